Background: an optimization exercise with open tools, aiming at small area, a short achievable clock period and few clock cycles per item. Do not read the settings as production practice.
The RTL was checked by simulation tests, not by an equivalence proof against the original design.
The runs stand in the order in which they began. Some may have run side by side, so a run need not build on the results above it, and the first need not be the original design.
The series may have gaps, and a smaller design here may also do less where the tests do not look.

[config.mk]
export PLATFORM = sky130hd
export DESIGN_NAME = huff_top
export DESIGN_NICKNAME = huff_top
export VERILOG_FILES = /design/flow/design.v
export SDC_FILE = /design/flow/constraint.sdc
export NUM_CORES = 4
export LEC_CHECK = 0
export CAP_MARGIN = 20
export CORE_MARGIN = 2
export CORE_UTILIZATION = 40
export SLEW_MARGIN = 20
[constraint.sdc]
create_clock -name core_clock -period 10.0 [get_ports {clk}]
set_input_delay 2.0000 -clock core_clock [delete_from_list [all_inputs] [get_ports {clk}]]
set_output_delay 2.0000 -clock core_clock [all_outputs]
set_load 0.01 [all_outputs]
[design.v]
`timescale 1ns/1ps
package huff_pkg;
    localparam int NUM_SYMBOLS  = 8;
    localparam int NUM_MERGES   = 7;
    localparam int MAX_CODE_LEN = 7;
    localparam int EMIT_COUNT   = 5;
    localparam int NODE_W = 10;
    localparam logic [3:0] SYM_V = 4'd7;
    localparam logic [3:0] SYM_O = 4'd8;
    localparam logic [3:0] SYM_L = 4'd9;
    localparam logic [3:0] SYM_I = 4'd10;
    localparam logic [3:0] SYM_E = 4'd11;
    localparam logic [3:0] SYM_C = 4'd12;
    localparam logic [3:0] SYM_B = 4'd13;
    localparam logic [3:0] SYM_A = 4'd14;
    localparam logic [1:0] PHASE_IDLE  = 2'd0;
    localparam logic [1:0] PHASE_LOAD  = 2'd1;
    localparam logic [1:0] PHASE_BUILD = 2'd2;
    localparam logic [1:0] PHASE_EMIT  = 2'd3;
    localparam logic [3:0] FIRST_MERGE_ID = 4'd6;
    localparam logic [3:0] FIRST_LEAF_ID  = 4'd7;
    localparam logic [3:0] LAST_LEAF_ID   = 4'd14;
    localparam logic [9:0] DEAD_NODE = {4'hf, 6'h3f};
endpackage
`timescale 1ns/1ps
module huff_step_counter (
    input  logic       clk,
    input  logic       rst_n,
    input  logic       clear,
    input  logic [3:0] limit,
    output logic [3:0] count,
    output logic       last
);
    assign last = (count == limit);
    always_ff @(posedge clk or negedge rst_n)
    begin
        if (!rst_n)
            count <= '0;
        else if (clear || last)
            count <= '0;
        else
            count <= count + 4'd1;
    end
endmodule
`timescale 1ns/1ps
module huff_node_sorter (
    input  logic [79:0] nodes,
    output logic [9:0]  lowest,
    output logic [9:0]  second
);
    logic [23:0] rank;
    function automatic logic outranks(input logic [9:0] a, input logic [9:0] b);
        outranks = (a[5:0] > b[5:0]) || ((a[5:0] == b[5:0]) && (a[9:6] > b[9:6]));
    endfunction
    always_comb
    begin
        rank = '0;
        for (int i = 0; i < huff_pkg::NUM_SYMBOLS; i++)
        begin
            for (int j = 0; j < huff_pkg::NUM_SYMBOLS; j++)
            begin
                if (outranks(nodes[10*j +: 10], nodes[10*i +: 10]))
                    rank[3*i +: 3] = rank[3*i +: 3] + 3'd1;
            end
        end
    end
    always_comb
    begin
        lowest = huff_pkg::DEAD_NODE;
        second = huff_pkg::DEAD_NODE;
        for (int i = 0; i < huff_pkg::NUM_SYMBOLS; i++)
        begin
            if (rank[3*i +: 3] == 3'(huff_pkg::NUM_SYMBOLS - 1))
                lowest = nodes[10*i +: 10];
            if (rank[3*i +: 3] == 3'(huff_pkg::NUM_SYMBOLS - 2))
                second = nodes[10*i +: 10];
        end
    end
endmodule
`timescale 1ns/1ps
module huff_tree_builder (
    input  logic       clk,
    input  logic       rst_n,
    input  logic       load_en,
    input  logic [3:0] load_slot,
    input  logic [2:0] in_weight,
    input  logic       merge_en,
    input  logic [3:0] merge_id,
    input  logic       emit_en,
    input  logic [6:0] emit,
    input  logic       clear,
    output logic [2:0] sym_len,
    output logic       out_code
);
    logic [79:0] nodes;
    logic [9:0]  lowest;
    logic [9:0]  second;
    logic [5:0]  merged_weight;
    logic [55:0] sub_mask;
    logic [7:0]  low_mask;
    logic [7:0]  sec_mask;
    logic [55:0] code;
    logic [23:0] code_len;
    logic [2:0]  load_idx;
    logic [2:0]  emit_idx;
    logic [2:0]  merge_idx;
    logic [3:0]  emit_sym;
    logic [2:0]  emit_bit;
    logic [3:0]  low_id;
    logic [3:0]  sec_id;
    huff_node_sorter huff_node_sorter_inst (
        .nodes  (nodes),
        .lowest (lowest),
        .second (second)
    );
    function automatic logic [7:0] leaf_mask(input logic [3:0] id);
        leaf_mask = 8'd1 << (id - huff_pkg::FIRST_LEAF_ID);
    endfunction
    assign emit_sym      = emit[6:3];
    assign emit_bit      = emit[2:0];
    assign low_id        = lowest[9:6];
    assign sec_id        = second[9:6];
    assign load_idx      = 3'(load_slot - huff_pkg::FIRST_LEAF_ID);
    assign emit_idx      = 3'(emit_sym - huff_pkg::FIRST_LEAF_ID);
    assign merge_idx     = merge_id[2:0];
    assign merged_weight = lowest[5:0] + second[5:0];
    assign sym_len       = code_len[3*emit_idx +: 3];
    always_comb
    begin
        if (low_id >= huff_pkg::FIRST_LEAF_ID)
            low_mask = leaf_mask(low_id);
        else
            low_mask = sub_mask[8*low_id[2:0] +: 8];
        if (sec_id >= huff_pkg::FIRST_LEAF_ID)
            sec_mask = leaf_mask(sec_id);
        else
            sec_mask = sub_mask[8*sec_id[2:0] +: 8];
    end
    always_ff @(posedge clk)
    begin
        for (int k = 0; k < huff_pkg::NUM_SYMBOLS; k++)
        begin
            if (load_en)
            begin
                if (load_idx == 3'(k))
                    nodes[10*k +: 10] <= {load_slot, 3'b000, in_weight};
            end
            else if (merge_en)
            begin
                if (nodes[10*k+6 +: 4] == low_id)
                    nodes[10*k +: 10] <= {merge_id, merged_weight};
                else if (nodes[10*k+6 +: 4] == sec_id)
                    nodes[10*k +: 10] <= huff_pkg::DEAD_NODE;
            end
        end
    end
    always_ff @(posedge clk)
    begin
        for (int m = 0; m < huff_pkg::NUM_MERGES; m++)
        begin
            if (clear)
                sub_mask[8*m +: 8] <= '0;
            else if (merge_en && (merge_idx == 3'(m)))
                sub_mask[8*m +: 8] <= low_mask | sec_mask;
        end
    end
    always_ff @(posedge clk)
    begin
        for (int s = 0; s < huff_pkg::NUM_SYMBOLS; s++)
        begin
            if (clear)
                code[7*s +: 7] <= '0;
            else if (merge_en)
            begin
                if (low_mask[s])
                    code[7*s +: 7] <= {code[7*s +: 6], 1'b1};
                else if (sec_mask[s])
                    code[7*s +: 7] <= {code[7*s +: 6], 1'b0};
            end
        end
    end
    always_ff @(posedge clk or negedge rst_n)
    begin
        if (!rst_n)
            code_len <= '0;
        else
        begin
            for (int s = 0; s < huff_pkg::NUM_SYMBOLS; s++)
            begin
                if (clear)
                    code_len[3*s +: 3] <= '0;
                else if (merge_en && (low_mask[s] || sec_mask[s]))
                    code_len[3*s +: 3] <= code_len[3*s +: 3] + 3'd1;
            end
        end
    end
    always_ff @(posedge clk or negedge rst_n)
    begin
        if (!rst_n)
            out_code <= 1'b0;
        else if (emit_en)
            out_code <= code[7*emit_idx + 32'(emit_bit)];
        else
            out_code <= 1'b0;
    end
endmodule
`timescale 1ns/1ps
module huff_ctrl_fsm (
    input  logic       clk,
    input  logic       rst_n,
    input  logic       in_valid,
    input  logic       out_mode,
    input  logic [2:0] sym_len,
    output logic       load_en,
    output logic       merge_en,
    output logic       emit_en,
    output logic [3:0] load_slot,
    output logic [3:0] merge_id,
    output logic [6:0] emit,
    output logic       step_clear,
    output logic       out_valid
);
    logic [1:0] phase;
    logic [1:0] phase_next;
    logic       mode;
    logic [2:0] slot;
    logic [3:0] step_limit;
    logic [3:0] step_count;
    logic       step_last;
    logic [3:0] emit_sym;
    huff_step_counter huff_step_counter_inst (
        .clk   (clk),
        .rst_n (rst_n),
        .clear (step_clear),
        .limit (step_limit),
        .count (step_count),
        .last  (step_last)
    );
    always_comb
    begin
        if (!mode)
        begin
            case (slot)
                3'd0:    emit_sym = huff_pkg::SYM_I;
                3'd1:    emit_sym = huff_pkg::SYM_L;
                3'd2:    emit_sym = huff_pkg::SYM_O;
                3'd3:    emit_sym = huff_pkg::SYM_V;
                default: emit_sym = huff_pkg::SYM_E;
            endcase
        end
        else
        begin
            case (slot)
                3'd0:    emit_sym = huff_pkg::SYM_I;
                3'd1:    emit_sym = huff_pkg::SYM_C;
                3'd2:    emit_sym = huff_pkg::SYM_L;
                3'd3:    emit_sym = huff_pkg::SYM_A;
                default: emit_sym = huff_pkg::SYM_B;
            endcase
        end
    end
    assign step_clear = (phase == huff_pkg::PHASE_IDLE) && !in_valid;
    always_comb
    begin
        case (phase)
            huff_pkg::PHASE_BUILD: step_limit = 4'(huff_pkg::NUM_MERGES - 1);
            huff_pkg::PHASE_EMIT:  step_limit = {1'b0, sym_len} - 4'd1;
            default:               step_limit = 4'(huff_pkg::NUM_SYMBOLS - 1);
        endcase
    end
    assign load_en   = (phase == huff_pkg::PHASE_LOAD) || ((phase == huff_pkg::PHASE_IDLE) && in_valid);
    assign load_slot = huff_pkg::LAST_LEAF_ID - step_count;
    assign merge_en = (phase == huff_pkg::PHASE_BUILD);
    assign merge_id = huff_pkg::FIRST_MERGE_ID - step_count;
    assign emit_en = (phase == huff_pkg::PHASE_EMIT);
    assign emit    = {emit_sym, step_count[2:0]};
    always_comb
    begin
        phase_next = phase;
        case (phase)
            huff_pkg::PHASE_IDLE:
                if (in_valid)
                    phase_next = huff_pkg::PHASE_LOAD;
            huff_pkg::PHASE_LOAD:
                if (step_last)
                    phase_next = huff_pkg::PHASE_BUILD;
            huff_pkg::PHASE_BUILD:
                if (step_last)
                    phase_next = huff_pkg::PHASE_EMIT;
            huff_pkg::PHASE_EMIT:
                if (step_last && (slot == 3'(huff_pkg::EMIT_COUNT - 1)))
                    phase_next = huff_pkg::PHASE_IDLE;
            default:
                phase_next = huff_pkg::PHASE_IDLE;
        endcase
    end
    always_ff @(posedge clk or negedge rst_n)
    begin
        if (!rst_n)
        begin
            phase     <= huff_pkg::PHASE_IDLE;
            mode      <= 1'b0;
            slot      <= '0;
            out_valid <= 1'b0;
        end
        else
        begin
            phase     <= phase_next;
            out_valid <= emit_en;
            if ((phase == huff_pkg::PHASE_IDLE) && in_valid)
                mode <= out_mode;
            if (emit_en && step_last)
                slot <= (slot == 3'(huff_pkg::EMIT_COUNT - 1)) ? 3'd0 : slot + 3'd1;
        end
    end
endmodule
`timescale 1ns/1ps
module huff_top (
    input  logic       clk,
    input  logic       rst_n,
    input  logic       in_valid,
    input  logic       out_mode,
    input  logic [2:0] in_weight,
    output logic       out_valid,
    output logic       out_code
);
    logic       load_en;
    logic       merge_en;
    logic       emit_en;
    logic       step_clear;
    logic [3:0] load_slot;
    logic [3:0] merge_id;
    logic [6:0] emit;
    logic [2:0] sym_len;
    huff_ctrl_fsm huff_ctrl_fsm_inst (
        .clk        (clk),
        .rst_n      (rst_n),
        .in_valid   (in_valid),
        .out_mode   (out_mode),
        .sym_len    (sym_len),
        .load_en    (load_en),
        .merge_en   (merge_en),
        .emit_en    (emit_en),
        .load_slot  (load_slot),
        .merge_id   (merge_id),
        .emit       (emit),
        .step_clear (step_clear),
        .out_valid  (out_valid)
    );
    huff_tree_builder huff_tree_builder_inst (
        .clk       (clk),
        .rst_n     (rst_n),
        .load_en   (load_en),
        .load_slot (load_slot),
        .in_weight (in_weight),
        .merge_en  (merge_en),
        .merge_id  (merge_id),
        .emit_en   (emit_en),
        .emit      (emit),
        .clear     (step_clear),
        .sym_len   (sym_len),
        .out_code  (out_code)
    );
endmodule
[run.sh]
#!/bin/bash
# synth_recipe.tcl (not shown) runs the flow's synth.tcl, then flattens the netlist and writes it again
# the make line also repeats each setting of config.mk as NAME=value (left out here)
make -C /OpenROAD-flow-scripts/flow DESIGN_CONFIG=/design/flow/config.mk WORK_HOME=/design/flow/orfs CLKGATE_MAP_FILE= SYNTH_SCRIPT=/design/flow/synth_recipe.tcl finish
==> qor.txt, run 1 <==
status -> no timing/DRC/antenna violations
buffers from clock root to sink, at most -> 3
Syn Nets -> 3139
leftover overflow at the end of global routing -> 0
Setup Total Neg Slack -> 0 ns
remaining design rule violation count -> 0
clock insertion delay at the later pin of the skew report -> 0.56 ns
max-cap check violation count -> 0
Fin. Hold Viols -> 0
setup clock skew after layout -> 0.0351 ns
router iterations before antenna repair -> 6
Mapped Area -> 24100 µm²
maximum fanout encountered on the critical timing path -> 10
number of global-route vias before repair -> 21300
number of violations reported at the end of detailed-routing iteration 0 -> 2083
number of primary I/O pins -> 9
height of the die -> 249 µm
final setup violation count -> 0
# H-tree levels -> 1
syn avg cell area -> 8.71 µm²
launching instance or port of the critical path -> huff_tree_builder_inst.nodes[34]
final number of max-transition violations -> 0
Worst setup SP type -> register
Detail Route Antenna Nets -> 0
remaining max-slew budget at the tightest pin -> 28.0%
Final GP Congestion -> 1.02
slew at the pin with the worst max-slew slack -> 1.07 ns
leading cell types by total area after synthesis -> ha_1 19%, edfxtp_1 10%, dfxtp_1 9.3%
Non-Filler Instances -> 3582
clock-pin slew reported for the worst setup and hold paths after clock tree synthesis -> 0.06 ns
pin count of the biggest net entering global routing -> 111
EDFF count, synth -> 80
die boundary width -> 249 µm
fillers -> 5804
area grow syn2layout -> 9.28%
CTS root buf -> clkbuf_16
path type of the worst min-delay path -> register to register
Worst Setup Slack post-DPL -> 0.678 ns
setup slack after layout -> 0.456 ns
total vias in the final route -> 22500
maximum achievable frequency -> 105 MHz
main flop type after synthesis -> dfxtp_1
vias per std cell -> 6.27
fraction of the yosys area taken by sequential cells -> 23.1%
Worst path most repeated cell -> ha_1
number of buffers inserted to repair setup after CTS -> 0
port buffer count -> 8
source of the worst hold timing path -> huff_tree_builder_inst.code[34]
post-route clock period utilization -> 95.4%
crit-path leading delay family -> simple AND/OR/NAND/NOR gates
area share of the largest cell type after synthesis -> 19.2%
met3 usage -> 5.25%
combined global-route utilization of all metal layers -> 28.2%
crit path capture type -> register
half-perimeter wire length of the detailed placement result -> 70200 µm
Sinks on Clock Net -> 228
number of placement rows -> 89
time the final worst path needs with I/O delays and setup -> 9.54 ns
classification of the worst setup path -> register to register
Placeable Area -> 59200 µm²
placed cell count -> 3534
GR Layer Usage met2 -> 44.1%
total die area -> 62100 µm²
initial antenna violation count -> 1
share of synthesized cell area in and, or, nand and nor gates -> 17.6%
CP Data Required Time -> 10.48 ns
xor-xnor portion of the synthesized cell area -> 5.75%
share of cells above drive strength 1 -> 10.4%
TritonCTS buffer count -> 26
fraction of registers with async set or reset after synthesis -> 15.8%
Placed Area -> 25400 µm²
Top Usage Layer GRT -> met2
number of warnings printed during yosys synthesis -> 4
number of synthesized register bits -> 228
fraction of the mapped netlist area in compound gates -> 22.1%
per-cell routed wire length -> 25.2 µm
top cells by instance count after synthesis -> 369 x ha_1, 293 x nand2_1, 206 x a21oi_1
main combinational cell family by area after synthesis -> compound AO/OA/AOI/OAI gates
Critical Path Slowest Stage Cell -> edfxtp_1
Initial Util -> 40.6%
stage delay of the slowest cell on the critical path -> 0.63 ns
Post-layout nets -> 3167
hold-fix buffer count after cts -> 0
global routing usage on met1 -> 39.2%
Routed Wire Length -> 90400 µm
largest area contributor in the synthesized netlist -> ha_1
number of unique standard cell types used by synthesis -> 132
leading cell type by number of instances after synthesis -> ha_1
clock tree from TritonCTS -> built
diode count -> 0
worst path buffer plus inverter count -> 2
Data arrival, critical path -> 10.02 ns
number of instances in the synthesized netlist -> 2761
critical register-to-register path startpoint -> huff_tree_builder_inst.nodes[34]
post-synthesis mux area share -> 7.50%
post-route cell area -> 26300 µm²
post-synthesis adder-cell area fraction -> 19.4%
wire length of the first global-routing pass -> 134000 µm
setup repair after global routing missed its margin -> no
## registers in the layout (all words and copies together) (netlist names)
name                                             count
huff_ctrl_fsm_inst.huff_step_counter_inst.count      4
huff_tree_builder_inst.sub_mask                     56
huff_tree_builder_inst.code                         56
huff_tree_builder_inst.code_len                     24
huff_ctrl_fsm_inst.slot                              3
huff_tree_builder_inst.out_code                      1
huff_ctrl_fsm_inst.phase                             2
huff_ctrl_fsm_inst.mode                              1
huff_tree_builder_inst.nodes                        80
huff_ctrl_fsm_inst.out_valid                         1
## through the flow
step                util, %  hold slack [ns]
floorplan                 -            0.425
global placement       42.9            0.442
detailed placement     42.9            0.454
CTS                    44.4            0.449
global route           44.4            0.481
finish                 44.4            0.459
## logic make-up after synthesis
logic type,after synthesis
and+or+nand+nor,856
adders and majority gates,371
muxes,148
buffers and inverters,270
DFF,228
xor gates and xnor gates,134
AOI/OAI and AO/OA,754
## cell type report
| class | count | area [µm²] | share of cell area (%) |
|---|---|---|---|
| Clock buffer | 30 | 708 | 2.69 |
| Clock inverter | 18 | 174 | 0.662 |
| Inverter | 169 | 634 | 2.41 |
| Multi-Input combinational cell | 2263 | 17500 | 66.5 |
| Sequential cell | 228 | 5550 | 21.1 |
| Tap cell | 773 | 967 | 3.68 |
| Timing Repair Buffer | 101 | 773 | 2.94 |
## worst register-to-register path, delay by kind of cell, from the launching register on
| family | cells | cell delay (ns) |
|---|---|---|
| compound gates | 8 | 2.18 |
| fa+ha+maj | 6 | 1.76 |
| mux | 2 | 0.52 |
| simple gates | 11 | 2.96 |
| xor+xnor | 3 | 0.97 |
| buf+inv | 2 | 0.47 |
| flops | 1 | 0.63 |
## cells in the final DEF, fill, tap and decap left out, drive strengths merged, types with 33 or more instances in the layout
master,netlist,routed
nand2,296,296
o21ai,173,173
nand2b,38,38
nand3,70,70
o211ai,33,33
dfxtp,112,112
a21oi,212,212
nor3,49,49
mux2i,104,104
xnor2,98,98
buf,46,94
nor2,186,186
inv,165,167
and3,34,34
a21o,37,37
nand4,41,41
ha,369,369
dfrtp,36,36
a211oi,47,47
edfxtp,80,80
## final timing paths
path	end	slack, ns	depth (start not counted)
min in group asynchronous	huff_tree_builder_inst.code_len[5]	1.55	1
setup / recovery	huff_tree_builder_inst.code_len[7]	0.46	32
hold / removal	huff_tree_builder_inst.code[34]	0.46	2
max in group asynchronous	huff_ctrl_fsm_inst.slot[0]	7.87	1
hold reg to reg	huff_tree_builder_inst.code[34]	0.46	2
setup reg to reg	huff_tree_builder_inst.code_len[7]	0.46	32
## per-layer routing
layer	wire (µm)	share of wire, %
met2	39200	43
met5	7	0.0077
met4	3170	3.5
met1	39000	43
met3	9010	10
## timing repair
| action | 4_1_cts | 5_1_grt |
|---|---|---|
| endpoints found under the setup margin | 0 | 28 |
| gates resized for setup | 0 | 1 |
| endpoints found under the hold margin | 0 | 0 |
Testbench counts, summed over its fixed seeds: cycles 17,123, jobs 512.
Power of run 1 is left out: the tool's default activity adds up to more than one toggle a clock period on the data nets, which glitch-free logic cannot reach.
==> run 2, diff against run 1 <==
==> design.v (replaced) <==
`timescale 1ns/1ps
module huff_top (
    input  logic       clk,
    input  logic       rst_n,
    input  logic       in_valid,
    input  logic       out_mode,
    input  logic [2:0] in_weight,
    output logic       out_valid,
    output logic       out_code
);
    localparam logic [1:0] S_IDLE  = 2'd0;
    localparam logic [1:0] S_LOAD  = 2'd1;
    localparam logic [1:0] S_MERGE = 2'd2;
    localparam logic [1:0] S_EMIT  = 2'd3;
    logic [1:0]  state;
    logic [2:0]  cnt;
    logic        mode;
    logic [2:0]  win;
    logic [39:0] w;         
    logic [14:0] ptr;       
    logic [34:0] code;      
    logic [2:0]  cur;
    logic        rd;
    logic        load;
    logic        merge;
    logic        last_merge;
    logic [4:0]  sum;
    logic [4:0]  nval;
    logic [9:0]  lt;        
    logic [9:0]  wx [0:9];
    logic [7:0]  ins;       
    logic [2:0]  pos;
    logic [7:0]  live;
    logic [7:0]  bnd;
    logic [39:0] w_next;
    logic [14:0] ptr_next;
    logic [34:0] code_next;
    logic [4:0]  arrive;
    assign load       = (state == S_LOAD);
    assign merge      = (state == S_MERGE);
    assign last_merge = merge && (cnt == 3'd5);
    assign sum        = w[4:0] + w[9:5];
    assign nval       = load ? {2'b00, win} : sum;
    always_comb
    begin
        for (int k = 0; k < 8; k++)
        begin
            live[k] = (k + 32'(cnt)) >= 8;
            bnd[k]  = (k + 32'(cnt)) == 7;
        end
        for (int k = 0; k < 10; k++)
            lt[k] = 1'b0;
        for (int k = 0; k < 8; k++)
        begin
            if (load)
                lt[k] = live[k] && (w[5*k +: 5] < nval);
            else if (k >= 2)
                lt[k] = (w[5*k +: 5] < nval);
        end
        ins = '0;
        for (int k = 0; k < 8; k++)
        begin
            if (load)
                ins[k] = !lt[k+1] && (lt[k] || bnd[k]);
            else
                ins[k] = !lt[k+2] && (lt[k+1] || (k == 0));
        end
        pos = '0;
        for (int k = 0; k < 8; k++)
            if (ins[k])
                pos = pos | 3'(k);
        for (int k = 0; k < 8; k++)
        begin
            w_next[5*k +: 5] = w[5*k +: 5];
            if (load)
            begin
                if (lt[k+1])
                    w_next[5*k +: 5] = w[5*k+5 +: 5];
                else if (ins[k])
                    w_next[5*k +: 5] = nval;
            end
            else if (merge)
            begin
                if (lt[k+2])
                    w_next[5*k +: 5] = (k + 2 < 8) ? w[(5*k+10) % 40 +: 5] : 5'h1f;
                else if (ins[k])
                    w_next[5*k +: 5] = nval;
                else
                    w_next[5*k +: 5] = (k + 1 < 8) ? w[(5*k+5) % 40 +: 5] : 5'h1f;
            end
        end
    end
    always_comb
    begin
        arrive[0] = (cnt == 3'd4);
        arrive[1] = mode ? (cnt == 3'd2) : (cnt == 3'd5);
        arrive[2] = mode ? (cnt == 3'd5) : (cnt == 3'd6);
        arrive[3] = mode ? (cnt == 3'd0) : (cnt == 3'd7);
        arrive[4] = mode ? (cnt == 3'd1) : (cnt == 3'd3);
    end
    always_comb
    begin
        for (int i = 0; i < 5; i++)
        begin
            ptr_next[3*i +: 3]  = ptr[3*i +: 3];
            code_next[7*i +: 7] = code[7*i +: 7];
            if (load)
            begin
                if (arrive[i])
                    ptr_next[3*i +: 3] = pos;
                else
                    ptr_next[3*i +: 3] = ptr[3*i +: 3] - 3'(lt[ptr[3*i +: 3]]);
                if (cnt == 3'd0)
                    code_next[7*i +: 7] = 7'd1;
            end
            else if (merge)
            begin
                if (ptr[3*i+1 +: 2] == 2'd0)
                begin
                    ptr_next[3*i +: 3]  = pos;
                    code_next[7*i +: 7] = {code[7*i +: 6], !ptr[3*i]};
                end
                else
                    ptr_next[3*i +: 3] = ptr[3*i +: 3] - 3'd1 - 3'(lt[ptr[3*i +: 3]]);
            end
            else if ((state == S_EMIT) && rd && (cur == 3'(i)))
                code_next[7*i +: 7] = {1'b0, code[7*i+1 +: 6]};
        end
    end
    logic [2:0] cur_ptr;
    logic [6:0] cur_code;
    logic       sym_end;
    logic       emit_bit;
    always_comb
    begin
        cur_ptr  = ptr[2:0];
        cur_code = code[6:0];
        for (int i = 1; i < 5; i++)
            if (cur == 3'(i))
            begin
                cur_ptr  = ptr[3*i +: 3];
                cur_code = code[7*i +: 7];
            end
        if (rd)
        begin
            emit_bit = cur_code[0];
            sym_end  = (cur_code[6:2] == 5'd0);
        end
        else
        begin
            emit_bit = !cur_ptr[0];
            sym_end  = (cur_code[6:1] == 6'd0);
        end
    end
    always_ff @(posedge clk or negedge rst_n)
    begin
        if (!rst_n)
        begin
            state     <= S_IDLE;
            out_valid <= 1'b0;
        end
        else
        begin
            out_valid <= last_merge || (state == S_EMIT);
            case (state)
                S_IDLE:  if (in_valid) state <= S_LOAD;
                S_LOAD:  if (cnt == 3'd7) state <= S_MERGE;
                S_MERGE: if (cnt == 3'd5) state <= S_EMIT;
                default: if (sym_end && (cur == 3'd4)) state <= S_IDLE;
            endcase
        end
    end
    always_ff @(posedge clk)
    begin
        win  <= in_weight;
        w    <= w_next;
        ptr  <= ptr_next;
        code <= code_next;
        if (state == S_IDLE)
        begin
            mode <= out_mode;
            cnt  <= 3'd0;
        end
        else
            cnt <= cnt + 3'd1;
        if (last_merge)
        begin
            out_code <= !ptr_next[0];
            if (code_next[6:0] == 7'd1)
            begin
                cur <= 3'd1;
                rd  <= 1'b0;
            end
            else
            begin
                cur <= 3'd0;
                rd  <= 1'b1;
            end
        end
        else if (state == S_EMIT)
        begin
            out_code <= emit_bit;
            if (sym_end)
            begin
                cur <= cur + 3'd1;
                rd  <= 1'b0;
            end
            else
                rd <= 1'b1;
        end
    end
endmodule
==> run 2 against run 1 <==
Net effect:
- core utilization shrank 0.90 points
- sequential cell count shrank 124
- die area shrank 64%
- setup slack gained 3.0 ns
- first-iteration DRC count shrank 67%
- global-route usage shrank 5.8 points
- register-to-register slack gained 3.0 ns
- synthesized cell count shrank 67%
- critical path type unchanged
==> qor.txt, run 2 <==
maximum fanout encountered on the critical timing path -> 45 (was 10)
number of synthesized register bits -> 104 (was 228)
register-to-register path setup slack -> 3.51 ns (was 0.46 ns)
top cells by instance count after synthesis -> 88 x edfxtp_1, 78 x ha_1, 73 x nor2_1 (was 369 x ha_1, 293 x nand2_1, 206 x a21oi_1)
CTS root buf -> clkbuf_16 (unchanged)
TritonCTS buffer count -> 9 (was 26)
initial antenna violation count -> 0 (was 1)
number of buffers inserted to repair setup after CTS -> 0 (unchanged)
number of gates on the worst path with buffers counted -> 18 (was 32)
leading cell types by total area after synthesis -> edfxtp_1 31%, ha_1 11%, mux2i_1 5.9% (was ha_1 19%, edfxtp_1 10%, dfxtp_1 9.3%)
most common cell after layout, fill and taps aside -> edfxtp_1 (was ha_1)
path type of the worst min-delay path -> register to register (unchanged)
Critical Path Slowest Stage Cell -> a21boi_0 (was edfxtp_1)
slew at the pin with the worst max-slew slack -> 1.12 ns (was 1.07 ns)
remaining design rule violation count -> 0 (unchanged)
syn avg cell area -> 9.44 µm² (was 8.71 µm²)
depth of the most critical reg-to-reg path -> 18 (was 32)
height of the die -> 150 µm (was 249 µm)
leftover overflow at the end of global routing -> 0 (unchanged)
status -> no timing/DRC/antenna violations (unchanged)
half-perimeter wire length of the detailed placement result -> 17700 µm (was 70200 µm)
fraction of the yosys area taken by sequential cells -> 34.9% (was 23.1%)
Initial Util -> 40.7% (was 40.6%)
main flop type after synthesis -> edfxtp_1 (was dfxtp_1)
Worst setup SP type -> register (unchanged)
max reg flops -> 39 (was 80)
Mapped Area -> 8520 µm² (was 24100 µm²)
vias per std cell -> 6.30 (was 6.27)
clock-pin slew reported for the worst setup and hold paths after clock tree synthesis -> 0.08 ns (was 0.06 ns)
final number of max-transition violations -> 0 (unchanged)
Placeable Area -> 21000 µm² (was 59200 µm²)
routed wl met3 -> 1770 µm (was 9010 µm)
crit-path leading delay family -> compound AO/OA/AOI/OAI gates (was simple AND/OR/NAND/NOR gates)
placed cell count -> 1142 (was 3534)
largest area contributor in the synthesized netlist -> edfxtp_1 (was ha_1)
Final GP Congestion -> 0.865 (was 1.02)
final setup violation count -> 0 (unchanged)
Routed Wire Length -> 24700 µm (was 90400 µm)
source of the worst hold timing path -> code[4] (was huff_tree_builder_inst.code[34])
Data arrival, critical path -> 6.71 ns (was 10.02 ns)
time the final worst path needs with I/O delays and setup -> 6.49 ns (was 9.54 ns)
area share of the largest cell type after synthesis -> 31.0% (was 19.2%)
maximum achievable frequency -> 154 MHz (was 105 MHz)
setup clock skew after layout -> 0.0107 ns (was 0.0351 ns)
number of unique standard cell types used by synthesis -> 79 (was 132)
diode count -> 0 (unchanged)
wire length of the first global-routing pass -> 39100 µm (was 134000 µm)
Worst Hold Path Cells -> 2 (unchanged)
pin count of the biggest net entering global routing -> 70 (was 111)
chain of cells forming the critical path -> inv_1 > ha_4 > inv_2 > buf_4 > a21boi_0 > inv_1 > ha_1 > a21oi_1 > o21ai_1 > nor2_1 > nand2_1 > mux4_2 > a21oi_1 > ha_1 > o21a_1 > a31oi_1 > o21ai_0 > o22ai_1
setup repair after global routing missed its margin -> no (unchanged)
total die area -> 22500 µm² (was 62100 µm²)
remaining max-slew budget at the tightest pin -> 25.0% (was 28.0%)
number of instances in the synthesized netlist -> 903 (was 2761)
length of routed wiring on met1 -> 11500 µm (was 39000 µm)
share of cells above drive strength 1 -> 7.34% (was 10.4%)
stage delay of the slowest cell on the critical path -> 0.69 ns (was 0.63 ns)
most frequent cells in the layout -> 88 x edfxtp_1, 76 x ha_1, 73 x nor2_1 (was 369 x ha_1, 293 x nand2_1, 205 x a21oi_1)
capture endpoint of the worst hold path -> code[4] (was huff_tree_builder_inst.code[34])
Non-Filler Instances -> 1161 (was 3582)
Detail Route met2 WL -> 11100 µm (was 39200 µm)
clock insertion delay at the later pin of the skew report -> 0.36 ns (was 0.56 ns)
crit path capture type -> register (unchanged)
number of warnings printed during yosys synthesis -> 2 (was 4)
total vias in the final route -> 7319 (was 22500)
critical register-to-register path startpoint -> state[1] (was huff_tree_builder_inst.nodes[34])
Sinks on Clock Net -> 104 (was 228)
number of placement rows -> 53 (was 89)
Syn Nets -> 989 (was 3139)
post_cts resized -> 0 (unchanged)
# H-tree levels -> 3 (was 1)
clock tree from TritonCTS -> built (unchanged)
CP Data Required Time -> 10.22 ns (was 10.48 ns)
port buffer count -> 8 (unchanged)
leading cell type by number of instances after synthesis -> edfxtp_1 (was ha_1)
end of the worst register-to-register path -> out_code (was huff_tree_builder_inst.code_len[7])
post-route clock period utilization -> 64.9% (was 95.4%)
fraction of registers with async set or reset after synthesis -> 2.88% (was 15.8%)
number of primary I/O pins -> 9 (unchanged)
number of violations reported at the end of detailed-routing iteration 0 -> 690 (was 2083)
combined global-route utilization of all metal layers -> 22.4% (was 28.2%)
buffers from clock root to sink, at most -> 2 (was 3)
Post-layout nets -> 967 (was 3167)
Detail Route Antenna Nets -> 0 (unchanged)
worst path buffer plus inverter count -> 4 (was 2)
Setup Total Neg Slack -> 0 ns (unchanged)
area grow syn2layout -> 6.88% (was 9.28%)
max-cap check violation count -> 0 (unchanged)
Top Layer Used -> met4 (was met5)
per-cell routed wire length -> 21.3 µm (was 25.2 µm)
leading registers by flop count -> w (39), code (35), ptr (14) (was huff_tree_builder_inst.nodes (80), huff_tree_builder_inst.code (56), huff_tree_builder_inst.sub_mask (56))
EDFF count, synth -> 88 (was 80)
hold-fix buffer count after cts -> 0 (unchanged)
classification of the worst setup path -> register to register (unchanged)
die boundary width -> 150 µm (was 249 µm)
number of global-route vias before repair -> 6846 (was 21300)
router iterations before antenna repair -> 5 (was 6)
Most flops, register -> w (was huff_tree_builder_inst.nodes)
Fin. Hold Viols -> 0 (unchanged)
## run 2: kinds of logic (layout without fill, tap and decap cells)
group | Yosys count | count (layout) | synth area share, %
compound gates | 284 | 284 | 24.1
simple gates | 256 | 256 | 14.4
flops | 104 | 104 | 34.9
buf+inv | 102 | 85 | 4.70
fa+ha+maj | 79 | 79 | 11.7
mux | 67 | 67 | 9.04
xor+xnor | 11 | 11 | 1.13
## run 2: per-layer routing
| metal | up-vias | GRT usage (%) |
|---|---|---|
| li1 | 3428 | - |
| met1 | 3558 | 33.3 |
| met2 | 307 | 33.6 |
| met3 | 26 | 3.93 |
| met4 | 0 | 5.75 |
| met5 | - | 0 |
## run 2: final cells by class
| class | count | area (µm²) |
|---|---|---|
| Fill cell | 2074 | 11800 |
| Multi-Input combinational cell | 697 | 5160 |
| Sequential cell | 104 | 2980 |
| Tap cell | 275 | 344 |
| Clock buffer | 9 | 225 |
| Inverter | 51 | 191 |
| Timing Repair Buffer | 18 | 148 |
| Clock inverter | 7 | 63.8 |
## run 2: worst reg2reg max path: stages, from the launching register on
cell and delay [ns]:
dfrtp_1 0.43, inv_1 0.15, ha_4 0.50, inv_2 0.33
buf_4 0.36, a21boi_0 0.70, inv_1 0.45, ha_1 0.42
a21oi_1 0.14, o21ai_1 0.16, nor2_1 0.61, nand2_1 0.39
mux4_2 0.55, a21oi_1 0.17, ha_1 0.28, o21a_1 0.21
a31oi_1 0.21, o21ai_0 0.13, o22ai_1 0.18
## run 2: metrics by stage
stage,hold WS (ns),setup slack [ns],util (%),area [µm²]
floorplan,0.482,4.95,-,8520
global placement,0.525,3.98,42.0,8800
detailed placement,0.529,3.66,42.0,8810
CTS,0.545,3.63,43.4,9090
global route,0.567,3.00,43.5,9110
finish,0.537,3.51,43.5,9110
## run 2: worst max path at each step
stage / slack, ns / to / start
floorplan: 4.95 / register / state[1]
finish: 3.51 / out_code / state[1]
global placement: 3.98 / register / state[1]
global route: 3.00 / out_code / state[1]
CTS: 3.63 / out_code / state[1]
detailed placement: 3.66 / register / state[1]
Testbench counts for the RTL of run 2, summed over its fixed seeds: cycles 16,611, jobs 512.
Power of run 2 is left out for the same reason.
==> run 3, diff against run 2 <==
==> design.v (replaced) <==
`timescale 1ns/1ps
module huff_top (
    input  logic       clk,
    input  logic       rst_n,
    input  logic       in_valid,
    input  logic       out_mode,
    input  logic [2:0] in_weight,
    output logic       out_valid,
    output logic       out_code
);
    localparam logic [1:0] S_IDLE  = 2'd0;
    localparam logic [1:0] S_LOAD  = 2'd1;
    localparam logic [1:0] S_MERGE = 2'd2;
    localparam logic [1:0] S_EMIT  = 2'd3;
    logic [1:0]  state;
    logic [2:0]  cnt;
    logic        mode;
    logic [2:0]  win;
    logic [2:0]  t;         
    logic        idle;
    logic        mode_t;
    logic [39:0] w;         
    logic [14:0] ptr;       
    logic [34:0] code;      
    logic [2:0]  cur;
    logic        rd;
    logic        load;
    logic        merge;
    logic        last_merge;
    logic [4:0]  sum;
    logic [4:0]  sum_next;
    logic [4:0]  add_a;
    logic [4:0]  add_b;
    logic [4:0]  add_c;
    logic [7:0]  livem;
    logic [7:0]  live;
    logic [7:0]  ltl;       
    logic [7:0]  ltm;       
    logic [8:0]  th;        
    logic [7:0]  ins;       
    logic [2:0]  pos;
    logic [7:0]  mv;        
    logic [39:0] w_next;
    logic [14:0] ptr_next;
    logic [34:0] code_next;
    logic [4:0]  arrive;
    assign idle       = (state == S_IDLE);
    assign load       = idle || (state == S_LOAD);
    assign t          = idle ? 3'd0 : cnt;
    assign win        = in_weight;
    assign mode_t     = idle ? out_mode : mode;
    assign merge      = (state == S_MERGE);
    assign last_merge = merge && (cnt == 3'd5);
    assign add_a    = load ? w[9:5] : w[14:10];
    assign add_b    = load ? w[14:10] : w[19:15];
    assign add_c    = load ? {2'b00, win} : sum;
    assign sum_next = (load ? ltl[2] : ltm[3]) ? (add_a + add_b) : (add_a + add_c);
    always_comb
    begin
        for (int k = 0; k < 8; k++)
        begin
            live[k]  = (k + 32'(t)) >= 8;
            livem[k] = (k + 32'(cnt)) <= 7;
            ltl[k]   = live[k] && (w[5*k +: 3] < win);
            ltm[k]   = (k >= 2) && livem[k] && (w[5*k +: 5] < sum);
        end
        th[0] = 1'b1;
        th[8] = 1'b0;
        for (int j = 1; j < 8; j++)
            th[j] = load ? (!live[j] || ltl[j]) : ((j < 7) && ltm[j+1]);
        for (int k = 0; k < 8; k++)
        begin
            ins[k] = th[k] && !th[k+1];
            mv[k]  = load ? ((k < 7) && ltl[(k+1) % 8]) : th[k+1];
        end
        pos[0] = (th[1] && !th[2]) || (th[3] && !th[4]) || (th[5] && !th[6]) || th[7];
        pos[1] = (th[2] && !th[4]) || th[6];
        pos[2] = th[4];
        for (int k = 0; k < 8; k++)
        begin
            if (load)
            begin
                if (mv[k])
                    w_next[5*k +: 5] = w[(5*k+5) % 40 +: 5];
                else if (ins[k])
                    w_next[5*k +: 5] = {2'b00, win};
                else
                    w_next[5*k +: 5] = w[5*k +: 5];
            end
            else
            begin
                if (mv[k])
                    w_next[5*k +: 5] = w[(5*k+10) % 40 +: 5];
                else if (ins[k])
                    w_next[5*k +: 5] = sum;
                else
                    w_next[5*k +: 5] = w[(5*k+5) % 40 +: 5];
            end
        end
    end
    always_comb
    begin
        arrive[0] = (t == 3'd4);
        arrive[1] = mode ? (t == 3'd2) : (t == 3'd5);
        arrive[2] = mode ? (t == 3'd5) : (t == 3'd6);
        arrive[3] = mode_t ? (t == 3'd0) : (t == 3'd7);
        arrive[4] = mode ? (t == 3'd1) : (t == 3'd3);
    end
    always_comb
    begin
        for (int i = 0; i < 5; i++)
        begin
            ptr_next[3*i +: 3]  = ptr[3*i +: 3];
            code_next[7*i +: 7] = code[7*i +: 7];
            if (load)
            begin
                if (arrive[i])
                    ptr_next[3*i +: 3] = pos;
                else if (ltl[ptr[3*i +: 3]])
                    ptr_next[3*i +: 3] = ptr[3*i +: 3] - 3'd1;
                if (idle)
                    code_next[7*i +: 7] = 7'd1;
            end
            else if (merge)
            begin
                if (ptr[3*i+1 +: 2] == 2'd0)
                begin
                    ptr_next[3*i +: 3]  = pos;
                    code_next[7*i +: 7] = {code[7*i +: 6], !ptr[3*i]};
                end
                else if (ltm[ptr[3*i +: 3]])
                    ptr_next[3*i +: 3] = ptr[3*i +: 3] - 3'd2;
                else
                    ptr_next[3*i +: 3] = ptr[3*i +: 3] - 3'd1;
            end
            else if ((state == S_EMIT) && rd && (cur == 3'(i)))
                code_next[7*i +: 7] = {1'b0, code[7*i+1 +: 6]};
        end
    end
    logic [2:0] cur_ptr;
    logic [6:0] cur_code;
    logic       sym_end;
    logic       emit_bit;
    logic       root0;
    always_comb
    begin
        cur_ptr  = ptr[2:0];
        cur_code = code[6:0];
        for (int i = 1; i < 5; i++)
            if (cur == 3'(i))
            begin
                cur_ptr  = ptr[3*i +: 3];
                cur_code = code[7*i +: 7];
            end
        if (rd)
        begin
            emit_bit = cur_code[0];
            sym_end  = (cur_code[6:2] == 5'd0);
        end
        else
        begin
            emit_bit = !cur_ptr[0];
            sym_end  = (cur_code[6:1] == 6'd0);
        end
    end
    assign root0 = (ptr[2:1] == 2'd0) ? !ltm[2] : ltm[2];
    always_ff @(posedge clk or negedge rst_n)
    begin
        if (!rst_n)
        begin
            state     <= S_IDLE;
            out_valid <= 1'b0;
        end
        else
        begin
            out_valid <= last_merge || (state == S_EMIT);
            case (state)
                S_IDLE:  if (in_valid) state <= S_LOAD;
                S_LOAD:  if (cnt == 3'd7) state <= S_MERGE;
                S_MERGE: if (cnt == 3'd5) state <= S_EMIT;
                default: if (sym_end && (cur == 3'd4)) state <= S_IDLE;
            endcase
        end
    end
    always_ff @(posedge clk)
    begin
        sum  <= sum_next;
        for (int k = 0; k < 8; k++)
        begin
            if (k == 7)
                w[5*k +: 5] <= {2'b00, w_next[5*k +: 3]};
            else if (k >= 3)
                w[5*k +: 5] <= {1'b0, w_next[5*k +: 4]};
            else
                w[5*k +: 5] <= w_next[5*k +: 5];
        end
        ptr  <= ptr_next;
        code <= code_next;
        if (idle)
        begin
            mode <= out_mode;
            cnt  <= 3'd1;
        end
        else
            cnt <= cnt + 3'd1;
        if (last_merge)
        begin
            out_code <= root0;
            if ((ptr[2:1] != 2'd0) && (code[6:1] == 6'd0))
            begin
                cur <= 3'd1;
                rd  <= 1'b0;
            end
            else
            begin
                cur <= 3'd0;
                rd  <= 1'b1;
            end
        end
        else if (state == S_EMIT)
        begin
            out_code <= emit_bit;
            if (sym_end)
            begin
                cur <= cur + 3'd1;
                rd  <= 1'b0;
            end
            else
                rd <= 1'b1;
        end
    end
endmodule
--- a/config.mk
+++ b/config.mk
@@ -8,4 +8,5 @@
 export CAP_MARGIN = 20
 export CORE_MARGIN = 2
 export CORE_UTILIZATION = 40
+export SETUP_SLACK_MARGIN = 5
 export SLEW_MARGIN = 20
==> run 3 against run 2 <==
Net effect:
- still clean
- clock skew rose by 0.0013 ns
- final area fell by 3.9%
- final cell count fell by 4.3%
- clock-buffer cell count rose by 1
- maximum frequency rose by 35%
- worst hold slack improved by 0.038 ns
- critical path depth fell by 3
- first-iteration DRC count rose by 13%
- sequential cell count fell by 5
- wire length fell by 10%
- critical path type is now input port to register
==> qor.txt, run 3 <==
share of synthesized cell area in and, or, nand and nor gates -> 14.8% (was 14.4%)
number of warnings printed during yosys synthesis -> 2 (unchanged)
height of the die -> 146 µm (was 150 µm)
buffers from clock root to sink, at most -> 2 (unchanged)
Mapped Area -> 8080 µm² (was 8520 µm²)
number of global-route vias before repair -> 6084 (was 6846)
wire length of the first global-routing pass -> 35100 µm (was 39100 µm)
end of the worst register-to-register path -> sum[4] (was out_code)
Worst Setup Slack post-DPL -> 4.07 ns (was 3.66 ns)
Initial Util -> 41.1% (was 40.7%)
die boundary width -> 146 µm (was 150 µm)
most common cell after layout, fill and taps aside -> edfxtp_1 (unchanged)
fraction of the yosys area taken by sequential cells -> 35.5% (was 34.9%)
path type of the worst min-delay path -> register to register (unchanged)
diode count -> 0 (unchanged)
depth of the most critical reg-to-reg path -> 16 (was 18)
leading registers by flop count -> code (35), w (32), ptr (15) (was w (39), code (35), ptr (14))
leftover overflow at the end of global routing -> 0 (unchanged)
Setup Total Neg Slack -> 0 ns (unchanged)
vias per std cell -> 5.96 (was 6.30)
slew at the pin with the worst max-slew slack -> 1.06 ns (was 1.12 ns)
clock tree from TritonCTS -> built (unchanged)
number of unique standard cell types used by synthesis -> 81 (was 79)
final setup violation count -> 0 (unchanged)
total die area -> 21400 µm² (was 22500 µm²)
remaining max-slew budget at the tightest pin -> 29.1% (was 25.0%)
CP Data Required Time -> 10.30 ns (was 10.22 ns)
hold-fix buffer count after cts -> 0 (unchanged)
setup clock skew after layout -> 0.0121 ns (was 0.0107 ns)
number of synthesized register bits -> 99 (was 104)
port buffer count -> 8 (unchanged)
Critical Path Slowest Stage Cell -> fa_1 (was a21boi_0)
Worst Hold Path Cells -> 2 (unchanged)
capture endpoint of the worst hold path -> w[37] (was code[4])
area grow syn2layout -> 8.35% (was 6.88%)
number of primary I/O pins -> 9 (unchanged)
fraction of registers with async set or reset after synthesis -> 3.03% (was 2.88%)
# H-tree levels -> 3 (unchanged)
largest area contributor in the synthesized netlist -> edfxtp_1 (unchanged)
initial antenna violation count -> 0 (unchanged)
fraction of the mapped netlist area in compound gates -> 20.4% (was 24.1%)
TritonCTS buffer count -> 9 (unchanged)
Worst setup SP type -> input port (was register)
total vias in the final route -> 6620 (was 7319)
register-to-register path setup slack -> 5.73 ns (was 3.51 ns)
final number of max-transition violations -> 0 (unchanged)
max-cap check violation count -> 0 (unchanged)
Detail Route Antenna Nets -> 0 (unchanged)
top cells by instance count after synthesis -> 87 x edfxtp_1, 86 x nand2_1, 71 x nor2_1 (was 88 x edfxtp_1, 78 x ha_1, 73 x nor2_1)
combined global-route utilization of all metal layers -> 20.6% (was 22.4%)
source of the worst hold timing path -> w[2] (was code[4])
area share of the largest cell type after synthesis -> 32.3% (was 31.0%)
maximum fanout encountered on the critical timing path -> 8 (was 45)
post-route clock period utilization -> 48.0% (was 64.9%)
remaining design rule violation count -> 0 (unchanged)
half-perimeter wire length of the detailed placement result -> 16100 µm (was 17700 µm)
Post-layout nets -> 912 (was 967)
leading cell type by number of instances after synthesis -> edfxtp_1 (unchanged)
share of cells above drive strength 1 -> 10.2% (was 7.34%)
stage delay of the slowest cell on the critical path -> 0.41 ns (was 0.69 ns)
pin count of the biggest net entering global routing -> 61 (was 70)
Data arrival, critical path -> 5.09 ns (was 6.71 ns)
main combinational cell family by area after synthesis -> compound AO/OA/AOI/OAI gates (unchanged)
classification of the worst setup path -> input port to register (was register to register)
number of violations reported at the end of detailed-routing iteration 0 -> 783 (was 690)
critical register-to-register path startpoint -> state[0] (was state[1])
syn avg cell area -> 9.56 µm² (was 9.44 µm²)
Routed Wire Length -> 22200 µm (was 24700 µm)
xor-xnor portion of the synthesized cell area -> 1.30% (was 1.13%)
Syn Nets -> 916 (was 989)
time the final worst path needs with I/O delays and setup -> 4.80 ns (was 6.49 ns)
Fin. Hold Viols -> 0 (unchanged)
crit path capture type -> register (unchanged)
max reg flops -> 35 (was 39)
fillers -> 1917 (was 2074)
setup repair after global routing missed its margin -> no (unchanged)
clock-pin slew reported for the worst setup and hold paths after clock tree synthesis -> 0.07 ns (was 0.08 ns)
clock insertion delay at the later pin of the skew report -> 0.37 ns (was 0.36 ns)
Placeable Area -> 19700 µm² (was 21000 µm²)
chain of cells forming the critical path -> clkdlybuf4s18_2 > inv_2 > ha_1 > nand2_1 > o2111ai_1 > buf_4 > nor2_4 > a21oi_4 > mux2i_2 > a21oi_1 > ha_1 > fa_1 > a21o_1 > a21oi_1 > xor2_1 (was inv_1 > ha_4 > inv_2 > buf_4 > a21boi_0 > inv_1 > ha_1 > a21oi_1 > o21ai_1 > nor2_1 > nand2_1 > mux4_2 > a21oi_1 > ha_1 > o21a_1 > a31oi_1 > o21ai_0 > o22ai_1)
maximum achievable frequency -> 208 MHz (was 154 MHz)
post-synthesis mux area share -> 13.5% (was 9.04%)
most frequent cells in the layout -> 87 x edfxtp_1, 85 x nand2_1, 69 x nor2_1 (was 88 x edfxtp_1, 76 x ha_1, 73 x nor2_1)
setup slack after layout -> 5.20 ns (was 3.51 ns)
Most flops, register -> code (was w)
number of instances in the synthesized netlist -> 845 (was 903)
post-synthesis adder-cell area fraction -> 10.0% (was 11.7%)
leading cell types by total area after synthesis -> edfxtp_1 32%, ha_1 9.8%, mux2i_1 6.8% (was edfxtp_1 31%, ha_1 11%, mux2i_1 5.9%)
router iterations before antenna repair -> 5 (unchanged)
EDFF count, synth -> 87 (was 88)
status -> no timing/DRC/antenna violations (unchanged)
per-cell routed wire length -> 20.0 µm (was 21.3 µm)
Sinks on Clock Net -> 99 (was 104)
CTS root buf -> clkbuf_16 (unchanged)
main flop type after synthesis -> edfxtp_1 (unchanged)
Final GP Congestion -> 0.893 (was 0.865)
number of placement rows -> 51 (was 53)
==> run 3: repair_timing <==
action	in CTS	in global routing
setup endpoints to repair	28	1
setup buffers	0	6
gates resized for setup	10	6
pin swaps	0	0
==> run 3: logic make-up (layout without fill, tap and decap cells) <==
kind of cell	after synthesis	count (layout)
xor gates and xnor gates	12	12
muxes	87	87
and+or+nand+nor	258	258
buffers and inverters	89	90
DFF	99	99
adders and majority gates	64	64
AOI/OAI and AO/OA	236	236
==> run 3: metal layers <==
layer	up-vias	track usage, %	wire (µm)
met4	0	5.83	397
met1	3196	30.7	10800
met5	-	0	0
li1	3172	-	-
met2	224	31.4	9740
met3	28	2.72	1270
==> run 3: how the worst max path moves through the flow <==
stage                       startpoint     end  slack (ns)  cells after the start
after detailed placement  in_weight[1]  sum[4]        4.07                     15
final                     in_weight[2]  sum[4]        5.20                     15
after floorplan           in_weight[2]  sum[4]        5.19                     14
after global placement    in_weight[2]  sum[4]        4.20                     15
after global routing      in_weight[2]  sum[4]        5.00                     15
after CTS                 in_weight[1]  sum[4]        5.06                     15
==> run 3: stage by stage <==
step	cell area [µm²]	instances	hold slack [ns]	utilization, %
after global routing	8750	1111	0.602	44.5
after global placement	8380	1087	0.552	42.6
after detailed placement	8380	1087	0.517	42.6
after floorplan	8080	845	0.484	-
final	8750	1111	0.575	44.5
after CTS	8690	1103	0.570	44.2
==> run 3: critical path: cells and delay by family <==
family                     cells  cell delay [ns]
AOI/OAI and AO/OA              5             0.89
xor gates and xnor gates       1             0.14
adders and majority gates      3             0.97
buffers and inverters          3             0.67
muxes                          1             0.28
and+or+nand+nor                2             0.12
==> run 3: area by class of cell <==
| class | count | area (µm²) | area share (%) |
|---|---|---|---|
| Clock buffer | 10 | 229 | 2.62 |
| Clock inverter | 6 | 72.6 | 0.829 |
| Inverter | 52 | 199 | 2.27 |
| Multi-Input combinational cell | 657 | 4880 | 55.8 |
| Sequential cell | 99 | 2870 | 32.8 |
| Tap cell | 265 | 332 | 3.79 |
| Timing Repair Buffer | 22 | 174 | 1.99 |
Testbench counts for the RTL of run 3, summed over its fixed seeds: cycles 16,099, jobs 512.
Power of run 3 is left out for the same reason.
==> run 4, diff against run 3 <==
--- a/design.v
+++ b/design.v
@@ -16,9 +16,6 @@
     logic [2:0]  cnt;
     logic        mode;
     logic [2:0]  win;
-    logic [2:0]  t;         
-    logic        idle;
-    logic        mode_t;
     logic [39:0] w;         
     logic [14:0] ptr;       
     logic [34:0] code;      
@@ -44,11 +41,7 @@
     logic [14:0] ptr_next;
     logic [34:0] code_next;
     logic [4:0]  arrive;
-    assign idle       = (state == S_IDLE);
-    assign load       = idle || (state == S_LOAD);
-    assign t          = idle ? 3'd0 : cnt;
-    assign win        = in_weight;
-    assign mode_t     = idle ? out_mode : mode;
+    assign load       = (state == S_LOAD);
     assign merge      = (state == S_MERGE);
     assign last_merge = merge && (cnt == 3'd5);
     assign add_a    = load ? w[9:5] : w[14:10];
@@ -59,7 +52,7 @@
     begin
         for (int k = 0; k < 8; k++)
         begin
-            live[k]  = (k + 32'(t)) >= 8;
+            live[k]  = (k + 32'(cnt)) >= 8;
             livem[k] = (k + 32'(cnt)) <= 7;
             ltl[k]   = live[k] && (w[5*k +: 3] < win);
             ltm[k]   = (k >= 2) && livem[k] && (w[5*k +: 5] < sum);
@@ -100,11 +93,11 @@
     end
     always_comb
     begin
-        arrive[0] = (t == 3'd4);
-        arrive[1] = mode ? (t == 3'd2) : (t == 3'd5);
-        arrive[2] = mode ? (t == 3'd5) : (t == 3'd6);
-        arrive[3] = mode_t ? (t == 3'd0) : (t == 3'd7);
-        arrive[4] = mode ? (t == 3'd1) : (t == 3'd3);
+        arrive[0] = (cnt == 3'd4);
+        arrive[1] = mode ? (cnt == 3'd2) : (cnt == 3'd5);
+        arrive[2] = mode ? (cnt == 3'd5) : (cnt == 3'd6);
+        arrive[3] = mode ? (cnt == 3'd0) : (cnt == 3'd7);
+        arrive[4] = mode ? (cnt == 3'd1) : (cnt == 3'd3);
     end
     always_comb
     begin
@@ -118,7 +111,7 @@
                     ptr_next[3*i +: 3] = pos;
                 else if (ltl[ptr[3*i +: 3]])
                     ptr_next[3*i +: 3] = ptr[3*i +: 3] - 3'd1;
-                if (idle)
+                if (cnt == 3'd0)
                     code_next[7*i +: 7] = 7'd1;
             end
             else if (merge)
@@ -184,6 +177,7 @@
     end
     always_ff @(posedge clk)
     begin
+        win  <= in_weight;
         sum  <= sum_next;
         for (int k = 0; k < 8; k++)
         begin
@@ -196,10 +190,10 @@
         end
         ptr  <= ptr_next;
         code <= code_next;
-        if (idle)
+        if (state == S_IDLE)
         begin
             mode <= out_mode;
-            cnt  <= 3'd1;
+            cnt  <= 3'd0;
         end
         else
             cnt <= cnt + 3'd1;
==> flow/run.sh (new file) <==
#!/bin/bash
set -euo pipefail
bash standard.sh SETUP_SLACK_MARGIN=7 finish > flow_make.log 2>&1
==> standard.sh (new file) <==
#!/bin/bash
# synth_recipe.tcl (not shown) runs the flow's synth.tcl, then flattens the netlist and writes it again
# the make line also repeats each setting of config.mk as NAME=value (left out here)
make -C /OpenROAD-flow-scripts/flow DESIGN_CONFIG=/design/flow/config.mk WORK_HOME=/design/flow/orfs CLKGATE_MAP_FILE= SYNTH_SCRIPT=/design/flow/synth_recipe.tcl "${@:-finish}"
--- a/config.mk
+++ b/config.mk
@@ -5,8 +5,8 @@
 export SDC_FILE = /design/flow/constraint.sdc
 export NUM_CORES = 4
 export LEC_CHECK = 0
+export ABC_AREA = 1
 export CAP_MARGIN = 20
 export CORE_MARGIN = 2
 export CORE_UTILIZATION = 40
-export SETUP_SLACK_MARGIN = 5
 export SLEW_MARGIN = 20
removed: run.sh
==> run 4 against run 3 <==
Net effect:
- worst hold slack got worse by 0.059 ns
- non-clock buffer count rose by 9
- core utilization rose by 0.15 points
- critical path type is now register to output pin
==> qor.txt, run 4 <==
path type of the worst min-delay path -> register to register (unchanged)
clock-pin slew reported for the worst setup and hold paths after clock tree synthesis -> 0.08 ns (was 0.07 ns)
classification of the worst setup path -> register to output pin (was input port to register)
hold-fix buffer count after cts -> 0 (unchanged)
final setup violation count -> 0 (unchanged)
die boundary width -> 147 µm (was 146 µm)
number of instances in the synthesized netlist -> 1122 (was 845)
number of synthesized register bits -> 102 (was 99)
setup repair after global routing missed its margin -> yes (was no)
number of primary I/O pins -> 9 (unchanged)
Critical Path Slowest Stage Cell -> dfrtp_1 (was fa_1)
number of gates on the worst path with buffers counted -> 1 (was 15)
initial antenna violation count -> 1 (was 0)
# H-tree levels -> 3 (unchanged)
pin count of the biggest net entering global routing -> 74 (was 61)
buffers from clock root to sink, at most -> 2 (unchanged)
height of the die -> 147 µm (was 146 µm)
chain of cells forming the critical path -> clkdlybuf4s15_1 (was clkdlybuf4s18_2 > inv_2 > ha_1 > nand2_1 > o2111ai_1 > buf_4 > nor2_4 > a21oi_4 > mux2i_2 > a21oi_1 > ha_1 > fa_1 > a21o_1 > a21oi_1 > xor2_1)
per-cell routed wire length -> 17.7 µm (was 20.0 µm)
register-to-register path setup slack -> 7.08 ns (was 5.73 ns)
leading registers by flop count -> code (35), w (32), ptr (15) (unchanged)
number of global-route vias before repair -> 7228 (was 6084)
TritonCTS buffer count -> 9 (unchanged)
largest area contributor in the synthesized netlist -> edfxtp_1 (unchanged)
number of warnings printed during yosys synthesis -> 2 (unchanged)
Detail Route Antenna Nets -> 0 (unchanged)
maximum fanout encountered on the critical timing path -> 1 (was 8)
final number of max-transition violations -> 0 (unchanged)
time the final worst path needs with I/O delays and setup -> 2.96 ns (was 4.80 ns)
Post-layout nets -> 1201 (was 912)
end of the worst register-to-register path -> sum[4] (unchanged)
port buffer count -> 8 (unchanged)
maximum achievable frequency -> 338 MHz (was 208 MHz)
total die area -> 21500 µm² (was 21400 µm²)
leading cell type by number of instances after synthesis -> nand2_1 (was edfxtp_1)
number of violations reported at the end of detailed-routing iteration 0 -> 692 (was 783)
post-route clock period utilization -> 29.6% (was 48.0%)
combined global-route utilization of all metal layers -> 23.2% (was 20.6%)
Final GP Congestion -> 0.927 (was 0.893)
stage delay of the slowest cell on the critical path -> 0.37 ns (was 0.41 ns)
remaining max-slew budget at the tightest pin -> 54.5% (was 29.1%)
number of unique standard cell types used by synthesis -> 48 (was 81)
Mapped Area -> 8140 µm² (was 8080 µm²)
syn avg cell area -> 7.26 µm² (was 9.56 µm²)
crit path capture type -> output pin (was register)
max reg flops -> 35 (unchanged)
Syn Nets -> 1192 (was 916)
wire length of the first global-routing pass -> 39300 µm (was 35100 µm)
Sinks on Clock Net -> 102 (was 99)
share of cells above drive strength 1 -> 10.2% (about the same)
Worst setup SP type -> register (was input port)
most frequent cells in the layout -> 287 x nand2_1, 108 x inv_1, 104 x nor2_1 (was 87 x edfxtp_1, 85 x nand2_1, 69 x nor2_1)
most common cell after layout, fill and taps aside -> nand2_1 (was edfxtp_1)
worst path buffer plus inverter count -> 1 (was 3)
fraction of registers with async set or reset after synthesis -> 2.94% (was 3.03%)
crit-path leading delay family -> flip-flops (was adder cells)
clock insertion delay at the later pin of the skew report -> 0.37 ns (about the same)
vias per std cell -> 5.58 (was 5.96)
setup clock skew after layout -> 0.0129 ns (was 0.0121 ns)
router iterations before antenna repair -> 5 (unchanged)
fraction of the yosys area taken by sequential cells -> 36.1% (was 35.5%)
EDFF count, synth -> 88 (was 87)
main flop type after synthesis -> edfxtp_1 (unchanged)
leftover overflow at the end of global routing -> 0 (unchanged)
half-perimeter wire length of the detailed placement result -> 17800 µm (was 16100 µm)
fillers -> 2059 (was 1917)
status -> no timing/DRC/antenna violations (unchanged)
total vias in the final route -> 7839 (was 6620)
area share of the largest cell type after synthesis -> 32.5% (was 32.3%)
Data arrival, critical path -> 0.96 ns (was 5.09 ns)
CP Data Required Time -> 8.00 ns (was 10.30 ns)
diode count -> 0 (unchanged)
top cells by instance count after synthesis -> 290 x nand2_1, 113 x inv_1, 106 x nor2_1 (was 87 x edfxtp_1, 86 x nand2_1, 71 x nor2_1)
number of placement rows -> 52 (was 51)
Routed Wire Length -> 24900 µm (was 22200 µm)
launching instance or port of the critical path -> out_valid (was in_weight[2])
depth of the most critical reg-to-reg path -> 18 (was 16)
slew at the pin with the worst max-slew slack -> 0.682 ns (was 1.06 ns)
Most flops, register -> code (unchanged)
Placeable Area -> 20100 µm² (was 19700 µm²)
remaining design rule violation count -> 0 (unchanged)
Fin. Hold Viols -> 0 (unchanged)
critical register-to-register path startpoint -> win[1] (was state[0])
clock tree from TritonCTS -> built (unchanged)
capturing instance or port of the critical path -> out_valid (was sum[4])
leading cell types by total area after synthesis -> edfxtp_1 32%, nand2_1 13%, ha_1 9.5% (was edfxtp_1 32%, ha_1 9.8%, mux2i_1 6.8%)
area grow syn2layout -> 10.4% (was 8.35%)
Initial Util -> 40.5% (was 41.1%)
Setup Total Neg Slack -> 0 ns (unchanged)
max-cap check violation count -> 0 (unchanged)
CTS root buf -> clkbuf_16 (unchanged)
run 4: cells by family (layout without fill, tap and decap cells):
| logic type | Yosys count | count (layout) | share of synthesized area, % |
|---|---|---|---|
| AOI/OAI and AO/OA | 225 | 225 | 15.3 |
| and+or+nand+nor | 554 | 554 | 29.6 |
| buffers and inverters | 168 | 182 | 8.11 |
| DFF | 102 | 102 | 36.1 |
| adders and majority gates | 63 | 63 | 9.77 |
| xor gates and xnor gates | 10 | 10 | 1.08 |
run 4: what timing repair did:
action                     4_1_cts  5_1_grt
setup endpoints to repair       48       31
pin swaps                        0        5
gates resized for setup         18       22
setup buffers                    4       15
run 4: routing by layer:
layer / GRT usage, % / vias up / share of wire, %
met2: 36.2 / 306 / 45
met5: 0 / - / 0.052
met4: 8.16 / 2 / 2.7
li1: - / 3821 / -
met3: 4.09 / 50 / 7.6
met1: 32.5 / 3660 / 45
run 4: through the flow:
| step | hold WS [ns] | setup slack, ns | instances | area [µm²] | util [%] |
|---|---|---|---|---|---|
| after CTS | 0.526 | 6.82 | 1391 | 8820 | 43.9 |
| after floorplan | 0.445 | 7.12 | 1122 | 8140 | - |
| after global routing | 0.550 | 6.88 | 1406 | 8980 | 44.7 |
| final | 0.516 | 7.04 | 1406 | 8980 | 44.7 |
| after global placement | 0.497 | 6.60 | 1371 | 8440 | 42.0 |
| after detailed placement | 0.509 | 6.50 | 1371 | 8440 | 42.0 |
run 4: how the worst min path moves through the flow:
stage	depth (start not counted)	slack [ns]	start	to
global route	1	0.55	cnt[0]	cnt[0]
global placement	1	0.50	cnt[0]	cnt[0]
CTS	1	0.53	cnt[0]	cnt[0]
floorplan	1	0.44	cnt[0]	cnt[0]
detailed placement	1	0.51	cnt[0]	cnt[0]
finish	1	0.52	cnt[0]	cnt[0]
run 4: final cells by class:
| class | count | area, µm² | share of cell area (%) |
|---|---|---|---|
| Timing Repair Buffer | 31 | 263 | 2.92 |
| Multi-Input combinational cell | 852 | 4620 | 51.4 |
| Clock inverter | 7 | 62.6 | 0.696 |
| Clock buffer | 9 | 225 | 2.51 |
| Sequential cell | 102 | 2950 | 32.8 |
| Inverter | 135 | 529 | 5.89 |
| Tap cell | 270 | 338 | 3.76 |
Testbench counts for the RTL of run 4, summed over its fixed seeds: cycles 16,611, jobs 512.
Power of run 4 is left out for the same reason.
==> run 5, diff against run 4 <==
--- a/design.v
+++ b/design.v
@@ -41,6 +41,8 @@
     logic [14:0] ptr_next;
     logic [34:0] code_next;
     logic [4:0]  arrive;
+    logic [7:0]  lt_any;
+    logic [14:0] base;
     assign load       = (state == S_LOAD);
     assign merge      = (state == S_MERGE);
     assign last_merge = merge && (cnt == 3'd5);
@@ -99,33 +101,27 @@
         arrive[3] = mode ? (cnt == 3'd0) : (cnt == 3'd7);
         arrive[4] = mode ? (cnt == 3'd1) : (cnt == 3'd3);
     end
+    assign lt_any = load ? ltl : ltm;
     always_comb
     begin
         for (int i = 0; i < 5; i++)
         begin
             ptr_next[3*i +: 3]  = ptr[3*i +: 3];
             code_next[7*i +: 7] = code[7*i +: 7];
-            if (load)
-            begin
-                if (arrive[i])
+            base[3*i +: 3] = load ? ptr[3*i +: 3] : (ptr[3*i +: 3] - 3'd1);
+            if (load || merge)
+            begin
+                if (load ? arrive[i] : (ptr[3*i+1 +: 2] == 2'd0))
                     ptr_next[3*i +: 3] = pos;
-                else if (ltl[ptr[3*i +: 3]])
-                    ptr_next[3*i +: 3] = ptr[3*i +: 3] - 3'd1;
-                if (cnt == 3'd0)
-                    code_next[7*i +: 7] = 7'd1;
-            end
-            else if (merge)
-            begin
-                if (ptr[3*i+1 +: 2] == 2'd0)
-                begin
-                    ptr_next[3*i +: 3]  = pos;
-                    code_next[7*i +: 7] = {code[7*i +: 6], !ptr[3*i]};
-                end
-                else if (ltm[ptr[3*i +: 3]])
-                    ptr_next[3*i +: 3] = ptr[3*i +: 3] - 3'd2;
+                else if (lt_any[ptr[3*i +: 3]])
+                    ptr_next[3*i +: 3] = base[3*i +: 3] - 3'd1;
                 else
-                    ptr_next[3*i +: 3] = ptr[3*i +: 3] - 3'd1;
-            end
+                    ptr_next[3*i +: 3] = base[3*i +: 3];
+            end
+            if (load && (cnt == 3'd0))
+                code_next[7*i +: 7] = 7'd1;
+            else if (merge && (ptr[3*i+1 +: 2] == 2'd0))
+                code_next[7*i +: 7] = {code[7*i +: 6], !ptr[3*i]};
             else if ((state == S_EMIT) && rd && (cur == 3'(i)))
                 code_next[7*i +: 7] = {1'b0, code[7*i+1 +: 6]};
         end
==> flow/run.sh (replaced) <==
#!/bin/bash
set -euo pipefail
bash standard.sh ADDER_MAP_FILE= SETUP_SLACK_MARGIN=7 finish > flow_make.log 2>&1
==> run 5 against run 4 <==
Net effect:
- synthesized area shrank 9.3%
- largest cell class unchanged
- final area shrank 12%
- still clean
- setup slack gained 0.018 ns
- non-clock buffer count shrank 21
- core utilization shrank 0.86 points
==> qor.txt, run 5 <==
status -> no timing/DRC/antenna violations (unchanged)
Placed Area -> 7590 µm² (was 8440 µm²)
pin count of the biggest net entering global routing -> 60 (was 74)
largest area contributor in the synthesized netlist -> edfxtp_1 (unchanged)
crit-path leading delay family -> flip-flops (unchanged)
leading registers by flop count -> code (35), w (32), ptr (15) (unchanged)
chain of cells forming the critical path -> clkdlybuf4s15_1 (unchanged)
max-cap check violation count -> 0 (unchanged)
clock tree from TritonCTS -> built (unchanged)
height of the die -> 140 µm (was 147 µm)
Worst setup SP type -> register (unchanged)
fraction of the yosys area taken by sequential cells -> 35.0% (was 36.1%)
utilization of the core after routing -> 43.8% (was 44.7%)
Worst Setup Slack post-DPL -> 6.85 ns (was 6.50 ns)
area share of the largest cell type after synthesis -> 21.5% (was 32.5%)
max reg flops -> 35 (unchanged)
# H-tree levels -> 3 (unchanged)
leading cell type by number of instances after synthesis -> nand2_1 (unchanged)
fraction of registers with async set or reset after synthesis -> 2.94% (unchanged)
share of cells above drive strength 1 -> 4.59% (was 10.2%)
maximum fanout encountered on the critical timing path -> 1 (unchanged)
Setup Total Neg Slack -> 0 ns (unchanged)
number of synthesized register bits -> 102 (unchanged)
number of unique standard cell types used by synthesis -> 49 (was 48)
setup repair after global routing missed its margin -> no (was yes)
post-route cell area -> 7900 µm² (was 8980 µm²)
number of instances in the synthesized netlist -> 1155 (was 1122)
router iterations before antenna repair -> 5 (unchanged)
Critical Path Slowest Stage Cell -> dfrtp_1 (unchanged)
total vias in the final route -> 7569 (was 7839)
EDFF count, synth -> 53 (was 88)
slew at the pin with the worst max-slew slack -> 0.773 ns (was 0.682 ns)
most common cell after layout, fill and taps aside -> nand2_1 (unchanged)
maximum achievable frequency -> 340 MHz (was 338 MHz)
CP Data Required Time -> 8.00 ns (about the same)
buffers from clock root to sink, at most -> 2 (unchanged)
Initial Util -> 41.0% (was 40.5%)
number of primary I/O pins -> 9 (unchanged)
path type of the worst min-delay path -> register to register (unchanged)
Mapped Area -> 7390 µm² (was 8140 µm²)
setup clock skew after layout -> 0.0105 ns (was 0.0129 ns)
Syn Nets -> 1162 (was 1192)
stage delay of the slowest cell on the critical path -> 0.36 ns (was 0.37 ns)
total die area -> 19600 µm² (was 21500 µm²)
number of buffers inserted to repair setup after CTS -> 0 (was 4)
number of placement rows -> 49 (was 52)
combined global-route utilization of all metal layers -> 22.1% (was 23.2%)
main flop type after synthesis -> edfxtp_1 (unchanged)
wire length of the first global-routing pass -> 35000 µm (was 39300 µm)
time the final worst path needs with I/O delays and setup -> 2.94 ns (was 2.96 ns)
setup slack after layout -> 7.06 ns (was 7.04 ns)
worst path buffer plus inverter count -> 1 (unchanged)
Fin. Hold Viols -> 0 (unchanged)
final number of max-transition violations -> 0 (unchanged)
post-route clock period utilization -> 29.4% (was 29.6%)
Routed Wire Length -> 21500 µm (was 24900 µm)
area grow syn2layout -> 6.96% (was 10.4%)
hold-fix buffer count after cts -> 0 (unchanged)
Sinks on Clock Net -> 102 (unchanged)
half-perimeter wire length of the detailed placement result -> 15700 µm (was 17800 µm)
Data arrival, critical path -> 0.94 ns (was 0.96 ns)
classification of the worst setup path -> register to output pin (unchanged)
number of violations reported at the end of detailed-routing iteration 0 -> 580 (was 692)
die boundary width -> 140 µm (was 147 µm)
initial antenna violation count -> 0 (was 1)
crit path capture type -> output pin (unchanged)
Post-layout nets -> 1156 (was 1201)
vias per std cell -> 5.47 (was 5.58)
Final GP Congestion -> 0.945 (was 0.927)
port buffer count -> 8 (unchanged)
diode count -> 0 (unchanged)
post_cts resized -> 4 (was 18)
remaining max-slew budget at the tightest pin -> 48.3% (was 54.5%)
Placeable Area -> 18000 µm² (was 20100 µm²)
Detail Route Antenna Nets -> 0 (unchanged)
final setup violation count -> 0 (unchanged)
number of global-route vias before repair -> 6919 (was 7228)
register-to-register path setup slack -> 7.30 ns (was 7.08 ns)
top cells by instance count after synthesis -> 366 x nand2_1, 141 x inv_1, 131 x nor2_1 (was 290 x nand2_1, 113 x inv_1, 106 x nor2_1)
clock-pin slew reported for the worst setup and hold paths after clock tree synthesis -> 0.07 ns (was 0.08 ns)
TritonCTS buffer count -> 9 (unchanged)
clock insertion delay at the later pin of the skew report -> 0.36 ns (was 0.37 ns)
CTS root buf -> clkbuf_16 (unchanged)
remaining design rule violation count -> 0 (unchanged)
Most flops, register -> code (unchanged)
leading cell types by total area after synthesis -> edfxtp_1 22%, nand2_1 19%, dfxtp_1 12% (was edfxtp_1 32%, nand2_1 13%, ha_1 9.5%)
leftover overflow at the end of global routing -> 0 (unchanged)
number of warnings printed during yosys synthesis -> 2 (unchanged)
per-cell routed wire length -> 15.6 µm (was 17.7 µm)
most frequent cells in the layout -> 366 x nand2_1, 141 x inv_1, 130 x nor2_1 (was 287 x nand2_1, 108 x inv_1, 104 x nor2_1)
syn avg cell area -> 6.40 µm² (was 7.26 µm²)
[run 5: changes by cell type after synthesis, moves of 9 or more]
cell,delta
nand2_1,+76
ha_1,-62
dfxtp_1,+35
edfxtp_1,-35
inv_1,+28
nand3_1,+28
a21oi_1,-27
nor2_1,+25
nand4_1,-13
o21ai_0,+11
a31oi_1,+9
clkbuf_1,-9
inv_2,-9
[run 5: final timing paths]
kind,startpoint,endpoint,cells after the start
hold reg to reg,code[34],code[34],2
min in group asynchronous,rst_n,state[1],1
setup / recovery,out_valid,out_valid,1
max in group asynchronous,rst_n,state[0],1
setup reg to reg,state[0],ptr[4],9
hold / removal,code[34],code[34],2
[run 5: kinds of logic after synthesis]
| group | Yosys count | synth area share [%] |
|---|---|---|
| AND/OR/NAND/NOR | 644 | 36.2 |
| XOR/XNOR | 11 | 1.30 |
| AO/OA/AOI/OAI | 223 | 17.4 |
| buffers and inverters | 175 | 10.1 |
| flip-flops | 102 | 35.0 |
[run 5: routing by layer]
| metal | global-route usage [%] | up-vias | wire length (µm) |
|---|---|---|---|
| met2 | 36.3 | 259 | 9930 |
| met1 | 29.7 | 3459 | 9680 |
| met4 | 7.63 | 0 | 558 |
| met5 | 0 | - | 0 |
| li1 | - | 3802 | - |
| met3 | 3.79 | 49 | 1370 |
[run 5: layout make-up]
cell class,count,area [µm²]
fillers,1950,10100
multi-input cells,878,4060
flip-flops and latches,102,2590
inverters,148,558
well taps,229,287
clock buffers,11,275
repair buffers,10,90.1
clock inverters,5,43.8
[run 5: through the flow]
step | cells | hold WS (ns)
floorplan | 1155 | 0.441
global placement | 1367 | 0.452
detailed placement | 1367 | 0.460
CTS | 1383 | 0.472
global route | 1383 | 0.496
finish | 1383 | 0.463
Testbench counts for the RTL of run 5, summed over its fixed seeds: cycles 16,611, jobs 512.
Power of run 5 is not shown: the default activity estimate is doubtful for this run.
==> run 6, diff against run 5 <==
--- a/design.v
+++ b/design.v
@@ -36,13 +36,29 @@
     logic [8:0]  th;        
     logic [7:0]  ins;       
     logic [2:0]  pos;
-    logic [7:0]  mv;        
+    logic [7:0]  mv;
+    logic [7:0]  s_self;
+    logic [7:0]  s_up1;
+    logic [7:0]  s_up2;
+    logic [7:0]  s_new;
+    logic [4:0]  nval;        
     logic [39:0] w_next;
     logic [14:0] ptr_next;
     logic [34:0] code_next;
     logic [4:0]  arrive;
     logic [7:0]  lt_any;
-    logic [14:0] base;
+    logic [2:0]  p_i;
+    logic [6:0]  c_i;
+    logic        ltp;
+    logic        take;
+    logic        s_pos;
+    logic        s_d1;
+    logic        s_d2;
+    logic        s_keep;
+    logic        s_init;
+    logic        s_shl;
+    logic        s_shr;
+    logic        s_hold;
     assign load       = (state == S_LOAD);
     assign merge      = (state == S_MERGE);
     assign last_merge = merge && (cnt == 3'd5);
@@ -73,25 +89,17 @@
         pos[2] = th[4];
         for (int k = 0; k < 8; k++)
         begin
-            if (load)
-            begin
-                if (mv[k])
-                    w_next[5*k +: 5] = w[(5*k+5) % 40 +: 5];
-                else if (ins[k])
-                    w_next[5*k +: 5] = {2'b00, win};
-                else
-                    w_next[5*k +: 5] = w[5*k +: 5];
-            end
-            else
-            begin
-                if (mv[k])
-                    w_next[5*k +: 5] = w[(5*k+10) % 40 +: 5];
-                else if (ins[k])
-                    w_next[5*k +: 5] = sum;
-                else
-                    w_next[5*k +: 5] = w[(5*k+5) % 40 +: 5];
-            end
-        end
+            s_self[k] = load && !mv[k] && !ins[k];
+            s_up1[k]  = load ? mv[k] : (!mv[k] && !ins[k]);
+            s_up2[k]  = !load && mv[k];
+            s_new[k]  = ins[k];
+        end
+        nval = load ? {2'b00, win} : sum;
+        for (int k = 0; k < 8; k++)
+            w_next[5*k +: 5] = ({5{s_self[k]}} & w[5*k +: 5])
+                             | ({5{s_up1[k]}}  & w[(5*k+5) % 40 +: 5])
+                             | ({5{s_up2[k]}}  & w[(5*k+10) % 40 +: 5])
+                             | ({5{s_new[k]}}  & nval);
     end
     always_comb
     begin
@@ -106,24 +114,26 @@
     begin
         for (int i = 0; i < 5; i++)
         begin
-            ptr_next[3*i +: 3]  = ptr[3*i +: 3];
-            code_next[7*i +: 7] = code[7*i +: 7];
-            base[3*i +: 3] = load ? ptr[3*i +: 3] : (ptr[3*i +: 3] - 3'd1);
-            if (load || merge)
-            begin
-                if (load ? arrive[i] : (ptr[3*i+1 +: 2] == 2'd0))
-                    ptr_next[3*i +: 3] = pos;
-                else if (lt_any[ptr[3*i +: 3]])
-                    ptr_next[3*i +: 3] = base[3*i +: 3] - 3'd1;
-                else
-                    ptr_next[3*i +: 3] = base[3*i +: 3];
-            end
-            if (load && (cnt == 3'd0))
-                code_next[7*i +: 7] = 7'd1;
-            else if (merge && (ptr[3*i+1 +: 2] == 2'd0))
-                code_next[7*i +: 7] = {code[7*i +: 6], !ptr[3*i]};
-            else if ((state == S_EMIT) && rd && (cur == 3'(i)))
-                code_next[7*i +: 7] = {1'b0, code[7*i+1 +: 6]};
+            p_i     = ptr[3*i +: 3];
+            c_i     = code[7*i +: 7];
+            ltp     = lt_any[p_i];
+            take    = load ? arrive[i] : (p_i[2:1] == 2'd0);
+            s_pos   = (load || merge) && take;
+            s_d1    = (load && !take && ltp) || (merge && !take && !ltp);
+            s_d2    = merge && !take && ltp;
+            s_keep  = !s_pos && !s_d1 && !s_d2;
+            ptr_next[3*i +: 3] = ({3{s_pos}}  & pos)
+                               | ({3{s_d1}}   & (p_i - 3'd1))
+                               | ({3{s_d2}}   & (p_i - 3'd2))
+                               | ({3{s_keep}} & p_i);
+            s_init  = load && (cnt == 3'd0);
+            s_shl   = merge && (p_i[2:1] == 2'd0);
+            s_shr   = (state == S_EMIT) && rd && (cur == 3'(i));
+            s_hold  = !s_init && !s_shl && !s_shr;
+            code_next[7*i +: 7] = ({7{s_init}} & 7'd1)
+                                | ({7{s_shl}}  & {c_i[5:0], !p_i[0]})
+                                | ({7{s_shr}}  & {1'b0, c_i[6:1]})
+                                | ({7{s_hold}} & c_i);
         end
     end
     logic [2:0] cur_ptr;
--- a/config.mk
+++ b/config.mk
@@ -8,5 +8,5 @@
 export ABC_AREA = 1
 export CAP_MARGIN = 20
 export CORE_MARGIN = 2
-export CORE_UTILIZATION = 40
+export CORE_UTILIZATION = 60
 export SLEW_MARGIN = 20
==> run 6 against run 5 <==
Net effect:
- still clean on timing, DRC and antenna
- final cell count fell by 12%
- register-to-register slack barely moved
- clock skew rose by 0.0017 ns
- clock-buffer cell count fell by 1
- critical path depth did not move
- first-iteration DRC count rose by 57%
- sequential share of layout area fell by 2.9 points
- synthesized area fell by 8.6%
- core utilization rose by 21 points
- critical path type unchanged
==> qor.txt, run 6 <==
# H-tree levels -> 3 (unchanged)
area share of the largest cell type after synthesis -> 27.6% (was 21.5%)
max-cap check violation count -> 0 (unchanged)
Initial Util -> 62.0% (was 41.0%)
Post-layout nets -> 1085 (was 1156)
max reg flops -> 35 (unchanged)
CTS root buf -> clkbuf_8 (was clkbuf_16)
buffers from clock root to sink, at most -> 2 (unchanged)
maximum achievable frequency -> 344 MHz (was 340 MHz)
diode count -> 0 (unchanged)
port buffer count -> 8 (unchanged)
chain of cells forming the critical path -> buf_2 (was clkdlybuf4s15_1)
leading cell type by number of instances after synthesis -> nand2_1 (unchanged)
multi-input combinational cell area -> 3850 µm² (was 4060 µm²)
final setup violation count -> 0 (unchanged)
leftover overflow at the end of global routing -> 0 (unchanged)
Fin. Hold Viols -> 0 (unchanged)
leading registers by flop count -> code (35), w (32), ptr (15) (unchanged)
number of unique standard cell types used by synthesis -> 50 (was 49)
Routed Wire Length -> 19000 µm (was 21500 µm)
Sinks on Clock Net -> 102 (unchanged)
Placeable Area -> 10900 µm² (was 18000 µm²)
clock-pin slew reported for the worst setup and hold paths after clock tree synthesis -> 0.10 ns (was 0.07 ns)
path type of the worst min-delay path -> register to register (unchanged)
total vias in the final route -> 7066 (was 7569)
setup clock skew after layout -> 0.0123 ns (was 0.0105 ns)
most common cell after layout, fill and taps aside -> nand2_1 (unchanged)
height of the die -> 110 µm (was 140 µm)
Worst setup SP type -> register (unchanged)
EDFF count, synth -> 6 (was 53)
remaining max-slew budget at the tightest pin -> 42.5% (was 48.3%)
crit-path leading delay family -> flip-flops (unchanged)
Detail Route Antenna Nets -> 0 (unchanged)
main flop type after synthesis -> dfxtp_1 (was edfxtp_1)
number of buffers inserted to repair setup after CTS -> 0 (unchanged)
Mapped Area -> 6750 µm² (was 7390 µm²)
maximum fanout encountered on the critical timing path -> 1 (unchanged)
combined global-route utilization of all metal layers -> 32.7% (was 22.1%)
fillers -> 1064 (was 1950)
number of primary I/O pins -> 9 (unchanged)
number of synthesized register bits -> 102 (unchanged)
Syn Nets -> 1078 (was 1162)
Critical Path Slowest Stage Cell -> dfrtp_1 (unchanged)
fraction of registers with async set or reset after synthesis -> 2.94% (unchanged)
worst path buffer plus inverter count -> 1 (unchanged)
share of cells above drive strength 1 -> 8.59% (was 4.59%)
wire length of the first global-routing pass -> 30700 µm (was 35000 µm)
Most flops, register -> code (unchanged)
number of instances in the synthesized netlist -> 1071 (was 1155)
top cells by instance count after synthesis -> 352 x nand2_1, 162 x inv_1, 93 x dfxtp_1 (was 366 x nand2_1, 141 x inv_1, 131 x nor2_1)
number of placement rows -> 38 (was 49)
Data arrival, critical path -> 0.91 ns (was 0.94 ns)
largest area contributor in the synthesized netlist -> dfxtp_1 (was edfxtp_1)
total die area -> 12100 µm² (was 19600 µm²)
remaining design rule violation count -> 0 (unchanged)
number of violations reported at the end of detailed-routing iteration 0 -> 910 (was 580)
clock insertion delay at the later pin of the skew report -> 0.40 ns (was 0.36 ns)
classification of the worst setup path -> register to output pin (unchanged)
clock tree from TritonCTS -> built (unchanged)
Seq. cell area -> 2120 µm² (was 2590 µm²)
fraction of the yosys area taken by sequential cells -> 31.4% (was 35.0%)
syn avg cell area -> 6.30 µm² (was 6.40 µm²)
initial antenna violation count -> 0 (unchanged)
TritonCTS buffer count -> 9 (unchanged)
per-cell routed wire length -> 15.6 µm (about the same)
crit path capture type -> output pin (unchanged)
final number of max-transition violations -> 0 (unchanged)
number of global-route vias before repair -> 6303 (was 6919)
post-route clock period utilization -> 29.1% (was 29.4%)
time the final worst path needs with I/O delays and setup -> 2.91 ns (was 2.94 ns)
half-perimeter wire length of the detailed placement result -> 14000 µm (was 15700 µm)
stage delay of the slowest cell on the critical path -> 0.38 ns (was 0.36 ns)
vias per std cell -> 5.78 (was 5.47)
pin count of the biggest net entering global routing -> 42 (was 60)
router iterations before antenna repair -> 6 (was 5)
leading cell types by total area after synthesis -> dfxtp_1 28%, nand2_1 20%, inv_1 9.0% (was edfxtp_1 22%, nand2_1 19%, dfxtp_1 12%)
status -> no timing/DRC/antenna violations (unchanged)
number of warnings printed during yosys synthesis -> 2 (unchanged)
Final GP Congestion -> 0.959 (was 0.945)
Setup Total Neg Slack -> 0 ns (unchanged)
CP Data Required Time -> 8.00 ns (about the same)
setup repair after global routing missed its margin -> no (unchanged)
slew at the pin with the worst max-slew slack -> 0.856 ns (was 0.773 ns)
most frequent cells in the layout -> 352 x nand2_1, 162 x inv_1, 93 x dfxtp_1 (was 366 x nand2_1, 141 x inv_1, 130 x nor2_1)
area grow syn2layout -> 4.93% (was 6.96%)
die boundary width -> 110 µm (was 140 µm)
-- run 6: path summary, 6_finish.rpt --
check / start / end / slack, ns / cells past startpoint
min in group asynchronous: rst_n / out_valid / 1.82 / 1
min reg2reg: code[25] / code[25] / 0.47 / 2
max reg2reg: state[1] / w[14] / 7.30 / 9
min: code[25] / code[25] / 0.47 / 2
max: out_valid / out_valid / 7.09 / 1
max in group asynchronous: rst_n / state[0] / 7.99 / 1
-- run 6: what timing repair did --
action                     in CTS  in global routing
pin swaps                       0                  1
hold buffers                    0                  0
gates resized for setup         8                  0
cloned                          0                  1
setup endpoints to repair       2                 12
-- run 6: logic make-up after synthesis --
kind of cell	synth area share [%]
AND/OR/NAND/NOR	38.2
buffers and inverters	11.8
AO/OA/AOI/OAI	17.3
flip-flops	31.4
XOR/XNOR	1.30
-- run 6: area by class of cell --
type	instances	share of cell area [%]
inverter	185	9.84
clock inverter	6	0.512
sequential	102	29.9
timing repair buffer	8	0.989
multi-input combinational	772	54.4
tap	140	2.47
clock buffer	10	1.94
-- run 6: routing by layer --
metal / part of all wire, % / wire length (µm) / vias to the layer above / GRT usage, %
met5: 0 / 0 / - / 0
met4: 1.4 / 272 / 0 / 8.77
met3: 10 / 1980 / 30 / 8.41
met2: 42 / 7960 / 329 / 47.3
met1: 46 / 8820 / 3187 / 47.8
li1: - / - / 3520 / -
-- run 6: metrics by stage --
step | worst slack (ns) | utilization [%] | hold WS [ns] | cells | cell area, µm²
after floorplan | 7.41 | - | 0.436 | 1071 | 6750
after global placement | 6.91 | 63.4 | 0.453 | 1206 | 6910
after detailed placement | 6.88 | 63.4 | 0.453 | 1206 | 6910
after CTS | 7.07 | 65.0 | 0.476 | 1222 | 7070
after global routing | 7.06 | 65.1 | 0.488 | 1223 | 7080
final | 7.09 | 65.1 | 0.471 | 1223 | 7080
Testbench counts for the RTL of run 6, summed over its fixed seeds: cycles 16,611, jobs 512.
Power of run 6 is not shown: the default activity estimate is doubtful for this run.

## afterwards: timing with drivers on the ports
The results above use ideal ports. As a check the final layouts listed here were re-extracted and re-timed, cells and wires unchanged. Step 1 sets driving cells, clkbuf_16 on the clock port and buf_2 on the other inputs (assumed; they add their load-dependent delay and slew). Step 2 adds t to the input delays and takes it off the output delays; t is the mean of the earliest and latest rising clock arrival at the registers after step 1. Input paths then give back, and output paths get back, about the clock's delay inside the block. Slacks: no drivers / after step 1 / after step 2; pairs: no drivers / after step 1.
run | t, ns | slack for setup (ns) | worst setup path after step 2 | slew at the worst register clock pin (ns) | worst slew at a driven data input, ns
run 1 | 0.591 | 0.456 / 0.456 / 0.456 | register to register | 0.06 / 0.06 | 0.04
run 2 | 0.406 | 3.505 / 3.505 / 3.505 | register to register | 0.08 / 0.08 | 0.03
run 3 | 0.409 | 5.202 / 5.222 / 4.813 | input to register | 0.08 / 0.08 | 0.04
run 4 | 0.406 | 7.038 / 6.995 / 6.859 | input to register | 0.08 / 0.08 | 0.04
run 5 | 0.400 | 7.056 / 7.015 / 6.862 | input to register | 0.08 / 0.08 | 0.03
run 6 | 0.427 | 7.089 / 7.053 / 6.860 | input to register | 0.10 / 0.10 | 0.03
After both steps every run listed still meets setup and hold. The setup slack of run 3, which loses most, moves by +0.020 ns with the drivers and by -0.389 ns with both steps.
